From an optimization exercise on the open Yosys and OpenROAD flow, aimed at small area; shortcuts taken in it are not production practice. Only simulation tests tie the RTL to the original design; equivalence was not proved. Order is by start time. A run may have started before the one above it ended, and the first run may already hold edits. The series may have gaps, and a smaller design here may also do less where the tests do not look.

## design/flow/constraint.sdc

```tcl
create_clock -name core_clock -period 9.0 [get_ports {clk}]
set_input_delay 1.8000 -clock core_clock [delete_from_list [all_inputs] [get_ports {clk}]]
set_output_delay 1.8000 -clock core_clock [all_outputs]
set_load 0.01 [all_outputs]
```

## design/flow/run.sh

```bash
#!/bin/bash
# synth_recipe.tcl (not shown) runs the flow's synth.tcl, then flattens the netlist and writes it again
# the make line also repeats each setting of config.mk as NAME=value (left out here)
make -C /OpenROAD-flow-scripts/flow DESIGN_CONFIG=/design/flow/config.mk WORK_HOME=/design/flow/orfs CLKGATE_MAP_FILE= SYNTH_SCRIPT=/design/flow/synth_recipe.tcl finish
```

## design/flow/config.mk

```make
export PLATFORM = sky130hd
export DESIGN_NAME = legCpu
export DESIGN_NICKNAME = legCpu
export VERILOG_FILES = /design/flow/design.v
export SDC_FILE = /design/flow/constraint.sdc
export NUM_CORES = 4
export LEC_CHECK = 0
export CAP_MARGIN = 20
export CORE_MARGIN = 2
export CORE_UTILIZATION = 25
export PLACE_DENSITY = 0.3
export SLEW_MARGIN = 20
```

## design/flow/design.v

```verilog
`default_nettype none
package legPkg;
	localparam int instrWidth = 32;
	localparam int regAddrWidth = 5;
	localparam int shamtWidth = 6;
	localparam int aluOpWidth = 3;
	localparam logic [regAddrWidth-1:0] zeroReg = 5'd31;
	localparam logic [aluOpWidth-1:0] aluAdd = 3'd0;
	localparam logic [aluOpWidth-1:0] aluSub = 3'd1;
	localparam logic [aluOpWidth-1:0] aluAnd = 3'd2;
	localparam logic [aluOpWidth-1:0] aluOrr = 3'd3;
	localparam logic [aluOpWidth-1:0] aluEor = 3'd4;
	localparam logic [aluOpWidth-1:0] aluEnor = 3'd5;
	localparam logic [10:0] opAdd = 11'b00101000000;
	localparam logic [10:0] opAnd = 11'b00101000010;
	localparam logic [10:0] opEor = 11'b00101000100;
	localparam logic [10:0] opEnor = 11'b00101000101;
	localparam logic [10:0] opLsl = 11'b00101000110;
	localparam logic [10:0] opLsr = 11'b00101000111;
	localparam logic [10:0] opOrr = 11'b00101001000;
	localparam logic [10:0] opSub = 11'b00101001001;
	localparam logic [10:0] opLdur = 11'b11010000000;
	localparam logic [10:0] opStur = 11'b11010000001;
	localparam logic [9:0] opAddi = 10'b1000100000;
	localparam logic [9:0] opAndi = 10'b1000100010;
	localparam logic [9:0] opEori = 10'b1000100100;
	localparam logic [9:0] opEnori = 10'b1000100101;
	localparam logic [9:0] opOrri = 10'b1000100110;
	localparam logic [9:0] opSubi = 10'b1000100111;
	localparam logic [8:0] opMovz = 9'b110010101;
	typedef struct packed {
		logic [10:0] opcode;
		logic [regAddrWidth-1:0] rm;
		logic [shamtWidth-1:0] shamt;
		logic [regAddrWidth-1:0] rn;
		logic [regAddrWidth-1:0] rd;
	} rFormat;
	typedef struct packed {
		logic [9:0] opcode;
		logic [11:0] imm;
		logic [regAddrWidth-1:0] rn;
		logic [regAddrWidth-1:0] rd;
	} iFormat;
	typedef struct packed {
		logic [10:0] opcode;
		logic [8:0] offset;
		logic [1:0] op2;
		logic [regAddrWidth-1:0] rn;
		logic [regAddrWidth-1:0] rt;
	} dFormat;
	typedef union packed {
		rFormat rView;
		iFormat iView;
		dFormat dView;
	} instrWord;
endpackage
`default_nettype wire
`timescale 1ns/1ns
`default_nettype none
import legPkg::*;
module fetchUnit (
	input  logic clk,
	input  logic reset,
	input  legPkg::instrWord instr,
	output logic [63:0] iaddr,
	output legPkg::instrWord decodeInstr
);
	always_ff @(posedge clk or posedge reset) begin
		if (reset) begin
			iaddr <= '0;
		end else begin
			iaddr <= iaddr + 64'(instrWidth / 8);
		end
	end
	always_ff @(posedge clk or posedge reset) begin
		if (reset) begin
			decodeInstr <= '0;
		end else begin
			decodeInstr <= instr;
		end
	end
endmodule
`default_nettype wire
`timescale 1ns/1ns
`default_nettype none
import legPkg::*;
module instrDecoder (
	input  legPkg::instrWord instr,
	output logic [legPkg::regAddrWidth-1:0] readRegA,
	output logic [legPkg::regAddrWidth-1:0] readRegB,
	output logic [legPkg::regAddrWidth-1:0] destReg,
	output logic [63:0] immediate,
	output logic [legPkg::shamtWidth-1:0] shamt,
	output logic [legPkg::aluOpWidth-1:0] aluOp,
	output logic useImm,
	output logic shiftLeft,
	output logic shiftRight,
	output logic regWrite,
	output logic memWrite,
	output logic memToReg
);
	logic rValid;
	logic [aluOpWidth-1:0] rAluOp;
	logic iValid;
	logic [aluOpWidth-1:0] iAluOp;
	logic isLsl;
	logic isLsr;
	logic isLdur;
	logic isStur;
	logic isMovz;
	logic [15:0] movImm;
	logic [1:0] movHw;
	always_comb begin
		rValid = 1'b1;
		rAluOp = aluAdd;
		case (instr.rView.opcode)
			opAdd: rAluOp = aluAdd;
			opSub: rAluOp = aluSub;
			opAnd: rAluOp = aluAnd;
			opOrr: rAluOp = aluOrr;
			opEor: rAluOp = aluEor;
			opEnor: rAluOp = aluEnor;
			default: rValid = 1'b0;
		endcase
	end
	always_comb begin
		iValid = 1'b1;
		iAluOp = aluAdd;
		case (instr.iView.opcode)
			opAddi: iAluOp = aluAdd;
			opSubi: iAluOp = aluSub;
			opAndi: iAluOp = aluAnd;
			opOrri: iAluOp = aluOrr;
			opEori: iAluOp = aluEor;
			opEnori: iAluOp = aluEnor;
			default: iValid = 1'b0;
		endcase
	end
	assign isLsl = instr.rView.opcode == opLsl;
	assign isLsr = instr.rView.opcode == opLsr;
	assign isLdur = instr.dView.opcode == opLdur;
	assign isStur = instr.dView.opcode == opStur;
	assign isMovz = instr.rView.opcode[10:2] == opMovz;
	assign movHw = instr.rView.opcode[1:0];
	assign movImm = {instr.rView.rm, instr.rView.shamt, instr.rView.rn};
	always_comb begin
		readRegA = instr.rView.rn;
		readRegB = instr.rView.rm;
		destReg = instr.rView.rd;
		shamt = instr.rView.shamt;
		immediate = '0;
		aluOp = aluAdd;
		useImm = 1'b0;
		shiftLeft = isLsl;
		shiftRight = isLsr;
		regWrite = rValid | iValid | isLsl | isLsr | isLdur | isMovz;
		memWrite = isStur;
		memToReg = isLdur;
		if (rValid) begin
			aluOp = rAluOp;
		end else if (iValid) begin
			aluOp = iAluOp;
			useImm = 1'b1;
			immediate = 64'(instr.iView.imm);
		end else if (isLdur || isStur) begin
			useImm = 1'b1;
			immediate = 64'(instr.dView.offset);
			readRegB = instr.dView.rt;
		end else if (isMovz) begin
			useImm = 1'b1;
			readRegA = zeroReg;
			immediate = 64'(movImm) << {movHw, 4'b0000};
		end
	end
endmodule
`default_nettype wire
`timescale 1ns/1ns
`default_nettype none
import legPkg::*;
module registerFile #(
	parameter int dataWidth = 64
) (
	input  logic clk,
	input  logic reset,
	input  logic [legPkg::regAddrWidth-1:0] readRegA,
	input  logic [legPkg::regAddrWidth-1:0] readRegB,
	input  logic [legPkg::regAddrWidth-1:0] writeReg,
	input  logic writeEnable,
	input  logic [dataWidth-1:0] writeValue,
	output logic [dataWidth-1:0] readA,
	output logic [dataWidth-1:0] readB
);
	logic [dataWidth-1:0] regs [0:zeroReg-1];
	always_ff @(negedge clk or posedge reset) begin
		if (reset) begin
			for (int i = 0; i < zeroReg; i++) begin
				regs[i] <= '0;
			end
		end else if (writeEnable && writeReg != zeroReg) begin
			regs[writeReg] <= writeValue;
		end
	end
	assign readA = (readRegA == zeroReg) ? '0 : regs[readRegA];
	assign readB = (readRegB == zeroReg) ? '0 : regs[readRegB];
endmodule
`default_nettype wire
`timescale 1ns/1ns
`default_nettype none
import legPkg::*;
module executeUnit #(
	parameter int dataWidth = 64
) (
	input  logic [dataWidth-1:0] operandA,
	input  logic [dataWidth-1:0] operandB,
	input  logic [dataWidth-1:0] immediate,
	input  logic useImm,
	input  logic [legPkg::aluOpWidth-1:0] aluOp,
	input  logic [legPkg::shamtWidth-1:0] shamt,
	input  logic shiftLeft,
	input  logic shiftRight,
	output logic [dataWidth-1:0] result
);
	logic [dataWidth-1:0] aluB;
	logic [dataWidth-1:0] aluOut;
	assign aluB = useImm ? immediate : operandB;
	always_comb begin
		case (aluOp)
			aluAdd: aluOut = operandA + aluB;
			aluSub: aluOut = operandA - aluB;
			aluAnd: aluOut = operandA & aluB;
			aluOrr: aluOut = operandA | aluB;
			aluEor: aluOut = operandA ^ aluB;
			aluEnor: aluOut = ~(operandA ^ aluB);
			default: aluOut = operandA + aluB;
		endcase
	end
	always_comb begin
		if (shiftLeft) begin
			result = operandA << shamt;
		end else if (shiftRight) begin
			result = operandA >> shamt;
		end else begin
			result = aluOut;
		end
	end
endmodule
`default_nettype wire
`timescale 1ns/1ns
`default_nettype none
import legPkg::*;
module legCpu #(
	parameter int dataWidth = 64
) (
	input  logic clk,
	input  logic reset,
	input  logic [legPkg::instrWidth-1:0] instr,
	output logic [63:0] iaddr,
	output logic [63:0] daddr,
	output logic [63:0] writeData,
	output logic memWrite,
	input  logic [63:0] readData
);
	legPkg::instrWord decodeInstr;
	logic [regAddrWidth-1:0] decRegA;
	logic [regAddrWidth-1:0] decRegB;
	logic [regAddrWidth-1:0] decDest;
	logic [63:0] decImm;
	logic [shamtWidth-1:0] decShamt;
	logic [aluOpWidth-1:0] decAluOp;
	logic decUseImm;
	logic decLsl;
	logic decLsr;
	logic decRegWrite;
	logic decMemWrite;
	logic decMemToReg;
	logic [dataWidth-1:0] regA;
	logic [dataWidth-1:0] regB;
	logic [dataWidth-1:0] idExA;
	logic [dataWidth-1:0] idExB;
	logic [dataWidth-1:0] idExImm;
	logic [shamtWidth-1:0] idExShamt;
	logic [aluOpWidth-1:0] idExAluOp;
	logic [regAddrWidth-1:0] idExDest;
	logic idExUseImm;
	logic idExLsl;
	logic idExLsr;
	logic idExRegWrite;
	logic idExMemWrite;
	logic idExMemToReg;
	logic [dataWidth-1:0] exResult;
	logic [dataWidth-1:0] exMemResult;
	logic [dataWidth-1:0] exMemStore;
	logic [regAddrWidth-1:0] exMemDest;
	logic exMemRegWrite;
	logic exMemMemToReg;
	logic [dataWidth-1:0] memWbResult;
	logic [dataWidth-1:0] memWbLoad;
	logic [regAddrWidth-1:0] memWbDest;
	logic memWbRegWrite;
	logic memWbMemToReg;
	logic [dataWidth-1:0] wbValue;
	fetchUnit fetch (
		.clk(clk),
		.reset(reset),
		.instr(instr),
		.iaddr(iaddr),
		.decodeInstr(decodeInstr)
	);
	instrDecoder decoder (
		.instr(decodeInstr),
		.readRegA(decRegA),
		.readRegB(decRegB),
		.destReg(decDest),
		.immediate(decImm),
		.shamt(decShamt),
		.aluOp(decAluOp),
		.useImm(decUseImm),
		.shiftLeft(decLsl),
		.shiftRight(decLsr),
		.regWrite(decRegWrite),
		.memWrite(decMemWrite),
		.memToReg(decMemToReg)
	);
	registerFile #(.dataWidth(dataWidth)) regFile (
		.clk(clk),
		.reset(reset),
		.readRegA(decRegA),
		.readRegB(decRegB),
		.writeReg(memWbDest),
		.writeEnable(memWbRegWrite),
		.writeValue(wbValue),
		.readA(regA),
		.readB(regB)
	);
	executeUnit #(.dataWidth(dataWidth)) execute (
		.operandA(idExA),
		.operandB(idExB),
		.immediate(idExImm),
		.useImm(idExUseImm),
		.aluOp(idExAluOp),
		.shamt(idExShamt),
		.shiftLeft(idExLsl),
		.shiftRight(idExLsr),
		.result(exResult)
	);
	always_ff @(posedge clk or posedge reset) begin
		if (reset) begin
			idExRegWrite <= 1'b0;
			idExMemWrite <= 1'b0;
			idExMemToReg <= 1'b0;
			idExLsl <= 1'b0;
			idExLsr <= 1'b0;
			exMemRegWrite <= 1'b0;
			memWrite <= 1'b0;
			exMemMemToReg <= 1'b0;
			memWbRegWrite <= 1'b0;
			memWbMemToReg <= 1'b0;
		end else begin
			idExRegWrite <= decRegWrite;
			idExMemWrite <= decMemWrite;
			idExMemToReg <= decMemToReg;
			idExLsl <= decLsl;
			idExLsr <= decLsr;
			exMemRegWrite <= idExRegWrite;
			memWrite <= idExMemWrite;
			exMemMemToReg <= idExMemToReg;
			memWbRegWrite <= exMemRegWrite;
			memWbMemToReg <= exMemMemToReg;
		end
	end
	always_ff @(posedge clk) begin
		idExA <= regA;
		idExB <= regB;
		idExImm <= decImm[dataWidth-1:0];
		idExShamt <= decShamt;
		idExAluOp <= decAluOp;
		idExDest <= decDest;
		idExUseImm <= decUseImm;
		exMemResult <= exResult;
		exMemStore <= idExB;
		exMemDest <= idExDest;
		memWbResult <= exMemResult;
		memWbLoad <= readData[dataWidth-1:0];
		memWbDest <= exMemDest;
	end
	assign daddr = 64'(exMemResult);
	assign writeData = 64'(exMemStore);
	assign wbValue = memWbMemToReg ? memWbLoad : memWbResult;
endmodule
`default_nettype wire
```

==> flow_metrics.py, run 1 <==
metrics = {
    "status": {
        "status": "finished clean",
    },
    "final_layout": {
        "area_delta_synth_final_pct": 21.11,
        "layout_common_cells": "dfrtn_1, nor2_1, a21oi_1, nand2_1, o21ai_0",
        "nNetsFinal": 13875,
        "fill_cells": 52177,
        "final_common_cell": "dfrtn_1",
        "drive_gt1_frac": 0.1160,
    },
    "routing": {
        "dr_total_vias": 123962,
        "drt-vias-per-instance": 6.016,
        "antenna_left": 0,
        "drt-total-wl_um": 920400,
        "drc": 0,
        "first_pass_iters": 9,
        "drt_iter0_drc": 17340,
        "wl_per_cell_um": 44.67,
    },
    "floorplan": {
        "initial_core_util": 0.2508,
        "core_area_um2": 501300,
        "num_io_pins": 291,
        "chipWidth_um": 713.2,
        "die-height_um": 713.2,
        "dieArea_um2": 508600,
        "fp-row-count": 260,
    },
    "clock_tree": {
        "clkLatencyLatePin_ps": 1020,
        "tritoncts": "built",
        "root_buffer": "clkbuf_16",
        "clk_pin_slew_worst_paths_ps": 70,
        "cts_max_level": 5,
        "cts_resized": 0,
        "cts_sinks": 2561,
        "clock_path_buffers": 4,
        "post-cts-setup-buffer-count": 0,
        "cts_hold_buf": 0,
        "cts_buffers": 332,
    },
    "placed_design": {
        "gp_congestion": 0.9127,
        "place_hpwl_um": 575800,
        "portBuffers": 288,
    },
    "sta": {
        "hold_viol": 0,
        "finClkSkew_ps": 131.5,
        "relSlewSlack": 0.1385,
        "rsz0062_at_grt": "no",
        "tns_ps": 0,
        "finalSetupViolCount": 0,
        "slew_violations": 0,
        "worst_slew_pin_slew_ps": 1292,
    },
    "critical_path": {
        "r2r_slack_ps": 1410,
        "cp.required_ps": 5220,
        "start_kind": "register",
        "critPathArrivalTime_ps": 3810,
        "critPathMaxFanout": 74,
        "end_kind": "register",
        "critPathKind": "reg2reg",
    },
    "global_routing": {
        "met1_usage": 0.4655,
        "grtUsageMet3": 0.07410,
        "grt_pass1_vias": 119314,
        "antenna_found_initial": 123,
        "grt_use_total": 0.3505,
        "grt_use_met2": 0.5389,
        "grt_pass1_wl_um": 1201000,
        "gr-total-overflow": 0,
        "busiest_layer": "met2",
        "grt_max_degree": 123,
    },
    "min_path": {
        "hold_class": "reg2reg",
    },
    "synthesis": {
        "yosysSeqAreaShare": 0.4909,
        "yosys_warnings": 6,
        "ys.flop_type": "dfrtn_1",
        "synth-edff-count": 0,
        "synth_cell_types": 92,
        "ys_ff_latch": 2561,
        "synth_area_um2": 125700,
        "syn_area_per_cell_um2": 9.254,
        "synth_async_sr_flop_share": 0.8153,
        "postSynthCellCount": 13587,
    },
    "flow_run": {
        "timing.max_cap.violations": 0,
    },
}
## critical path, cell delays in order, from the launching register on
cell and delay, ps:
dfxtp_1 350, nand2b_1 230, nor3_1 730, nand2_4 570
buf_12 460, nand2_1 190, o21ai_0 90
## routing by layer
| metal | vias to the layer above | part of all wire |
|---|---|---|
| li1 | 49763 | - |
| met1 | 64416 | 0.42 |
| met2 | 7744 | 0.44 |
| met3 | 1991 | 0.082 |
| met4 | 48 | 0.059 |
| met5 | - | 0.00035 |
## cells by family (layout without fill, tap and decap cells)
logic type | after synthesis | count (layout) | share of synthesized area
flip-flops | 2561 | 2561 | 0.4909
multiplexers | 443 | 443 | 0.04870
AO/OA/AOI/OAI | 4821 | 4821 | 0.2457
XOR/XNOR | 231 | 231 | 0.01609
AND/OR/NAND/NOR | 3856 | 3856 | 0.1333
other | 1 | 78 | 0.00002983
buffers and inverters | 1480 | 1741 | 0.04588
adder cells (fa/ha/maj) | 194 | 194 | 0.01937
## through the flow
| step | cell area (um2) | setup WS (ps) | std cells | hold slack, ps | util |
|---|---|---|---|---|---|
| after CTS | 152000 | 1485 | 20526 | 298.9 | 0.3032 |
| final | 152300 | 1409 | 20606 | 299.1 | 0.3038 |
| after global routing | 152200 | 1369 | 20566 | 327.6 | 0.3036 |
| after detailed placement | 140400 | 915.6 | 19926 | 313.2 | 0.2801 |
| after floorplan | 125700 | -25580 | 13588 | 309.6 | - |
| after global placement | 140100 | 919.6 | 19914 | 313.9 | 0.2795 |
## synthesized netlist by cell type, drive strengths merged, types with 26 or more instances
| cell | n | area share |
|---|---|---|
| xnor2 | 159 | 0.011 |
| nand2 | 1274 | 0.038 |
| a21o | 31 | 0.0019 |
| nand4 | 288 | 0.014 |
| nor2 | 1652 | 0.049 |
| mux2 | 34 | 0.0030 |
| nor4 | 67 | 0.0045 |
| nand3 | 162 | 0.0064 |
| xor2 | 72 | 0.0050 |
| a222oi | 134 | 0.011 |
| o2111ai | 55 | 0.0038 |
| mux4 | 131 | 0.023 |
| dfxtp | 473 | 0.075 |
| and3 | 45 | 0.0022 |
| nor3 | 171 | 0.0076 |
| a21oi | 1403 | 0.056 |
| and2 | 67 | 0.0033 |
| a211oi | 44 | 0.0026 |
| a22o | 274 | 0.019 |
| clkbuf | 1073 | 0.032 |
| ha | 193 | 0.019 |
| o21ai | 1180 | 0.047 |
| a221oi | 267 | 0.019 |
| inv | 196 | 0.0059 |
| dfrtp | 104 | 0.021 |
| a22oi | 1160 | 0.069 |
| o221ai | 26 | 0.0018 |
| o22ai | 78 | 0.0039 |
| dfrtn | 1984 | 0.39 |
| mux2i | 278 | 0.022 |
| buf | 208 | 0.0079 |
## flip-flops by register name, indices dropped and copies added, names as in the netlist, 3 cells and up
signal and cells:
exMemDest 5, exMemResult 64, exMemStore 64, fetch.decodeInstr 32
fetch.iaddr 62, idExA 64, idExAluOp 3, idExB 64
idExDest 5, idExImm 64, idExShamt 6, memWbDest 5
memWbLoad 64, memWbResult 64, regFile.regs 1984
## layout make-up
class,count,area [um2],share of cell area
flip-flops and latches,2561,61760,0.4055
multi-input cells,9547,59880,0.3932
repair buffers,942,9753,0.06405
clock buffers,483,9707,0.06374
well taps,6681,8359,0.05490
clock inverters,117,1881,0.01235
inverters,199,754.5,0.004955
diodes,76,190.2,0.001249
## path summary, 6_finish.rpt
| path | from | endpoint | cells past startpoint |
|---|---|---|---|
| min in group asynchronous | reset | memWbRegWrite$_DFF_PP0_ | 4 |
| hold reg to reg | idExDest[4]$_DFF_P_ | exMemDest[4]$_DFF_P_ | 0 |
| hold / removal | idExDest[4]$_DFF_P_ | exMemDest[4]$_DFF_P_ | 0 |
| setup reg to reg | memWbDest[4]$_DFF_P_ | regFile.regs[8][30]$_DFFE_NP0P_ | 6 |
| max in group asynchronous | reset | regFile.regs[5][25]$_DFFE_NP0P_ | 4 |
| setup / recovery | memWbDest[4]$_DFF_P_ | regFile.regs[8][30]$_DFFE_NP0P_ | 6 |
Power of run 1 is not shown: the default activity estimate is doubtful for this run.
==> inputs of run 2 (changes only) <==
==> design/flow/design.v (replaced) <==
`default_nettype none
package legPkg;
	localparam int instrWidth = 32;
	localparam int regAddrWidth = 5;
	localparam int shamtWidth = 6;
	localparam logic [regAddrWidth-1:0] zeroReg = 5'd31;
	localparam logic [2:0] aluAdd = 3'd0;
	localparam logic [2:0] aluSub = 3'd1;
	localparam logic [2:0] aluAnd = 3'd2;
	localparam logic [2:0] aluOrr = 3'd3;
	localparam logic [2:0] aluEor = 3'd4;
	localparam logic [2:0] aluEnor = 3'd5;
	localparam logic [2:0] aluLsl = 3'd6;
	localparam logic [2:0] aluLsr = 3'd7;
	localparam logic [1:0] immNone = 2'd0;
	localparam logic [1:0] immI12 = 2'd1;
	localparam logic [1:0] immD9 = 2'd2;
	localparam logic [1:0] immMov = 2'd3;
	typedef struct packed {
		logic [2:0] op;
		logic [1:0] immKind;
		logic [22:0] bits;
	} decWord;
endpackage
`default_nettype wire
`timescale 1ns/1ns
`default_nettype none
module fetchUnit (
	input  logic clk,
	input  logic reset,
	output logic [63:0] iaddr
);
	logic [61:0] pc;
	always_ff @(posedge clk or posedge reset) begin
		if (reset) begin
			pc <= '0;
		end else begin
			pc <= pc + 62'd1;
		end
	end
	assign iaddr = {pc, 2'b00};
endmodule
`default_nettype wire
`timescale 1ns/1ns
`default_nettype none
import legPkg::*;
module instrDecoder (
	input  logic [31:0] instr,
	output legPkg::decWord dec,
	output logic regWrite,
	output logic isLoad,
	output logic isStore
);
	logic [10:0] op11;
	logic [9:0] op10;
	logic rValid;
	logic iValid;
	logic isMovz;
	logic isShift;
	assign op11 = instr[31:21];
	assign op10 = instr[31:22];
	always_comb begin
		rValid = 1'b1;
		dec.op = aluAdd;
		case (op11)
			11'b00101000000: dec.op = aluAdd;
			11'b00101001001: dec.op = aluSub;
			11'b00101000010: dec.op = aluAnd;
			11'b00101001000: dec.op = aluOrr;
			11'b00101000100: dec.op = aluEor;
			11'b00101000101: dec.op = aluEnor;
			11'b00101000110: dec.op = aluLsl;
			11'b00101000111: dec.op = aluLsr;
			default: rValid = 1'b0;
		endcase
		iValid = 1'b1;
		case (op10)
			10'b1000100000: dec.op = aluAdd;
			10'b1000100111: dec.op = aluSub;
			10'b1000100010: dec.op = aluAnd;
			10'b1000100110: dec.op = aluOrr;
			10'b1000100100: dec.op = aluEor;
			10'b1000100101: dec.op = aluEnor;
			default: iValid = 1'b0;
		endcase
	end
	assign isLoad = op11 == 11'b11010000000;
	assign isStore = op11 == 11'b11010000001;
	assign isMovz = instr[31:23] == 9'b110010101;
	always_comb begin
		if (iValid) dec.immKind = immI12;
		else if (isLoad || isStore) dec.immKind = immD9;
		else if (isMovz) dec.immKind = immMov;
		else dec.immKind = immNone;
	end
	assign dec.bits = instr[22:0];
	assign regWrite = (rValid | iValid | isLoad | isMovz) & (instr[4:0] != zeroReg);
endmodule
`default_nettype wire
`timescale 1ns/1ns
`default_nettype none
import legPkg::*;
module registerFile #(
	parameter int dataWidth = 64
) (
	input  logic clk,
	input  logic reset,
	input  logic [legPkg::regAddrWidth-1:0] readRegA,
	input  logic readEnableA,
	input  logic [legPkg::regAddrWidth-1:0] readRegB,
	input  logic [legPkg::regAddrWidth-1:0] writeReg,
	input  logic writeEnable,
	input  logic [dataWidth-1:0] writeValue,
	output logic [dataWidth-1:0] readA,
	output logic [dataWidth-1:0] readB
);
	logic [dataWidth-1:0] regs [0:zeroReg-1];
	logic [zeroReg-1:0] valid;
	logic [zeroReg-1:0] sel;
	logic [legPkg::regAddrWidth-1:0] readReg;
	logic readEnable;
	logic [dataWidth-1:0] readPort;
	logic phaseRise;
	logic phaseFall;
	logic firstHalf;
	always_ff @(posedge clk or posedge reset) begin
		if (reset) begin
			phaseRise <= 1'b0;
		end else begin
			phaseRise <= ~phaseRise;
		end
	end
	always_ff @(negedge clk or posedge reset) begin
		if (reset) begin
			phaseFall <= 1'b0;
		end else begin
			phaseFall <= phaseRise;
		end
	end
	assign firstHalf = phaseRise ^ phaseFall;
	always_ff @(posedge clk or posedge reset) begin
		if (reset) begin
			valid <= '0;
		end else if (writeEnable) begin
			valid[writeReg] <= 1'b1;
		end
	end
	always_ff @(posedge clk) begin
		if (writeEnable) begin
			regs[writeReg] <= writeValue;
		end
	end
	assign readReg = firstHalf ? readRegA : readRegB;
	assign readEnable = firstHalf ? readEnableA : 1'b1;
	always_comb begin
		readPort = '0;
		for (int i = 0; i < zeroReg; i++) begin
			sel[i] = valid[i] && readEnable && readReg == i[4:0];
			readPort = readPort | ({dataWidth{sel[i]}} & regs[i]);
		end
	end
	always_ff @(negedge clk or posedge reset) begin
		if (reset) begin
			readA <= '0;
		end else begin
			readA <= readPort;
		end
	end
	assign readB = readPort;
endmodule
`default_nettype wire
`timescale 1ns/1ns
`default_nettype none
import legPkg::*;
module executeUnit #(
	parameter int dataWidth = 64
) (
	input  logic [dataWidth-1:0] operandA,
	input  logic [dataWidth-1:0] operandB,
	input  legPkg::decWord dec,
	output logic [dataWidth-1:0] result
);
	logic [dataWidth-1:0] imm;
	logic [dataWidth-1:0] aluB;
	logic [5:0] shamt;
	always_comb begin
		case (dec.immKind)
			immI12: imm = 64'(dec.bits[21:10]);
			immD9: imm = 64'(dec.bits[20:12]);
			immMov: imm = 64'(dec.bits[20:5]) << {dec.bits[22:21], 4'b0000};
			default: imm = '0;
		endcase
	end
	assign aluB = (dec.immKind == immNone) ? operandB : imm;
	assign shamt = dec.bits[15:10];
	always_comb begin
		case (dec.op)
			aluAdd: result = operandA + aluB;
			aluSub: result = operandA - aluB;
			aluAnd: result = operandA & aluB;
			aluOrr: result = operandA | aluB;
			aluEor: result = operandA ^ aluB;
			aluEnor: result = ~(operandA ^ aluB);
			aluLsl: result = operandA << shamt;
			default: result = operandA >> shamt;
		endcase
	end
endmodule
`default_nettype wire
`timescale 1ns/1ns
`default_nettype none
import legPkg::*;
module legCpu #(
	parameter int dataWidth = 64
) (
	input  logic clk,
	input  logic reset,
	input  logic [legPkg::instrWidth-1:0] instr,
	output logic [63:0] iaddr,
	output logic [63:0] daddr,
	output logic [63:0] writeData,
	output logic memWrite,
	input  logic [63:0] readData
);
	legPkg::decWord fetchDec;
	logic fetchWe;
	logic fetchLd;
	logic fetchSt;
	legPkg::decWord idDec;
	logic idWe;
	logic idLd;
	logic idSt;
	logic [dataWidth-1:0] regA;
	logic [dataWidth-1:0] regB;
	legPkg::decWord exDec;
	logic exWe;
	logic exLd;
	logic exSt;
	logic [dataWidth-1:0] exA;
	logic [dataWidth-1:0] exB;
	logic [dataWidth-1:0] exResult;
	logic [dataWidth-1:0] memResult;
	logic [dataWidth-1:0] memStore;
	logic [4:0] memDest;
	logic memWe;
	logic memLd;
	fetchUnit fetch (
		.clk(clk),
		.reset(reset),
		.iaddr(iaddr)
	);
	instrDecoder decoder (
		.instr(instr),
		.dec(fetchDec),
		.regWrite(fetchWe),
		.isLoad(fetchLd),
		.isStore(fetchSt)
	);
	registerFile #(.dataWidth(dataWidth)) regFile (
		.clk(clk),
		.reset(reset),
		.readRegA(idDec.bits[9:5]),
		.readEnableA(idDec.immKind != immMov),
		.readRegB(idSt ? idDec.bits[4:0] : idDec.bits[20:16]),
		.writeReg(memDest),
		.writeEnable(memWe),
		.writeValue(memLd ? readData : memResult),
		.readA(regA),
		.readB(regB)
	);
	executeUnit #(.dataWidth(dataWidth)) execute (
		.operandA(exA),
		.operandB(exB),
		.dec(exDec),
		.result(exResult)
	);
	always_ff @(posedge clk or posedge reset) begin
		if (reset) begin
			idWe <= 1'b0;
			idLd <= 1'b0;
			idSt <= 1'b0;
			exWe <= 1'b0;
			exLd <= 1'b0;
			exSt <= 1'b0;
			memWe <= 1'b0;
			memLd <= 1'b0;
			memWrite <= 1'b0;
		end else begin
			idWe <= fetchWe;
			idLd <= fetchLd;
			idSt <= fetchSt;
			exWe <= idWe;
			exLd <= idLd;
			exSt <= idSt;
			memWe <= exWe;
			memLd <= exLd;
			memWrite <= exSt;
		end
	end
	always_ff @(posedge clk) begin
		idDec <= fetchDec;
		exDec <= idDec;
		exA <= regA;
		exB <= regB;
		memResult <= exResult;
		memStore <= exB;
		memDest <= exDec.bits[4:0];
	end
	assign daddr = memResult;
	assign writeData = memStore;
endmodule
`default_nettype wire
--- a/design/flow/config.mk
+++ b/design/flow/config.mk
@@ -7,6 +7,6 @@
 export LEC_CHECK = 0
 export CAP_MARGIN = 20
 export CORE_MARGIN = 2
-export CORE_UTILIZATION = 25
-export PLACE_DENSITY = 0.3
+export CORE_UTILIZATION = 50
+export PLACE_DENSITY = 0.6
 export SLEW_MARGIN = 20
==> run 2 against run 1 <==
Net effect: largest cell class unchanged; synthesized cell count shrank 49%; still clean; critical path depth grew 4; clock skew shrank 4.2 ps; critical path type unchanged.
==> flow_metrics.py, run 2 <==
metrics = {
    "status": {
        "status": "finished clean",
    },
    "routing": {
        "drt-total-wl_um": 432500,
        "wl_per_cell_um": 42.24,
        "dr_total_vias": 71869,
        "drc": 0,
        "antenna_left": 0,
        "drt-vias-per-instance": 7.019,
        "drt_iter0_drc": 12645,
        "first_pass_iters": 6,
    },
    "final_layout": {
        "final_common_cell": "edfxtp_1",
        "largest_register_ffs": 1984,
        "nNetsFinal": 7637,
        "drive_gt1_frac": 0.1183,
        "regMostFlops": "regFile.regs",
        "layout_common_cells": "edfxtp_1, a22oi_1, nor2_1, dfxtp_1, clkdlybuf4s50_1",
        "area_delta_synth_final_pct": 15.99,
    },
    "critical_path": {
        "reg2reg_to": "regFile.readA[51]$_DFF_NP0_",
        "worstRegToRegCells": 10,
        "regToRegStartpoint": "idSt$_DFF_PP0_",
        "critPathMaxFanout": 21,
        "cp.required_ps": 5040,
        "start_kind": "register",
        "path_buf_inv": 2,
        "path_cells": "mux2_2, mux2_2, nand2_1, nor2_1, and3_4, buf_12, buf_4, a221oi_1, nand3_1, or4_1",
        "r2r_slack_ps": 440,
        "cpPeakStageDelay_ps": 820,
        "cp_top_family": "simple AND/OR/NAND/NOR gates",
        "end_kind": "register",
        "cpMostUsedCell": "mux2_2",
        "critPathKind": "reg2reg",
        "cp_slowest_cell": "or4_1",
        "critPathArrivalTime_ps": 4600,
    },
    "synthesis": {
        "synth_common_cells": "edfxtp_1, a22oi_1, nor2_1, dfxtp_1, clkbuf_1",
        "synth-edff-count": 1984,
        "postSynthCellCount": 6962,
        "synth_area_um2": 100900,
        "syn_area_per_cell_um2": 14.49,
        "synth_cell_types": 87,
        "yosys_warnings": 6,
        "synth_async_sr_flop_share": 0.06804,
        "ys.flop_type": "edfxtp_1",
        "yosysSeqAreaShare": 0.6953,
        "synth.most_common_cell": "edfxtp_1",
        "ys_ff_latch": 2469,
        "synth_top_area_frac": 0.5907,
        "synthTopCellsByArea": "edfxtp_1, dfxtp_1, a22oi_1",
        "synth_top_cell_by_area": "edfxtp_1",
    },
    "global_routing": {
        "gr-total-overflow": 0,
        "grt_pass1_wl_um": 580200,
        "grt_max_degree": 157,
        "grt_pass1_vias": 67915,
        "antenna_found_initial": 44,
        "grt_use_total": 0.4142,
    },
    "clock_tree": {
        "cts_buffers": 274,
        "cts_resized": 0,
        "clock_path_buffers": 4,
        "tritoncts": "built",
        "clkLatencyLatePin_ps": 930,
        "cts_hold_buf": 0,
        "cts_max_level": 5,
        "root_buffer": "clkbuf_16",
        "post-cts-setup-buffer-count": 0,
        "clk_pin_slew_worst_paths_ps": 60,
        "cts_sinks": 2469,
    },
    "floorplan": {
        "num_io_pins": 291,
        "die-height_um": 453.1,
        "initial_core_util": 0.5041,
        "fp-row-count": 164,
        "chipWidth_um": 453.1,
        "core_area_um2": 200100,
        "dieArea_um2": 205300,
    },
    "sta": {
        "tns_ps": 0,
        "relSlewSlack": 0.1009,
        "worst_slew_pin_slew_ps": 1335,
        "finClkSkew_ps": 127.2,
        "hold_viol": 0,
        "rsz0062_at_grt": "no",
        "finalSetupViolCount": 0,
        "hold_slack_ps": 318.8,
        "slew_violations": 0,
    },
    "placed_design": {
        "portBuffers": 288,
        "gp_congestion": 1.027,
        "place_hpwl_um": 279000,
    },
    "min_path": {
        "hold_class": "reg2reg",
        "worstHoldPathCells": 0,
        "min-delay-start": "idDec[21]$_DFF_P_",
        "hold_path_end": "exDec[21]$_DFF_P_",
    },
    "flow_run": {
        "timing.max_cap.violations": 0,
    },
}
==> run 2: cell count changes after synthesis, moves of 204 or more <==
| cell | change |
|---|---|
| o21ai_0 | -973 |
| nand4_1 | -204 |
| nand2_1 | -1073 |
| clkbuf_1 | -767 |
| a21oi_1 | -1205 |
| edfxtp_1 | +1984 |
| dfrtn_1 | -1919 |
| nor2_1 | -1305 |
| a22oi_1 | -550 |
==> run 2: kinds of logic (layout without fill, tap and decap cells) <==
family	after synthesis	count (layout)	share of synthesized area
flip-flops	2469	2469	0.6953
AO/OA/AOI/OAI	1915	1915	0.1418
AND/OR/NAND/NOR	1227	1227	0.06030
buffers and inverters	623	1197	0.02361
multiplexers	352	352	0.03896
adder cells (fa/ha/maj)	198	198	0.02464
XOR/XNOR	177	177	0.01537
other	1	48	0.00003718
==> run 2: per-stage QoR <==
| stage | area [um2] | util | std cells | worst slack (ps) |
|---|---|---|---|---|
| 2_1_floorplan | 100900 | - | 6963 | 677.4 |
| 3_3_place_gp | 108200 | 0.5408 | 9719 | 654.2 |
| 3_5_place_dp | 108200 | 0.5410 | 9721 | 597.7 |
| 4_1_cts | 116900 | 0.5842 | 10193 | 521.3 |
| 5_1_grt | 116900 | 0.5845 | 10218 | 329.9 |
| 6_report | 117000 | 0.5848 | 10239 | 439.1 |
==> run 2: layout make-up <==
cell class	instances	area, um2
fill	15660	83080
multi-input combinational	3871	28790
clock inverter	111	1130
sequential	2469	70150
clock buffer	361	7511
antenna	46	115.1
timing repair buffer	556	5333
tap	2656	3323
inverter	169	641.9
==> run 2: layer usage <==
metal / share of wire / up-vias / wire length [um] / GRT usage
li1: - / 28624 / - / -
met3: 0.13 / 993 / 54770 / 0.1089
met2: 0.45 / 5644 / 195200 / 0.6368
met1: 0.36 / 36588 / 155600 / 0.5395
met5: 0.00031 / - / 133 / 0
met4: 0.062 / 20 / 26710 / 0.2212
==> run 2: worst max-delay path by stage <==
stage	startpoint	end	slack, ps	cells after the start
6_report	idSt$_DFF_PP0_	regFile.readA[51]$_DFF_NP0_	440	10
5_1_grt	regFile.phaseRise$_DFF_PP0_	regFile.readA[51]$_DFF_NP0_	330	12
4_1_cts	idSt$_DFF_PP0_	regFile.readA[51]$_DFF_NP0_	520	10
3_5_place_dp	idSt$_DFF_PP0_	regFile.readA[51]$_DFF_NP0_	600	10
3_3_place_gp	regFile.phaseRise$_DFF_PP0_	regFile.readA[51]$_DFF_NP0_	650	11
2_1_floorplan	reset	regFile.phaseFall$_DFF_NP0_	680	1
Power of run 2 is not shown: the default activity estimate is doubtful for this run.
==> inputs of run 3 (changes only) <==
==> design/flow/design.v (replaced) <==
`default_nettype none
package legPkg;
	localparam int instrWidth = 32;
	localparam int regAddrWidth = 5;
	localparam int shamtWidth = 6;
	localparam logic [regAddrWidth-1:0] zeroReg = 5'd31;
	localparam logic [2:0] aluAdd = 3'd0;
	localparam logic [2:0] aluSub = 3'd1;
	localparam logic [2:0] aluAnd = 3'd2;
	localparam logic [2:0] aluOrr = 3'd3;
	localparam logic [2:0] aluEor = 3'd4;
	localparam logic [2:0] aluEnor = 3'd5;
	localparam logic [2:0] aluLsl = 3'd6;
	localparam logic [2:0] aluLsr = 3'd7;
	localparam logic [1:0] immNone = 2'd0;
	localparam logic [1:0] immI12 = 2'd1;
	localparam logic [1:0] immD9 = 2'd2;
	localparam logic [1:0] immMov = 2'd3;
	typedef struct packed {
		logic [2:0] op;
		logic [1:0] immKind;
		logic [22:0] bits;
	} decWord;
	typedef struct packed {
		logic [2:0] op;
		logic useImm;
		logic [1:0] chunk;
		logic [15:0] imm;
		logic [4:0] dest;
	} exWord;
endpackage
`default_nettype wire
`timescale 1ns/1ns
`default_nettype none
module fuHa (
	input  logic a, b,
	output logic s, c
);
	assign s = a ^ b;
	assign c = a & b;
endmodule
module fuAll8 (
	input  logic [7:0] a,
	output logic y
);
	assign y = &a;
endmodule
module fuAnd2 (
	input  logic a, b,
	output logic y
);
	assign y = a & b;
endmodule
module fetchUnit (
	input  logic [61:0] pc,
	output logic [61:0] pcNext
);
	localparam int groups = 8;
	logic [groups-1:0] allOnes;
	logic [groups:0] groupCarry;
	logic [63:0] pcExt;
	logic [63:0] nextExt;
	assign pcExt = {2'b00, pc};
	assign groupCarry[0] = 1'b1;
	for (genvar k = 0; k < groups; k++) begin : grp
		logic [8:0] c;
		if (k < groups - 1) begin : full
			fuAll8 all (.a(pcExt[8*k +: 8]), .y(allOnes[k]));
		end else begin : top
			assign allOnes[k] = 1'b0;
		end
		if (k == 0) begin : first
			assign groupCarry[1] = allOnes[0];
		end else begin : chain
			fuAnd2 ch (.a(groupCarry[k]), .b(allOnes[k]), .y(groupCarry[k + 1]));
		end
		assign c[0] = groupCarry[k];
		for (genvar i = 0; i < 8; i++) begin : b
			if (8*k + i < 62) begin : ha
				fuHa h (.a(pcExt[8*k + i]), .b(c[i]), .s(nextExt[8*k + i]), .c(c[i + 1]));
			end else begin : pad
				assign nextExt[8*k + i] = 1'b0;
				assign c[i + 1] = 1'b0;
			end
		end
	end
	assign pcNext = nextExt[61:0];
endmodule
`default_nettype wire
`timescale 1ns/1ns
`default_nettype none
import legPkg::*;
module instrDecoder (
	input  logic [31:0] instr,
	output legPkg::decWord dec,
	output logic regWrite,
	output logic isLoad,
	output logic isStore
);
	logic [10:0] op11;
	logic [9:0] op10;
	logic rValid;
	logic iValid;
	logic isMovz;
	assign op11 = instr[31:21];
	assign op10 = instr[31:22];
	always_comb begin
		rValid = 1'b1;
		dec.op = aluAdd;
		case (op11)
			11'b00101000000: dec.op = aluAdd;
			11'b00101001001: dec.op = aluSub;
			11'b00101000010: dec.op = aluAnd;
			11'b00101001000: dec.op = aluOrr;
			11'b00101000100: dec.op = aluEor;
			11'b00101000101: dec.op = aluEnor;
			11'b00101000110: dec.op = aluLsl;
			11'b00101000111: dec.op = aluLsr;
			default: rValid = 1'b0;
		endcase
		iValid = 1'b1;
		case (op10)
			10'b1000100000: dec.op = aluAdd;
			10'b1000100111: dec.op = aluSub;
			10'b1000100010: dec.op = aluAnd;
			10'b1000100110: dec.op = aluOrr;
			10'b1000100100: dec.op = aluEor;
			10'b1000100101: dec.op = aluEnor;
			default: iValid = 1'b0;
		endcase
	end
	assign isLoad = op11 == 11'b11010000000;
	assign isStore = op11 == 11'b11010000001;
	assign isMovz = instr[31:23] == 9'b110010101;
	always_comb begin
		if (iValid) dec.immKind = immI12;
		else if (isLoad || isStore) dec.immKind = immD9;
		else if (isMovz) dec.immKind = immMov;
		else dec.immKind = immNone;
	end
	assign dec.bits = instr[22:0];
	assign regWrite = (rValid | iValid | isLoad | isMovz) & (instr[4:0] != zeroReg);
endmodule
module immFormat (
	input  legPkg::decWord dec,
	output legPkg::exWord ex
);
	assign ex.op = dec.op;
	assign ex.useImm = dec.immKind != immNone;
	assign ex.chunk = (dec.immKind == immMov) ? dec.bits[22:21] : 2'd0;
	assign ex.dest = dec.bits[4:0];
	always_comb begin
		case (dec.immKind)
			immMov: ex.imm = dec.bits[20:5];
			immD9: ex.imm = 16'(dec.bits[20:12]);
			default: ex.imm = 16'(dec.bits[21:10]);
		endcase
	end
endmodule
`default_nettype wire
`timescale 1ns/1ns
`default_nettype none
module rfHold (
	input  logic we, w, nwe, q,
	output logic d
);
	assign d = (we & w) | (nwe & q);
endmodule
module rfAoi222 (
	input  logic s0, d0, s1, d1, s2, d2,
	output logic y
);
	assign y = ~((s0 & d0) | (s1 & d1) | (s2 & d2));
endmodule
module rfNand2 (
	input  logic a, b,
	output logic y
);
	assign y = ~(a & b);
endmodule
module rfNand3 (
	input  logic a, b, c,
	output logic y
);
	assign y = ~(a & b & c);
endmodule
module rfNand4 (
	input  logic a, b, c, d,
	output logic y
);
	assign y = ~(a & b & c & d);
endmodule
module rfOr3 (
	input  logic a, b, c,
	output logic y
);
	assign y = a | b | c;
endmodule
module rfReadBit (
	input  logic [30:0] sel,
	input  logic [30:0] r,
	output logic y
);
	logic [10:0] t;
	logic [2:0] u;
	for (genvar k = 0; k < 10; k++) begin : grp
		rfAoi222 aoi (
			.s0(sel[3*k]), .d0(r[3*k]),
			.s1(sel[3*k+1]), .d1(r[3*k+1]),
			.s2(sel[3*k+2]), .d2(r[3*k+2]),
			.y(t[k])
		);
	end
	rfNand2 last (.a(sel[30]), .b(r[30]), .y(t[10]));
	rfNand4 n0 (.a(t[0]), .b(t[1]), .c(t[2]), .d(t[3]), .y(u[0]));
	rfNand4 n1 (.a(t[4]), .b(t[5]), .c(t[6]), .d(t[7]), .y(u[1]));
	rfNand3 n2 (.a(t[8]), .b(t[9]), .c(t[10]), .y(u[2]));
	rfOr3 o (.a(u[0]), .b(u[1]), .c(u[2]), .y(y));
endmodule
module registerFile #(
	parameter int dataWidth = 64
) (
	input  logic [30:0] sel,
	input  logic [dataWidth*31-1:0] regs,
	output logic [dataWidth-1:0] readData
);
	for (genvar j = 0; j < dataWidth; j++) begin : bitSlice
		logic [30:0] r;
		for (genvar i = 0; i < 31; i++) begin : reg_
			assign r[i] = regs[dataWidth*i + j];
		end
		rfReadBit rb (.sel(sel), .r(r), .y(readData[j]));
	end
endmodule
`default_nettype wire
`timescale 1ns/1ns
`default_nettype none
import legPkg::*;
module euA22o (
	input  logic a1, a2, b1, b2,
	output logic y
);
	assign y = (a1 & a2) | (b1 & b2);
endmodule
module euXor (
	input  logic a, b,
	output logic y
);
	assign y = a ^ b;
endmodule
module euPg (
	input  logic a, b,
	output logic p, g
);
	assign p = a ^ b;
	assign g = a & b;
endmodule
module euNodeGp (
	input  logic gh, ph, gl, pl,
	output logic g, p
);
	assign g = gh | (ph & gl);
	assign p = ph & pl;
endmodule
module euNodeG (
	input  logic gh, ph, gl,
	output logic g
);
	assign g = gh | (ph & gl);
endmodule
module euMux (
	input  logic s, ns, a, b,
	output logic y
);
	assign y = (s | a) & (ns | b);
endmodule
module euMuxI (
	input  logic s, ns, a, b,
	output logic y
);
	assign y = ~((s | a) & (ns | b));
endmodule
module euFillT (
	input  logic s, a,
	output logic y
);
	assign y = ~(~s & a);
endmodule
module euFillI (
	input  logic s, a,
	output logic y
);
	assign y = ~(s | a);
endmodule
module euAo221 (
	input  logic a1, a2, b1, b2, c1,
	output logic y
);
	assign y = (a1 & a2) | (b1 & b2) | c1;
endmodule
module euAnd2 (
	input  logic a, b,
	output logic y
);
	assign y = a & b;
endmodule
module euOut (
	input  logic p, g, c, shR, shL,
	input  logic pEn, gEn, arith, enor, lsr, lsl,
	output logic r
);
	logic v;
	logic m;
	logic q;
	euAo221 sh (.a1(lsr), .a2(shR), .b1(lsl), .b2(shL), .c1(enor), .y(v));
	euAo221 gc (.a1(g), .a2(gEn), .b1(c), .b2(arith), .c1(v), .y(m));
	euAnd2 pq (.a(p), .b(pEn), .y(q));
	euXor x (.a(q), .b(m), .y(r));
endmodule
module executeUnit #(
	parameter int dataWidth = 64
) (
	input  logic [dataWidth-1:0] operandA,
	input  logic [dataWidth-1:0] operandB,
	input  legPkg::exWord ex,
	output logic [dataWidth-1:0] result
);
	localparam int levels = 6;
	logic sub;
	logic arith;
	logic pEn;
	logic gEn;
	logic enor;
	logic lsr;
	logic lsl;
	logic useB;
	logic [3:0] immSel;
	logic [5:0] shamt;
	logic [dataWidth-1:0] bx;
	logic [dataWidth-1:0] p;
	logic [dataWidth-1:0] g;
	logic [dataWidth:0] carry;
	assign sub = ex.op == aluSub;
	assign arith = ex.op == aluAdd || ex.op == aluSub;
	assign pEn = ex.op != aluAnd && ex.op != aluLsl && ex.op != aluLsr;
	assign gEn = ex.op == aluAnd || ex.op == aluOrr;
	assign enor = ex.op == aluEnor;
	assign lsr = ex.op == aluLsr;
	assign lsl = ex.op == aluLsl;
	assign useB = ~ex.useImm;
	assign shamt = ex.imm[5:0];
	for (genvar k = 0; k < 4; k++) begin : immChunk
		assign immSel[k] = ex.useImm && ex.chunk == k;
	end
	for (genvar i = 0; i < dataWidth; i++) begin : operand
		logic bs;
		euA22o sel (
			.a1(operandB[i]), .a2(useB), .b1(immSel[i / 16]), .b2(ex.imm[i % 16]),
			.y(bs)
		);
		euXor inv (.a(bs), .b(sub), .y(bx[i]));
		euPg pg (.a(operandA[i]), .b(bx[i]), .p(p[i]), .g(g[i]));
	end
	logic [dataWidth-1:0] gs [0:2*levels];
	logic [dataWidth-1:0] ps [0:2*levels];
	euNodeG cin (.gh(g[0]), .ph(p[0]), .gl(sub), .g(gs[0][0]));
	assign ps[0][0] = 1'b0;
	assign gs[0][dataWidth-1:1] = g[dataWidth-1:1];
	assign ps[0][dataWidth-1:1] = p[dataWidth-1:1];
	for (genvar l = 0; l < levels; l++) begin : up
		for (genvar i = 0; i < dataWidth; i++) begin : node
			if ((i + 1) % (2 << l) == 0) begin : comb
				if (i + 1 == (2 << l)) begin : toZero
					euNodeG n (
						.gh(gs[l][i]), .ph(ps[l][i]), .gl(gs[l][i - (1 << l)]),
						.g(gs[l + 1][i])
					);
					assign ps[l + 1][i] = 1'b0;
				end else begin : mid
					euNodeGp n (
						.gh(gs[l][i]), .ph(ps[l][i]),
						.gl(gs[l][i - (1 << l)]), .pl(ps[l][i - (1 << l)]),
						.g(gs[l + 1][i]), .p(ps[l + 1][i])
					);
				end
			end else begin : pass
				assign gs[l + 1][i] = gs[l][i];
				assign ps[l + 1][i] = ps[l][i];
			end
		end
	end
	for (genvar d = 0; d < levels - 1; d++) begin : down
		localparam int l = levels - 2 - d;
		for (genvar i = 0; i < dataWidth; i++) begin : node
			if ((i + 1) % (2 << l) == (1 << l) && i >= (2 << l)) begin : comb
				euNodeG n (
					.gh(gs[levels + d][i]), .ph(ps[levels + d][i]),
					.gl(gs[levels + d][i - (1 << l)]),
					.g(gs[levels + d + 1][i])
				);
				assign ps[levels + d + 1][i] = 1'b0;
			end else begin : pass
				assign gs[levels + d + 1][i] = gs[levels + d][i];
				assign ps[levels + d + 1][i] = ps[levels + d][i];
			end
		end
	end
	assign carry[0] = sub;
	assign carry[dataWidth:1] = gs[2 * levels - 1];
	localparam logic [17:0] stageBits = {3'd3, 3'd2, 3'd4, 3'd1, 3'd5, 3'd0};
	logic [dataWidth-1:0] sh [0:6];
	for (genvar i = 0; i < dataWidth; i++) begin : reverse
		euMux m (.s(lsl), .ns(~lsl), .a(operandA[i]), .b(operandA[dataWidth - 1 - i]), .y(sh[0][i]));
	end
	for (genvar k = 0; k < 6; k++) begin : stage
		localparam int bitK = stageBits[3*k +: 3];
		localparam int shiftK = 1 << bitK;
		for (genvar i = 0; i < dataWidth; i++) begin : b
			if (i + shiftK < dataWidth) begin : mux
				euMuxI m (
					.s(shamt[bitK]), .ns(~shamt[bitK]), .a(sh[k][i]), .b(sh[k][i + shiftK]),
					.y(sh[k + 1][i])
				);
			end else if (k % 2 == 1) begin : fillInv
				euFillI f (.s(shamt[bitK]), .a(sh[k][i]), .y(sh[k + 1][i]));
			end else begin : fillTrue
				euFillT f (.s(shamt[bitK]), .a(sh[k][i]), .y(sh[k + 1][i]));
			end
		end
	end
	for (genvar i = 0; i < dataWidth; i++) begin : out
		euOut o (
			.p(p[i]), .g(g[i]), .c(carry[i]),
			.shR(sh[6][i]), .shL(sh[6][dataWidth - 1 - i]),
			.pEn(pEn), .gEn(gEn), .arith(arith), .enor(enor), .lsr(lsr), .lsl(lsl),
			.r(result[i])
		);
	end
endmodule
`default_nettype wire
`timescale 1ns/1ns
`default_nettype none
import legPkg::*;
module legCpu #(
	parameter int dataWidth = 64
) (
	input  logic clk,
	input  logic reset,
	input  logic [legPkg::instrWidth-1:0] instr,
	output logic [63:0] iaddr,
	output logic [63:0] daddr,
	output logic [63:0] writeData,
	output logic memWrite,
	input  logic [63:0] readData
);
	logic [61:0] pc;
	logic [61:0] pcNext;
	legPkg::decWord fetchDec;
	logic fetchWe;
	logic fetchLd;
	logic fetchSt;
	legPkg::decWord idDec;
	logic idWe;
	logic idLd;
	logic idSt;
	logic [dataWidth-1:0] regs [0:zeroReg-1];
	logic [dataWidth*zeroReg-1:0] regsFlat;
	logic [zeroReg-1:0] valid;
	logic [zeroReg-1:0] wsel;
	logic [zeroReg-1:0] rsel;
	logic [regAddrWidth-1:0] readReg;
	logic readEnable;
	logic [dataWidth-1:0] readPort;
	logic [dataWidth-1:0] wbValue;
	logic phaseRise;
	logic phaseFall;
	logic firstHalf;
	logic [dataWidth-1:0] idA;
	legPkg::exWord idEx;
	legPkg::exWord exDec;
	logic exWe;
	logic exLd;
	logic exSt;
	logic [dataWidth-1:0] exA;
	logic [dataWidth-1:0] exB;
	logic [dataWidth-1:0] exResult;
	logic [dataWidth-1:0] memResult;
	logic [dataWidth-1:0] memStore;
	logic [4:0] memDest;
	logic memWe;
	logic memLd;
	fetchUnit fetch (
		.pc(pc),
		.pcNext(pcNext)
	);
	always_ff @(posedge clk or posedge reset) begin
		if (reset) begin
			pc <= '0;
		end else begin
			pc <= pcNext;
		end
	end
	assign iaddr = {pc, 2'b00};
	instrDecoder decoder (
		.instr(instr),
		.dec(fetchDec),
		.regWrite(fetchWe),
		.isLoad(fetchLd),
		.isStore(fetchSt)
	);
	always_ff @(posedge clk or posedge reset) begin
		if (reset) begin
			phaseRise <= 1'b0;
		end else begin
			phaseRise <= ~phaseRise;
		end
	end
	always_ff @(negedge clk or posedge reset) begin
		if (reset) begin
			phaseFall <= 1'b0;
		end else begin
			phaseFall <= phaseRise;
		end
	end
	assign firstHalf = phaseRise ^ phaseFall;
	assign wbValue = memLd ? readData : memResult;
	always_comb begin
		for (int i = 0; i < zeroReg; i++) begin
			wsel[i] = memWe && memDest == i[4:0];
		end
	end
	always_ff @(posedge clk or posedge reset) begin
		if (reset) begin
			valid <= '0;
		end else begin
			valid <= valid | wsel;
		end
	end
	for (genvar i = 0; i < zeroReg; i++) begin : row
		logic [dataWidth-1:0] d;
		for (genvar j = 0; j < dataWidth; j++) begin : col
			rfHold hold (.we(wsel[i]), .w(wbValue[j]), .nwe(~wsel[i]), .q(regs[i][j]), .d(d[j]));
		end
		always_ff @(posedge clk) begin
			regs[i] <= d;
		end
	end
	assign readReg = firstHalf ? idDec.bits[9:5] : (idSt ? idDec.bits[4:0] : idDec.bits[20:16]);
	assign readEnable = ~firstHalf | (idDec.immKind != immMov);
	always_comb begin
		for (int i = 0; i < zeroReg; i++) begin
			rsel[i] = valid[i] && readEnable && readReg == i[4:0];
			regsFlat[dataWidth*i +: dataWidth] = regs[i];
		end
	end
	registerFile #(.dataWidth(dataWidth)) regRead (
		.sel(rsel),
		.regs(regsFlat),
		.readData(readPort)
	);
	always_ff @(negedge clk or posedge reset) begin
		if (reset) begin
			idA <= '0;
		end else begin
			idA <= readPort;
		end
	end
	immFormat format (
		.dec(idDec),
		.ex(idEx)
	);
	executeUnit #(.dataWidth(dataWidth)) execute (
		.operandA(exA),
		.operandB(exB),
		.ex(exDec),
		.result(exResult)
	);
	always_ff @(posedge clk or posedge reset) begin
		if (reset) begin
			idWe <= 1'b0;
			idLd <= 1'b0;
			idSt <= 1'b0;
			exWe <= 1'b0;
			exLd <= 1'b0;
			exSt <= 1'b0;
			memWe <= 1'b0;
			memLd <= 1'b0;
			memWrite <= 1'b0;
		end else begin
			idWe <= fetchWe;
			idLd <= fetchLd;
			idSt <= fetchSt;
			exWe <= idWe;
			exLd <= idLd;
			exSt <= idSt;
			memWe <= exWe;
			memLd <= exLd;
			memWrite <= exSt;
		end
	end
	always_ff @(posedge clk) begin
		idDec <= fetchDec;
		exDec <= idEx;
		exA <= idA;
		exB <= readPort;
		memResult <= exResult;
		memStore <= exB;
		memDest <= exDec.dest;
	end
	assign daddr = memResult;
	assign writeData = memStore;
endmodule
`default_nettype wire
--- a/design/flow/config.mk
+++ b/design/flow/config.mk
@@ -8,5 +8,8 @@
 export CAP_MARGIN = 20
 export CORE_MARGIN = 2
 export CORE_UTILIZATION = 50
+export CTS_CLUSTER_DIAMETER = 120
+export CTS_CLUSTER_SIZE = 25
 export PLACE_DENSITY = 0.6
 export SLEW_MARGIN = 20
+export SYNTH_HIERARCHICAL = 1
==> run 3 against run 2 <==
Net effect: still clean on timing, DRC and antenna; wire length fell by 5.9%; first-iteration DRC count rose by 25%; die area fell by 13%; sequential share of layout area fell by 8.9 points; clock skew fell by 12 ps; final cell count fell by 2.9%; synthesized cell count barely moved; design area fell by 16%; non-clock buffer count fell by 72; critical path type unchanged; critical endpoint is now idA[1]$_DFF_NP0_.
==> flow_metrics.py, run 3 <==
metrics = {
    "clock_tree": {
        "cts_hold_buf": 0,
        "post-cts-setup-buffer-count": 0,
        "cts_max_level": 3,
        "root_buffer": "clkbuf_16",
        "cts_resized": 0,
        "clk_pin_slew_worst_paths_ps": 110,
        "cts_sinks": 2468,
        "tritoncts": "built",
        "cts_buffers": 109,
        "clock_path_buffers": 3,
        "clkLatencyLatePin_ps": 850,
    },
    "sta": {
        "rsz0062_at_grt": "no",
        "hold_viol": 0,
        "finClkSkew_ps": 114.9,
        "hold_slack_ps": 338.3,
        "relSlewSlack": 0.1859,
        "worst_slack_ps": 403.2,
        "worst_slew_pin_slew_ps": 1221,
        "slew_violations": 0,
        "finalSetupViolCount": 0,
        "tns_ps": 0,
    },
    "synthesis": {
        "ys.flop_type": "dfxtp_1",
        "synth_xor_area_frac": 0.01311,
        "synth_top_cell_by_area": "dfxtp_1",
        "postSynthCellCount": 6957,
        "synth.most_common_cell": "dfxtp_1",
        "synthTopCellsByArea": "dfxtp_1, a22o_1, a222oi_1",
        "synth_async_sr_flop_share": 0.06807,
        "synth-edff-count": 0,
        "yosysSeqAreaShare": 0.5735,
        "yosys_warnings": 18,
        "synth_top_area_frac": 0.5255,
        "synth_adder_area_share": 0.01799,
        "synth-simple-area-share": 0.04478,
        "synth_cell_types": 50,
        "syn_area_per_cell_um2": 12.59,
        "synth_area_um2": 87620,
        "synth_common_cells": "dfxtp_1, a22o_1, a222oi_1, o22ai_1, nand4_1",
        "synth_compound_area_frac": 0.3332,
        "synth_comb_area_leader": "compound AO/OA/AOI/OAI gates",
        "ys_ff_latch": 2468,
        "muxShareOfSynthArea": 0.01151,
    },
    "routing": {
        "drt-vias-per-instance": 7.750,
        "wl_met2_um": 166200,
        "drt_iter0_drc": 15818,
        "dr_total_vias": 77066,
        "wl_per_cell_um": 40.94,
        "drt-met1-wl_um": 156200,
        "drt-total-wl_um": 407100,
        "antenna_left": 0,
        "drc": 0,
        "highest_layer": "met5",
        "met3_wirelength_um": 55110,
        "first_pass_iters": 13,
    },
    "global_routing": {
        "grt_max_degree": 73,
        "grt_use_total": 0.4337,
        "grt_pass1_wl_um": 558300,
        "gr-total-overflow": 0,
        "grt_pass1_vias": 71547,
        "antenna_found_initial": 35,
    },
    "critical_path": {
        "cp-startpoint": "phaseRise$_DFF_PP0_",
        "start_kind": "register",
        "critPathMaxFanout": 45,
        "critPathArrivalTime_ps": 4670,
        "reg2reg_to": "idA[1]$_DFF_NP0_",
        "critPathKind": "reg2reg",
        "cp.required_ps": 5070,
        "crit_path_end": "idA[1]$_DFF_NP0_",
        "worstRegToRegCells": 8,
        "end_kind": "register",
        "r2r_slack_ps": 400,
        "regToRegStartpoint": "phaseRise$_DFF_PP0_",
    },
    "min_path": {
        "hold_class": "reg2reg",
    },
    "placed_design": {
        "place_hpwl_um": 251700,
        "pre_cts_ws_ps": 677.3,
        "gp_congestion": 1.075,
        "portBuffers": 288,
    },
    "flow_run": {
        "timing.max_cap.violations": 0,
    },
    "floorplan": {
        "num_io_pins": 291,
        "core_area_um2": 174000,
        "chipWidth_um": 422.6,
        "dieArea_um2": 178600,
        "die-height_um": 422.6,
        "initial_core_util": 0.5035,
        "fp-row-count": 153,
    },
    "status": {
        "status": "finished clean",
    },
    "final_layout": {
        "largest_register_ffs": 1984,
        "area_delta_synth_final_pct": 12.39,
        "nNetsFinal": 7728,
        "regMostFlops": "regs",
        "layout_common_cells": "dfxtp_1, a22o_1, a222oi_1, o22ai_1, clkdlybuf4s50_1",
        "drive_gt1_frac": 0.06858,
        "final_common_cell": "dfxtp_1",
        "fill_cells": 14484,
    },
}
==> run 3: how the worst min path moves through the flow <==
stage	cells after the start	startpoint	endpoint	slack (ps)
final	0	exDec[2]$_DFF_P_	memDest[2]$_DFF_P_	340
after global routing	0	exDec[3]$_DFF_P_	memDest[3]$_DFF_P_	340
after CTS	0	exDec[2]$_DFF_P_	memDest[2]$_DFF_P_	340
after detailed placement	0	idDec[27]$_DFF_P_	exDec[26]$_DFF_P_	310
after global placement	0	exDec[1]$_DFF_P_	memDest[1]$_DFF_P_	310
after floorplan	0	exDec[0]$_DFF_P_	memDest[0]$_DFF_P_	310
==> run 3: cells by family after synthesis <==
family,Yosys count
AO/OA/AOI/OAI,3339
flip-flops,2468
AND/OR/NAND/NOR,708
XOR/XNOR,129
adder cells (fa/ha/maj),126
buffers and inverters,95
multiplexers,90
other,2
==> run 3: layout make-up <==
| class | count | area (um2) | area share |
|---|---|---|---|
| antenna | 22 | 55.05 | 0.0005591 |
| timing repair buffer | 484 | 4464 | 0.04534 |
| clock buffer | 197 | 3122 | 0.03170 |
| clock inverter | 7 | 80.08 | 0.0008132 |
| tap | 2325 | 2909 | 0.02954 |
| inverter | 46 | 254.0 | 0.002579 |
| multi-input combinational | 4395 | 37320 | 0.3790 |
| sequential | 2468 | 50260 | 0.5104 |
==> run 3: layer usage <==
metal / global-route usage / up-vias
met1: 0.5775 / 38375
met2: 0.6085 / 6602
met3: 0.1316 / 1200
met4: 0.2763 / 20
li1: - / 30869
met5: 0.009409 / -
==> run 3: critical path, stage by stage (launching register included) <==
cell and delay (ps):
dfrtp_1 460, xnor2_4 400, mux2i_1 580, nor3_2 140, and3_4 530, buf_4 430, a222oi_1 470, nand4_1 340
or3_1 470
==> run 3: modules after synthesis (local to each module, per instance), a selection <==
module / flip-flops and latches / area (um2) / copies in the design / cells
euA22o: 0 / 8.758 / 64 / 1
euAnd2: 0 / 6.256 / 64 / 1
euFillI: 0 / 3.754 / 56 / 1
euFillT: 0 / 6.256 / 7 / 1
euMux: 0 / 8.758 / 64 / 1
euMuxI: 0 / 6.256 / 321 / 1
euNodeG: 0 / 7.507 / 63 / 1
euNodeGp: 0 / 13.76 / 52 / 2
euXor: 0 / 8.758 / 128 / 1
fuHa: 0 / 12.51 / 62 / 1
immFormat: 0 / 351.6 / 1 / 56
instrDecoder: 0 / 436.7 / 1 / 60
rfHold: 0 / 8.758 / 1984 / 1
rfNand4: 0 / 6.256 / 128 / 1
==> run 3: stage by stage <==
| step | instance area, um2 | instances | util |
|---|---|---|---|
| detailed placement | 95210 | 9717 | 0.5471 |
| global route | 98410 | 9922 | 0.5655 |
| floorplan | 87630 | 6958 | - |
| finish | 98470 | 9944 | 0.5659 |
| global placement | 95210 | 9717 | 0.5471 |
| CTS | 98410 | 9921 | 0.5655 |
Power of run 3 is not shown: the default activity estimate is doubtful for this run.
==> inputs of run 4 (changes only) <==
--- a/design/flow/design.v
+++ b/design/flow/design.v
@@ -523,7 +523,9 @@
 		end
 	end
 	assign firstHalf = phaseRise ^ phaseFall;
-	assign wbValue = memLd ? readData : memResult;
+	for (genvar j = 0; j < dataWidth; j++) begin : wb
+		rfHold sel (.we(memLd), .w(readData[j]), .nwe(~memLd), .q(memResult[j]), .d(wbValue[j]));
+	end
 	always_comb begin
 		for (int i = 0; i < zeroReg; i++) begin
 			wsel[i] = memWe && memDest == i[4:0];
==> design/flow/flow/run.sh (new file) <==
#!/bin/bash
# Layout flow: the standard flow (standard.sh), with two changes:
# ports are buffered with the smallest buffer, and the clock tree is
# built from larger sink clusters without dummy loads.
export BUFFER_PORTS_ARGS="-buffer_cell sky130_fd_sc_hd__buf_1"
export CTS_ARGS="-sink_clustering_enable -repair_clock_nets -dont_use_dummy_load -sink_clustering_size 25 -sink_clustering_max_diameter 120"
bash standard.sh finish > standard.log 2>&1
==> design/flow/standard.sh (new file) <==
#!/bin/bash
# synth_recipe.tcl (not shown) runs the flow's synth.tcl, then flattens the netlist and writes it again
# the make line also repeats each setting of config.mk as NAME=value (left out here)
make -C /OpenROAD-flow-scripts/flow DESIGN_CONFIG=/design/flow/config.mk WORK_HOME=/design/flow/orfs CLKGATE_MAP_FILE= SYNTH_SCRIPT=/design/flow/synth_recipe.tcl "${@:-finish}"
--- a/design/flow/config.mk
+++ b/design/flow/config.mk
@@ -8,8 +8,6 @@
 export CAP_MARGIN = 20
 export CORE_MARGIN = 2
 export CORE_UTILIZATION = 50
-export CTS_CLUSTER_DIAMETER = 120
-export CTS_CLUSTER_SIZE = 25
 export PLACE_DENSITY = 0.6
 export SLEW_MARGIN = 20
 export SYNTH_HIERARCHICAL = 1
removed: design/flow/run.sh
==> run 4 against run 3 <==
Net effect: still clean; worst setup slack worse by 190 ps; clock-buffer cell count shrank 88; final cell count decreased by 0.77%; design area fell by 2.3%; worst hold slack got worse by 0.93 ps; non-clock buffer count up 25; die area shrank 0.21%; first-iteration DRC count fell by 1.3%; synthesized cell count is essentially flat; clock skew rose by 2.7 ps; register-to-register slack worse by 190 ps; critical endpoint is now idA[45]$_DFF_NP0_.
==> flow_metrics.py, run 4 <==
metrics = {
    "global_routing": {
        "gr-total-overflow": 0,
        "grt_max_degree": 70,
        "antenna_found_initial": 48,
        "grt_pass1_wl_um": 547100,
        "grt_use_total": 0.4224,
        "grt_pass1_vias": 70619,
    },
    "floorplan": {
        "fp-row-count": 153,
        "die-height_um": 422.2,
        "initial_core_util": 0.5030,
        "core_area_um2": 173800,
        "dieArea_um2": 178200,
        "chipWidth_um": 422.2,
        "num_io_pins": 291,
    },
    "critical_path": {
        "cpPeakStageDelay_ps": 1080,
        "cp_top_family": "simple AND/OR/NAND/NOR gates",
        "end_kind": "register",
        "critPathMaxFanout": 31,
        "start_kind": "register",
        "path_buf_inv": 1,
        "cp_slowest_cell": "a222oi_1",
        "critPathArrivalTime_ps": 4870,
        "r2r_slack_ps": 210,
        "cp.depth": 8,
        "cp.required_ps": 5080,
        "critPathKind": "reg2reg",
        "worstRegToRegCells": 8,
        "path_cells": "xnor2_4, mux2i_1, nor3_2, and3_4, buf_4, a222oi_1, nand4_1, or3_1",
    },
    "synthesis": {
        "yosysSeqAreaShare": 0.5747,
        "synthTopCellsByArea": "dfxtp_1, a22o_1, a222oi_1",
        "synth_top_cell_by_area": "dfxtp_1",
        "synth_top_area_frac": 0.5267,
        "synth.most_common_cell": "dfxtp_1",
        "synth_common_cells": "dfxtp_1, a22o_1, a222oi_1, o22ai_1, nand4_1",
        "ys.flop_type": "dfxtp_1",
        "synth-edff-count": 0,
        "synth_async_sr_flop_share": 0.06807,
        "ys_ff_latch": 2468,
        "yosys_warnings": 18,
        "postSynthCellCount": 6951,
        "syn_area_per_cell_um2": 12.58,
        "synth_area_um2": 87430,
        "synth_cell_types": 51,
    },
    "status": {
        "status": "finished clean",
    },
    "sta": {
        "relSlewSlack": 0.1163,
        "hold_slack_ps": 337.4,
        "slew_violations": 0,
        "finClkSkew_ps": 117.6,
        "worst_slack_ps": 211.3,
        "finalSetupViolCount": 0,
        "hold_viol": 0,
        "tns_ps": 0,
        "worst_slew_pin_slew_ps": 1312,
        "rsz0062_at_grt": "no",
    },
    "placed_design": {
        "gp_congestion": 1.088,
        "place_area_um2": 93400,
        "portBuffers": 288,
        "pre_cts_ws_ps": 443.0,
        "place_hpwl_um": 250800,
    },
    "clock_tree": {
        "cts_sinks": 2468,
        "cts_buffers": 109,
        "cts_hold_buf": 0,
        "clk_pin_slew_worst_paths_ps": 110,
        "tritoncts": "built",
        "root_buffer": "clkbuf_16",
        "clkLatencyLatePin_ps": 830,
        "clock_path_buffers": 3,
        "cts_resized": 0,
        "cts_max_level": 3,
        "post-cts-setup-buffer-count": 0,
    },
    "routing": {
        "drt-vias-per-instance": 7.735,
        "antenna_left": 0,
        "drt_iter0_drc": 15611,
        "dr_total_vias": 76325,
        "drc": 0,
        "wl_per_cell_um": 40.14,
        "first_pass_iters": 10,
        "drt-total-wl_um": 396100,
    },
    "final_layout": {
        "area_delta_synth_final_pct": 10.02,
        "final_common_cell": "dfxtp_1",
        "layout_common_cells": "dfxtp_1, a22o_1, a222oi_1, o22ai_1, buf_1",
        "drive_gt1_frac": 0.06562,
        "largest_register_ffs": 1984,
        "regMostFlops": "regs",
        "final_area_um2": 96190,
        "nNetsFinal": 7754,
    },
    "flow_run": {
        "timing.max_cap.violations": 0,
    },
    "min_path": {
        "worstHoldPathCells": 0,
        "hold_class": "reg2reg",
    },
}
## run 4: changes by cell type after synthesis
cell and delta:
buf_2 -4, and2_1 -1, clkbuf_1 -3, a22o_1 +64, and2_0 +1, mux2_2 -64
inv_1 +1
## run 4: area by class of cell
cell class              count  area [um2]
diodes                     14       35.03
clock buffers             109        2728
fillers                 14866       77630
inverters                  47       260.3
multi-input cells        4395       37190
flip-flops and latches   2468       50260
well taps                2325        2909
repair buffers            509        2808
## run 4: worst paths after layout
path                                startpoint                  end
max in group asynchronous                reset    idA[30]$_DFF_NP0_
hold / removal                exDec[0]$_DFF_P_   memDest[0]$_DFF_P_
setup reg to reg           phaseRise$_DFF_PP0_    idA[45]$_DFF_NP0_
min in group asynchronous                reset  valid[16]$_DFF_PP0_
setup / recovery           phaseRise$_DFF_PP0_    idA[45]$_DFF_NP0_
hold reg to reg               exDec[0]$_DFF_P_   memDest[0]$_DFF_P_
## run 4: logic make-up (layout without fill, tap and decap cells)
logic type | after synthesis | count (layout) | synth area share
flip-flops | 2468 | 2468 | 0.5747
XOR/XNOR | 129 | 129 | 0.01314
AO/OA/AOI/OAI | 3403 | 3403 | 0.3403
adder cells (fa/ha/maj) | 126 | 126 | 0.01803
multiplexers | 26 | 26 | 0.003292
AND/OR/NAND/NOR | 708 | 708 | 0.04488
buffers and inverters | 89 | 665 | 0.005538
other | 2 | 17 | 0.00008590
## run 4: modules after synthesis, one instance, submodules excluded, a selection
module	copies in the design	flip-flops and latches	cells inside
euNodeGp	52	0	2
euPg	64	0	1
euA22o	64	0	1
fuAnd2	6	0	1
fuHa	62	0	1
instrDecoder	1	0	60
euFillT	7	0	1
rfNand3	64	0	1
euNodeG	63	0	1
rfNand4	128	0	1
euXor	128	0	1
immFormat	1	0	56
rfOr3	64	0	1
euFillI	56	0	1
## run 4: layer usage
metal  GRT usage  wire, um  up-vias
met5    0.003495       253        -
met4      0.2213     23810       26
met3      0.1289     52530     1070
met2      0.5969    162400     6035
met1      0.5777    157100    38331
li1            -         -    30863
## run 4: through the flow
step,util,instances
floorplan,-,6952
global route,0.5532,9856
finish,0.5534,9867
detailed placement,0.5373,9743
CTS,0.5530,9852
global placement,0.5372,9742
Power of run 4 is not shown: the default activity estimate is doubtful for this run.
==> inputs of run 5 (changes only) <==
==> design/flow/flow/run.sh (replaced) <==
#!/bin/bash
# Layout flow: the standard flow (standard.sh), with two changes:
# ports are buffered with the smallest buffer, and the clock tree is
# built from larger sink clusters without dummy loads.
export BUFFER_PORTS_ARGS="-buffer_cell sky130_fd_sc_hd__buf_1"
export CTS_ARGS="-sink_clustering_enable -repair_clock_nets -dont_use_dummy_load -sink_clustering_size 30 -sink_clustering_max_diameter 100"
bash standard.sh finish > standard.log 2>&1
--- a/design/flow/config.mk
+++ b/design/flow/config.mk
@@ -7,7 +7,7 @@
 export LEC_CHECK = 0
 export CAP_MARGIN = 20
 export CORE_MARGIN = 2
-export CORE_UTILIZATION = 50
-export PLACE_DENSITY = 0.6
+export CORE_UTILIZATION = 70
+export PLACE_DENSITY = 0.78
 export SLEW_MARGIN = 20
 export SYNTH_HIERARCHICAL = 1
==> run 5 against run 4 <==
Net effect: flip-flop and latch count did not move; critical endpoint is now idA[49]$_DFF_NP0_; synthesized cell count did not move; sequential share of layout area rose by 0.84 points; worst setup slack improved by 280 ps; design area fell by 1.6%; utilization rose by 21 points; via count rose by 7.5%; non-clock buffer count fell by 54.
==> flow_metrics.py, run 5 <==
metrics = {
    "synthesis": {
        "synth_async_sr_flop_share": 0.06807,
        "synth.most_common_cell": "dfxtp_1",
        "synth_top_cell_by_area": "dfxtp_1",
        "yosysSeqAreaShare": 0.5747,
        "synth-edff-count": 0,
        "ys.flop_type": "dfxtp_1",
        "synth_area_um2": 87430,
        "postSynthCellCount": 6951,
        "yosys_warnings": 18,
        "synthTopCellsByArea": "dfxtp_1, a22o_1, a222oi_1",
        "synth_cell_types": 51,
        "syn_area_per_cell_um2": 12.58,
        "ys_ff_latch": 2468,
        "synth_common_cells": "dfxtp_1, a22o_1, a222oi_1, o22ai_1, nand4_1",
        "synth_top_area_frac": 0.5267,
    },
    "sta": {
        "relSlewSlack": 0.1205,
        "slew_violations": 0,
        "finClkSkew_ps": 105.0,
        "hold_viol": 0,
        "worst_slew_pin_slew_ps": 1319,
        "rsz0062_at_grt": "no",
        "tns_ps": 0,
        "finalSetupViolCount": 0,
    },
    "critical_path": {
        "critPathMaxFanout": 47,
        "critPathKind": "reg2reg",
        "path_cells": "xnor2_4, mux2i_1, nor2_1, and3_4, buf_4, a222oi_1, nand4_1, or3_1",
        "cp.required_ps": 5020,
        "critPathArrivalTime_ps": 4530,
        "cpPeakStageDelay_ps": 560,
        "start_kind": "register",
        "path_buf_inv": 1,
        "cp-startpoint": "phaseRise$_DFF_PP0_",
        "cp_top_family": "simple AND/OR/NAND/NOR gates",
        "cp_slowest_cell": "and3_4",
        "end_kind": "register",
        "regToRegStartpoint": "phaseRise$_DFF_PP0_",
    },
    "clock_tree": {
        "tritoncts": "built",
        "root_buffer": "clkbuf_16",
        "cts_resized": 0,
        "post-cts-setup-buffer-count": 0,
        "cts_sinks": 2468,
        "clkLatencyLatePin_ps": 800,
        "clk_pin_slew_worst_paths_ps": 110,
        "clock_path_buffers": 3,
        "cts_buffers": 92,
        "cts_max_level": 3,
        "cts_hold_buf": 0,
    },
    "floorplan": {
        "initial_core_util": 0.7062,
        "core_area_um2": 123800,
        "fp-row-count": 129,
        "dieArea_um2": 127700,
        "num_io_pins": 291,
        "chipWidth_um": 357.4,
        "die-height_um": 357.4,
    },
    "global_routing": {
        "grt_max_degree": 77,
        "grt_pass1_vias": 77313,
        "grt_pass1_wl_um": 540300,
        "grt_use_total": 0.5830,
        "gr-total-overflow": 0,
        "antenna_found_initial": 42,
    },
    "final_layout": {
        "area_delta_synth_final_pct": 8.276,
        "regMostFlops": "regs",
        "layout_common_cells": "dfxtp_1, a22o_1, a222oi_1, o22ai_1, buf_1",
        "drive_gt1_frac": 0.06008,
        "final_common_cell": "dfxtp_1",
        "nNetsFinal": 7683,
        "largest_register_ffs": 1984,
    },
    "placed_design": {
        "gp_congestion": 1.132,
        "place_hpwl_um": 230600,
        "portBuffers": 288,
    },
    "routing": {
        "antenna_left": 0,
        "drt-total-wl_um": 389900,
        "dr_total_vias": 82045,
        "first_pass_iters": 12,
        "wl_per_cell_um": 42.75,
        "drc": 0,
        "drt-vias-per-instance": 8.996,
        "drt_iter0_drc": 21944,
    },
    "min_path": {
        "min-delay-start": "idDec[25]$_DFF_P_",
        "hold_class": "reg2reg",
    },
    "status": {
        "status": "finished clean",
    },
    "flow_run": {
        "timing.max_cap.violations": 0,
    },
}
## run 5: Yosys stat by module (local to each module, per instance), excerpt
module	flops+latches	copies in the design
instrDecoder	0	1
fuAll8	0	7
rfAoi222	0	640
euAnd2	0	64
rfNand3	0	64
rfNand2	0	64
## run 5: cell type report
type / count / area (um2)
fillers: 7858 / 29130
inverters: 47 / 261.5
diodes: 26 / 65.06
flip-flops and latches: 2468 / 50260
clock buffers: 92 / 2302
multi-input cells: 4395 / 37220
well taps: 1637 / 2048
repair buffers: 455 / 2505
## run 5: stage by stage
step | std cells | worst slack [ps] | instance area, um2 | util | hold WS, ps
global route | 9097 | 582.5 | 94610 | 0.7642 | 350.8
CTS | 9092 | 791.1 | 94500 | 0.7634 | 345.4
floorplan | 6952 | 677.4 | 87440 | - | 309.6
global placement | 9000 | 957.7 | 92190 | 0.7447 | 314.5
finish | 9120 | 490.1 | 94660 | 0.7647 | 345.8
detailed placement | 9000 | 898.6 | 92200 | 0.7448 | 312.1
## run 5: kinds of logic (layout without fill, tap and decap cells)
family | after synthesis | count (layout) | synth area share
flops | 2468 | 2468 | 0.5747
buf+inv | 89 | 594 | 0.005538
xor+xnor | 129 | 129 | 0.01314
mux | 26 | 26 | 0.003292
other cells | 2 | 29 | 0.00008590
compound gates | 3403 | 3403 | 0.3403
simple gates | 708 | 708 | 0.04488
fa+ha+maj | 126 | 126 | 0.01803
## run 5: worst register-to-register path, stage by stage (launching register included)
cell and delay (ps):
dfrtp_1 470, xnor2_4 410, mux2i_1 480, nor2_1 160, and3_4 560, buf_4 510, a222oi_1 460, nand4_1 250
or3_1 470
## run 5: worst paths after layout
path	to	slack (ps)	cells after the start
max	idA[49]$_DFF_NP0_	490	8
min	exDec[24]$_DFF_P_	350	0
max reg2reg	idA[49]$_DFF_NP0_	490	8
min reg2reg	exDec[24]$_DFF_P_	350	0
max in group asynchronous	idA[26]$_DFF_NP0_	2790	3
min in group asynchronous	valid[29]$_DFF_PP0_	1220	3
## run 5: per-layer routing
metal,GRT usage,vias to the layer above,routed length (um),part of all wire
li1,-,30752,-,-
met1,0.7008,38559,126100,0.32
met2,0.7570,9789,146000,0.37
met3,0.3186,2892,74900,0.19
met4,0.4751,53,42190,0.11
met5,0.01333,-,700,0.0018
Power of run 5 is not shown: the default activity estimate is doubtful for this run.
==> inputs of run 6 (changes only) <==
--- a/design/flow/config.mk
+++ b/design/flow/config.mk
@@ -7,7 +7,7 @@
 export LEC_CHECK = 0
 export CAP_MARGIN = 20
 export CORE_MARGIN = 2
-export CORE_UTILIZATION = 70
-export PLACE_DENSITY = 0.78
+export CORE_UTILIZATION = 62
+export PLACE_DENSITY = 0.7
 export SLEW_MARGIN = 20
 export SYNTH_HIERARCHICAL = 1
==> run 6 against run 5 <==
Net effect: die area up 13%; clock-buffer cell count up 1; non-clock buffer count up 18; first-iteration DRC count down 18%; register-to-register slack better by 150 ps; via count down 4.3%; synthesized area unchanged; flip-flop and latch count unchanged; utilization down 8.4 points; critical path type unchanged.
==> flow_metrics.py, run 6 <==
metrics = {
    "status": {
        "status": "finished clean",
    },
    "placed_design": {
        "portBuffers": 288,
        "gp_congestion": 1.109,
        "place_hpwl_um": 235100,
    },
    "critical_path": {
        "end_kind": "register",
        "r2r_slack_ps": 640,
        "cp.required_ps": 5020,
        "critPathKind": "reg2reg",
        "cp-startpoint": "phaseRise$_DFF_PP0_",
        "critPathMaxFanout": 44,
        "start_kind": "register",
        "critPathArrivalTime_ps": 4380,
        "cpPeakStageDelay_ps": 570,
        "worstRegToRegCells": 8,
        "path_cells": "xnor2_4, mux2i_1, nor3_2, and3_4, buf_4, a222oi_1, nand4_1, or3_1",
        "regToRegStartpoint": "phaseRise$_DFF_PP0_",
        "cp_slowest_cell": "mux2i_1",
        "reg2reg_to": "idA[26]$_DFF_NP0_",
    },
    "routing": {
        "drt-total-wl_um": 381800,
        "wl_per_cell_um": 40.75,
        "drt-vias-per-instance": 8.380,
        "first_pass_iters": 14,
        "dr_total_vias": 78533,
        "antenna_left": 0,
        "drt_iter0_drc": 17927,
        "drc": 0,
    },
    "sta": {
        "finalSetupViolCount": 0,
        "worst_slew_pin_slew_ps": 1346,
        "slew_violations": 0,
        "rsz0062_at_grt": "no",
        "relSlewSlack": 0.1025,
        "hold_viol": 0,
        "finClkSkew_ps": 114.6,
        "tns_ps": 0,
    },
    "synthesis": {
        "synth_cell_types": 51,
        "ys_ff_latch": 2468,
        "synth.most_common_cell": "dfxtp_1",
        "yosysSeqAreaShare": 0.5747,
        "postSynthCellCount": 6951,
        "synth_async_sr_flop_share": 0.06807,
        "synth_common_cells": "dfxtp_1, a22o_1, a222oi_1, o22ai_1, nand4_1",
        "ys.flop_type": "dfxtp_1",
        "synthTopCellsByArea": "dfxtp_1, a22o_1, a222oi_1",
        "synth-edff-count": 0,
        "syn_area_per_cell_um2": 12.58,
        "synth_area_um2": 87430,
        "yosys_warnings": 18,
        "synth_top_area_frac": 0.5267,
        "synth_top_cell_by_area": "dfxtp_1",
    },
    "floorplan": {
        "chipWidth_um": 379.5,
        "num_io_pins": 291,
        "fp-row-count": 137,
        "dieArea_um2": 144000,
        "initial_core_util": 0.6258,
        "core_area_um2": 139700,
        "die-height_um": 379.5,
    },
    "clock_tree": {
        "post-cts-setup-buffer-count": 0,
        "cts_resized": 0,
        "clock_path_buffers": 3,
        "clkLatencyLatePin_ps": 780,
        "tritoncts": "built",
        "cts_max_level": 3,
        "cts_buffers": 93,
        "clk_pin_slew_worst_paths_ps": 110,
        "cts_sinks": 2468,
        "cts_hold_buf": 0,
        "root_buffer": "clkbuf_16",
    },
    "final_layout": {
        "regArea_um2": 50260,
        "final_common_cell": "dfxtp_1",
        "largest_register_ffs": 1984,
        "nNetsFinal": 7702,
        "layout_common_cells": "dfxtp_1, a22o_1, a222oi_1, o22ai_1, buf_1",
        "area_delta_synth_final_pct": 8.784,
        "multi_input_area_um2": 37230,
        "regMostFlops": "regs",
        "fill_cells": 10378,
        "drive_gt1_frac": 0.06260,
    },
    "global_routing": {
        "grt_pass1_wl_um": 532100,
        "grt_pass1_vias": 74099,
        "gr-total-overflow": 0,
        "grt_max_degree": 91,
        "antenna_found_initial": 43,
        "grt_use_total": 0.5022,
    },
    "min_path": {
        "worstHoldPathCells": 0,
        "min-delay-start": "exDec[3]$_DFF_P_",
        "hold_path_end": "memDest[3]$_DFF_P_",
        "hold_class": "reg2reg",
    },
    "flow_run": {
        "timing.max_cap.violations": 0,
    },
}
[run 6: metrics by stage]
step / hold slack, ps / std cells / instance area (um2) / util / setup WS, ps
CTS: 342.3 / 9352 / 95000 / 0.6800 / 833.2
finish: 341.8 / 9371 / 95110 / 0.6808 / 644.4
detailed placement: 315.7 / 9259 / 92670 / 0.6633 / 891.4
floorplan: 309.6 / 6952 / 87440 / - / 677.4
global placement: 309.9 / 9259 / 92660 / 0.6633 / 966.1
global route: 344.9 / 9354 / 95060 / 0.6805 / 557.0
[run 6: worst max-delay path by stage]
stage | cells past startpoint | slack, ps | end
after CTS | 8 | 830 | idA[13]$_DFF_NP0_
final | 8 | 640 | idA[26]$_DFF_NP0_
after floorplan | 1 | 680 | idA[0]$_DFF_NP0_
after global placement | 8 | 970 | idA[13]$_DFF_NP0_
after detailed placement | 8 | 890 | idA[13]$_DFF_NP0_
after global routing | 8 | 560 | idA[13]$_DFF_NP0_
[run 6: critical path, delay by kind of cell (launching register included)]
family                 cells  cell delay, ps
AND/OR/NAND/NOR            4            1220
multiplexers               1             570
flip-flops                 1             480
AO/OA/AOI/OAI              1             480
XOR/XNOR                   1             410
buffers and inverters      1             400
[run 6: per-module statistics from Yosys, one instance, submodules excluded, excerpt]
| module | area [um2] | copies in the design | flip-flops and latches | cells inside |
|---|---|---|---|---|
| rfHold | 8.758 | 2048 | 0 | 1 |
| rfOr3 | 6.256 | 64 | 0 | 1 |
| fetchUnit | 3.754 | 1 | 0 | 1 |
| immFormat | 351.6 | 1 | 0 | 56 |
| legCpu | 51320 | 1 | 2468 | 2652 |
| rfAoi222 | 10.01 | 640 | 0 | 1 |
| instrDecoder | 436.7 | 1 | 0 | 60 |
| rfNand3 | 5.005 | 64 | 0 | 1 |
| fuHa | 12.51 | 62 | 0 | 1 |
| euFillI | 3.754 | 56 | 0 | 1 |
| euAnd2 | 6.256 | 64 | 0 | 1 |
| fuAll8 | 16.27 | 7 | 0 | 3 |
[run 6: layer usage]
layer  vias to the layer above  global-route usage  wire [um]
li1                      30768                   -          -
met2                      7839              0.6838     150700
met5                         -           0.0006614        222
met3                      1768              0.2234      66240
met1                     38124              0.6402     134600
met4                        34              0.3308      30090
[run 6: kinds of logic (layout without fill, tap and decap cells)]
| kind of cell | count (synthesis) | after routing | synth area share |
|---|---|---|---|
| AO/OA/AOI/OAI | 3403 | 3403 | 0.3403 |
| other | 2 | 22 | 0.00008590 |
| buffers and inverters | 89 | 613 | 0.005538 |
| flip-flops | 2468 | 2468 | 0.5747 |
| multiplexers | 26 | 26 | 0.003292 |
| AND/OR/NAND/NOR | 708 | 708 | 0.04488 |
| adder cells (fa/ha/maj) | 126 | 126 | 0.01803 |
| XOR/XNOR | 129 | 129 | 0.01314 |
[run 6: area by class of cell]
cell class,count,share of cell area
diodes,19,0.0004999
well taps,1876,0.02468
flip-flops and latches,2468,0.5284
clock buffers,93,0.02447
repair buffers,473,0.02772
inverters,47,0.002723
multi-input cells,4395,0.3915
Power of run 6 is not shown: the default activity estimate is doubtful for this run.
==> inputs of run 7 (changes only) <==
--- a/design/flow/design.v
+++ b/design/flow/design.v
@@ -547,7 +547,7 @@
 			regs[i] <= d;
 		end
 	end
-	assign readReg = firstHalf ? idDec.bits[9:5] : (idSt ? idDec.bits[4:0] : idDec.bits[20:16]);
+	assign readReg = firstHalf ? idDec.bits[9:5] : ((idDec.immKind == immD9) ? idDec.bits[4:0] : idDec.bits[20:16]);
 	assign readEnable = ~firstHalf | (idDec.immKind != immMov);
 	always_comb begin
 		for (int i = 0; i < zeroReg; i++) begin
==> design/flow/flow/run.sh (replaced) <==
#!/bin/bash
# Layout flow: the standard flow (standard.sh), with two changes:
# ports are buffered with the smallest buffer, and the clock tree is
# built from clkbuf_8 sink clusters without dummy loads.
export BUFFER_PORTS_ARGS="-buffer_cell sky130_fd_sc_hd__buf_1"
export CTS_ARGS="-sink_clustering_enable -repair_clock_nets -dont_use_dummy_load -sink_clustering_size 18 -sink_clustering_max_diameter 70 -buf_list sky130_fd_sc_hd__clkbuf_8"
bash standard.sh finish > standard.log 2>&1
--- a/design/flow/config.mk
+++ b/design/flow/config.mk
@@ -7,7 +7,7 @@
 export LEC_CHECK = 0
 export CAP_MARGIN = 20
 export CORE_MARGIN = 2
-export CORE_UTILIZATION = 62
-export PLACE_DENSITY = 0.7
+export CORE_UTILIZATION = 70
+export PLACE_DENSITY = 0.78
 export SLEW_MARGIN = 20
 export SYNTH_HIERARCHICAL = 1
==> run 7 against run 6 <==
Net effect: still clean; synthesized cell count grew 0.49%; final cell count shrank 1.6%; via count grew 5.4%; worst setup slack lost 360 ps; critical path depth grew 1; die area shrank 11%.
==> flow_metrics.py, run 7 <==
metrics = {
    "critical_path": {
        "cpMostUsedCell": "buf_4",
        "cp.depth": 9,
        "critPathMaxFanout": 36,
        "start_kind": "register",
        "worstRegToRegCells": 9,
        "path_buf_inv": 2,
        "critPathArrivalTime_ps": 4870,
        "cp.required_ps": 5150,
        "critPathKind": "reg2reg",
        "end_kind": "register",
        "cp_top_family": "compound AO/OA/AOI/OAI gates",
        "path_cells": "and2b_1, nand2_1, o21ai_4, nor4b_4, buf_4, buf_4, a222oi_1, nand4_1, or3_1",
        "cp_slowest_cell": "o21ai_4",
        "cpPeakStageDelay_ps": 840,
    },
    "final_layout": {
        "regMostFlops": "regs",
        "final_common_cell": "dfxtp_1",
        "layout_common_cells": "dfxtp_1, a22o_1, a222oi_1, o22ai_1, buf_1",
        "nNetsFinal": 7773,
        "area_delta_synth_final_pct": 8.264,
        "drive_gt1_frac": 0.06652,
        "largest_register_ffs": 1984,
    },
    "routing": {
        "antenna_left": 0,
        "drt-total-wl_um": 391400,
        "drt_iter0_drc": 21544,
        "drt-vias-per-instance": 8.977,
        "drc": 0,
        "dr_total_vias": 82790,
        "first_pass_iters": 22,
        "wl_per_cell_um": 42.44,
    },
    "synthesis": {
        "synth_async_sr_flop_share": 0.06807,
        "postSynthCellCount": 6985,
        "ys_ff_latch": 2468,
        "synth_comb_area_leader": "compound AO/OA/AOI/OAI gates",
        "synth_area_um2": 87630,
        "yosysSeqAreaShare": 0.5734,
        "synthTopCellsByArea": "dfxtp_1, a22o_1, a222oi_1",
        "synth.most_common_cell": "dfxtp_1",
        "synth_common_cells": "dfxtp_1, a22o_1, a222oi_1, o22ai_1, nand4_1",
        "synth_xor_area_frac": 0.01298,
        "synth_compound_area_frac": 0.3416,
        "muxShareOfSynthArea": 0.001870,
        "yosys_warnings": 18,
        "synth_top_cell_by_area": "dfxtp_1",
        "synth_adder_area_share": 0.01799,
        "synth_cell_types": 61,
        "ys.flop_type": "dfxtp_1",
        "synth-edff-count": 0,
        "syn_area_per_cell_um2": 12.55,
        "synth-simple-area-share": 0.04592,
        "synth_top_area_frac": 0.5254,
    },
    "placed_design": {
        "place_hpwl_um": 231400,
        "portBuffers": 288,
        "gp_congestion": 1.113,
    },
    "global_routing": {
        "grt_pass1_vias": 77332,
        "antenna_found_initial": 36,
        "grt_use_total": 0.5831,
        "grt_max_degree": 70,
        "grt_pass1_wl_um": 541500,
        "gr-total-overflow": 0,
    },
    "min_path": {
        "worstHoldPathCells": 0,
        "hold_class": "reg2reg",
    },
    "floorplan": {
        "dieArea_um2": 128000,
        "num_io_pins": 291,
        "initial_core_util": 0.7069,
        "chipWidth_um": 357.8,
        "fp-row-count": 129,
        "die-height_um": 357.8,
        "core_area_um2": 124000,
    },
    "sta": {
        "slew_violations": 0,
        "rsz0062_at_grt": "no",
        "hold_viol": 0,
        "worst_slew_pin_slew_ps": 1356,
        "tns_ps": 0,
        "finalSetupViolCount": 0,
        "finClkSkew_ps": 239.8,
        "relSlewSlack": 0.09612,
    },
    "clock_tree": {
        "cts_sinks": 2468,
        "cts_buffers": 158,
        "clk_pin_slew_worst_paths_ps": 120,
        "cts_max_level": 4,
        "cts_resized": 0,
        "tritoncts": "built",
        "clock_path_buffers": 3,
        "cts_hold_buf": 0,
        "clkLatencyLatePin_ps": 1030,
        "post-cts-setup-buffer-count": 0,
        "root_buffer": "clkbuf_8",
    },
    "flow_run": {
        "timing.max_cap.violations": 0,
    },
    "status": {
        "status": "finished clean",
    },
}
## run 7: cell count changes in the layout (fill, tap and decap cells not counted), sizes merged, moves of 4 or more
cell,before,now
a31oi,0,5
and3,39,23
buf,473,449
clkbuf,93,158
clkinv,2,11
diode,19,38
inv,44,40
mux2,10,3
nand3,71,75
nor2,95,90
nor3,13,7
nor4b,2,18
o21ai,6,11
o31ai,0,5
## run 7: per-layer routing
layer,vias to the layer above,GRT usage,wire [um]
li1,30979,-,-
met5,-,0.02889,667
met1,38868,0.6955,127200
met2,10005,0.7639,147900
met3,2896,0.3291,75420
met4,42,0.4541,40200
## run 7: final timing paths
path	start	endpoint	slack, ps
min in group asynchronous	reset	pc[26]$_DFF_PP0_	930
setup / recovery	idDec[23]$_DFF_P_	idA[21]$_DFF_NP0_	280
hold reg to reg	exDec[1]$_DFF_P_	memDest[1]$_DFF_P_	330
setup reg to reg	idDec[23]$_DFF_P_	idA[21]$_DFF_NP0_	280
max in group asynchronous	reset	idA[28]$_DFF_NP0_	2630
hold / removal	exDec[1]$_DFF_P_	memDest[1]$_DFF_P_	330
## run 7: per-module statistics from Yosys, one instance, submodules excluded, a selection
module        cells  flip-flops and latches  times used
instrDecoder     60                       0           1
legCpu         2686                    2468           1
rfAoi222          1                       0         640
euFillI           1                       0          56
euXor             1                       0         128
fuAll8            3                       0           7
rfNand3           1                       0          64
euNodeGp          2                       0          52
## run 7: final cells by class
| type | count | area (um2) |
|---|---|---|
| timing repair buffer | 449 | 2475 |
| clock buffer | 158 | 2175 |
| multi-input combinational | 4420 | 37550 |
| antenna | 38 | 95.09 |
| sequential | 2468 | 50260 |
| fill | 7771 | 29090 |
| inverter | 52 | 266.5 |
| tap | 1637 | 2048 |
## run 7: kinds of logic after synthesis
logic type	after synthesis
xor gates and xnor gates	129
DFF	2468
muxes	16
AOI/OAI and AO/OA	3429
buffers and inverters	98
and+or+nand+nor	717
other	2
adders and majority gates	126
## run 7: metrics by stage
step                      std cells  worst slack (ps)    util  instance area [um2]  hold WS [ps]
after floorplan                6986             23.69       -                87800         309.6
after global placement         9022             629.1  0.7459                92450         313.9
after detailed placement       9023             584.2  0.7461                92490         312.1
after CTS                      9181             406.1  0.7636                94660         339.2
after global routing           9191             226.1  0.7647                94790         335.7
final                          9222             284.3  0.7653                94870         334.6
Power of run 7 is not shown: the default activity estimate is doubtful for this run.
==> inputs of run 8 (changes only) <==
==> design/flow/flow/run.sh (replaced) <==
#!/bin/bash
# Layout flow: the standard flow (standard.sh), with two changes:
# ports are buffered with the smallest buffer, and the clock tree is
# built from larger sink clusters without dummy loads.
export BUFFER_PORTS_ARGS="-buffer_cell sky130_fd_sc_hd__buf_1"
export CTS_ARGS="-sink_clustering_enable -repair_clock_nets -dont_use_dummy_load -sink_clustering_size 30 -sink_clustering_max_diameter 100"
bash standard.sh finish > standard.log 2>&1
--- a/design/flow/config.mk
+++ b/design/flow/config.mk
@@ -7,7 +7,7 @@
 export LEC_CHECK = 0
 export CAP_MARGIN = 20
 export CORE_MARGIN = 2
-export CORE_UTILIZATION = 70
-export PLACE_DENSITY = 0.78
+export CORE_UTILIZATION = 66
+export PLACE_DENSITY = 0.74
 export SLEW_MARGIN = 20
 export SYNTH_HIERARCHICAL = 1
==> run 8 against run 7 <==
Net effect: still clean on timing, DRC and antenna; design area grew 0.49%; clock-buffer cell count shrank 66; utilization shrank 4.1 points; sequential share of layout area shrank 0.26 points.
==> flow_metrics.py, run 8 <==
metrics = {
    "critical_path": {
        "critPathArrivalTime_ps": 4530,
        "path_cells": "xor2_2, o211ai_1, o21ai_4, nor4b_4, buf_12, a222oi_1, nand4_1, or3_1",
        "critPathMaxFanout": 64,
        "end_kind": "register",
        "cp_slowest_cell": "xor2_2",
        "reg2reg_to": "idA[44]$_DFF_NP0_",
        "path_buf_inv": 1,
        "cp.required_ps": 5030,
        "cp_top_family": "compound AO/OA/AOI/OAI gates",
        "critPathKind": "reg2reg",
        "regToRegStartpoint": "phaseRise$_DFF_PP0_",
        "start_kind": "register",
        "r2r_slack_ps": 500,
        "cpPeakStageDelay_ps": 760,
        "worstRegToRegCells": 8,
    },
    "status": {
        "status": "finished clean",
    },
    "placed_design": {
        "portBuffers": 288,
        "place_hpwl_um": 224400,
        "gp_congestion": 1.143,
    },
    "floorplan": {
        "num_io_pins": 291,
        "core_area_um2": 131600,
        "fp-row-count": 133,
        "chipWidth_um": 368.4,
        "die-height_um": 368.4,
        "dieArea_um2": 135700,
        "initial_core_util": 0.6657,
    },
    "synthesis": {
        "synth_common_cells": "dfxtp_1, a22o_1, a222oi_1, o22ai_1, nand4_1",
        "synth_top_area_frac": 0.5254,
        "syn_area_per_cell_um2": 12.55,
        "synthTopCellsByArea": "dfxtp_1, a22o_1, a222oi_1",
        "synth_async_sr_flop_share": 0.06807,
        "synth_cell_types": 61,
        "synth_top_cell_by_area": "dfxtp_1",
        "ys.flop_type": "dfxtp_1",
        "synth_area_um2": 87630,
        "ys_ff_latch": 2468,
        "yosys_warnings": 18,
        "postSynthCellCount": 6985,
        "synth.most_common_cell": "dfxtp_1",
        "yosysSeqAreaShare": 0.5734,
        "synth-edff-count": 0,
    },
    "routing": {
        "first_pass_iters": 14,
        "drc": 0,
        "drt-total-wl_um": 378700,
        "drt-vias-per-instance": 8.629,
        "drt_iter0_drc": 18810,
        "dr_total_vias": 79936,
        "wl_per_cell_um": 40.88,
        "antenna_left": 0,
    },
    "sta": {
        "hold_viol": 0,
        "slew_violations": 0,
        "rsz0062_at_grt": "no",
        "finClkSkew_ps": 108.1,
        "worst_slew_pin_slew_ps": 1341,
        "relSlewSlack": 0.1060,
        "finalSetupViolCount": 0,
        "tns_ps": 0,
    },
    "clock_tree": {
        "cts_max_level": 3,
        "root_buffer": "clkbuf_16",
        "cts_buffers": 92,
        "clkLatencyLatePin_ps": 780,
        "tritoncts": "built",
        "cts_hold_buf": 0,
        "clock_path_buffers": 3,
        "cts_resized": 0,
        "clk_pin_slew_worst_paths_ps": 110,
        "cts_sinks": 2468,
        "post-cts-setup-buffer-count": 0,
    },
    "global_routing": {
        "grt_pass1_wl_um": 528700,
        "grt_use_total": 0.5306,
        "gr-total-overflow": 0,
        "grt_pass1_vias": 74920,
        "antenna_found_initial": 39,
        "grt_max_degree": 73,
    },
    "min_path": {
        "worstHoldPathCells": 0,
        "hold_class": "reg2reg",
        "hold_path_end": "exDec[26]$_DFF_P_",
        "min-delay-start": "idDec[27]$_DFF_P_",
    },
    "final_layout": {
        "multi_input_area_um2": 37540,
        "layout_common_cells": "dfxtp_1, a22o_1, a222oi_1, o22ai_1, buf_1",
        "regArea_um2": 50260,
        "fill_cells": 9250,
        "nNetsFinal": 7717,
        "drive_gt1_frac": 0.05860,
        "final_common_cell": "dfxtp_1",
        "regMostFlops": "regs",
        "largest_register_ffs": 1984,
        "area_delta_synth_final_pct": 8.797,
    },
    "flow_run": {
        "timing.max_cap.violations": 0,
    },
}
[run 8: cell counts after synthesis]
No cell type changed its count.
[run 8: layer usage]
layer	GRT usage	part of all wire	wire length (um)
met5	0.003205	0.0012	471
met1	0.6537	0.34	127900
met4	0.4054	0.095	35960
met3	0.2479	0.18	66400
met2	0.7147	0.39	147900
[run 8: metrics by stage]
step	std cells	setup WS [ps]	utilization	hold WS [ps]	area, um2
4_1_cts	9243	684.3	0.7231	341.2	95180
5_1_grt	9247	401.5	0.7240	348.3	95300
3_5_place_dp	9151	775.5	0.7056	315.0	92880
2_1_floorplan	6986	23.69	-	309.6	87800
6_report	9264	496.1	0.7243	339.0	95340
3_3_place_gp	9150	833.1	0.7053	315.5	92840
[run 8: kinds of logic after synthesis]
family | after synthesis | synth area share
AND/OR/NAND/NOR | 717 | 0.04592
multiplexers | 16 | 0.001870
XOR/XNOR | 129 | 0.01298
other | 2 | 0.00008570
adder cells (fa/ha/maj) | 126 | 0.01799
AO/OA/AOI/OAI | 3429 | 0.3416
buffers and inverters | 98 | 0.006125
flip-flops | 2468 | 0.5734
[run 8: per-module statistics from Yosys, one instance, submodules excluded, excerpt]
module        times used  flip-flops and latches  cells
instrDecoder           1                       0     60
euNodeGp              52                       0      2
fuHa                  62                       0      1
euXor                128                       0      1
rfHold              2048                       0      1
rfNand4              128                       0      1
euAnd2                64                       0      1
rfNand2               64                       0      1
euFillI               56                       0      1
[run 8: worst max path at each step]
stage                                    from           endpoint  slack, ps  cells past startpoint
final                     phaseRise$_DFF_PP0_  idA[44]$_DFF_NP0_        500                      8
after global routing      phaseRise$_DFF_PP0_  idA[62]$_DFF_NP0_        400                      7
after CTS                 phaseRise$_DFF_PP0_  idA[62]$_DFF_NP0_        680                      8
after detailed placement  phaseRise$_DFF_PP0_  idA[62]$_DFF_NP0_        780                      8
after global placement    phaseRise$_DFF_PP0_  idA[44]$_DFF_NP0_        830                      8
after floorplan           phaseFall$_DFF_NP0_     exB[0]$_DFF_P_         20                      8
[run 8: cell type report]
cell class,instances,area share
antenna,18,0.0004725
clock buffer,92,0.02415
inverter,52,0.002940
multi-input combinational,4420,0.3938
sequential,2468,0.5272
tap,1755,0.02303
timing repair buffer,459,0.02845
Power of run 8 is not shown: the default activity estimate is doubtful for this run.
==> inputs of run 9 (changes only) <==
--- a/design/flow/config.mk
+++ b/design/flow/config.mk
@@ -7,7 +7,7 @@
 export LEC_CHECK = 0
 export CAP_MARGIN = 20
 export CORE_MARGIN = 2
-export CORE_UTILIZATION = 66
-export PLACE_DENSITY = 0.74
+export CORE_UTILIZATION = 70
+export PLACE_DENSITY = 0.78
 export SLEW_MARGIN = 20
 export SYNTH_HIERARCHICAL = 1
==> run 9 against run 8 <==
Net effect: still clean; clock-buffer cell count did not move; final cell count fell by 1.4%; via count rose by 3.1%; critical path depth rose by 3; clock skew rose by 1.8 ps; non-clock buffer count fell by 10; largest cell class unchanged.
==> flow_metrics.py, run 9 <==
metrics = {
    "floorplan": {
        "die-height_um": 357.8,
        "chipWidth_um": 357.8,
        "initial_core_util": 0.7069,
        "fp-row-count": 129,
        "dieArea_um2": 128000,
        "num_io_pins": 291,
        "core_area_um2": 124000,
    },
    "synthesis": {
        "postSynthCellCount": 6985,
        "synth-simple-area-share": 0.04592,
        "synth_xor_area_frac": 0.01298,
        "synth_top_cell_by_area": "dfxtp_1",
        "synth_compound_area_frac": 0.3416,
        "synth_common_cells": "dfxtp_1, a22o_1, a222oi_1, o22ai_1, nand4_1",
        "ys_ff_latch": 2468,
        "yosys_warnings": 18,
        "synth.most_common_cell": "dfxtp_1",
        "synth_comb_area_leader": "compound AO/OA/AOI/OAI gates",
        "synth-edff-count": 0,
        "synth_async_sr_flop_share": 0.06807,
        "synthTopCellsByArea": "dfxtp_1, a22o_1, a222oi_1",
        "yosysSeqAreaShare": 0.5734,
        "muxShareOfSynthArea": 0.001870,
        "synth_cell_types": 61,
        "synth_top_area_frac": 0.5254,
        "ys.flop_type": "dfxtp_1",
        "synth_adder_area_share": 0.01799,
        "synth_area_um2": 87630,
        "syn_area_per_cell_um2": 12.55,
    },
    "flow_run": {
        "timing.max_cap.violations": 0,
    },
    "clock_tree": {
        "clock_path_buffers": 3,
        "root_buffer": "clkbuf_16",
        "cts_sinks": 2468,
        "clkLatencyLatePin_ps": 810,
        "cts_resized": 0,
        "tritoncts": "built",
        "post-cts-setup-buffer-count": 0,
        "cts_buffers": 92,
        "cts_max_level": 3,
        "clk_pin_slew_worst_paths_ps": 120,
        "cts_hold_buf": 0,
    },
    "final_layout": {
        "regMostFlops": "regs",
        "nNetsFinal": 7707,
        "drive_gt1_frac": 0.05841,
        "area_delta_synth_final_pct": 8.357,
        "largest_register_ffs": 1984,
        "multi_input_area_um2": 37550,
        "final_common_cell": "dfxtp_1",
        "fill_cells": 7691,
        "layout_common_cells": "dfxtp_1, a22o_1, a222oi_1, o22ai_1, buf_1",
        "regArea_um2": 50260,
    },
    "critical_path": {
        "worstRegToRegCells": 11,
        "reg2reg_to": "idA[21]$_DFF_NP0_",
        "critPathKind": "reg2reg",
        "r2r_slack_ps": 390,
        "critPathArrivalTime_ps": 4670,
        "end_kind": "register",
        "crit_path_end": "idA[21]$_DFF_NP0_",
        "regToRegStartpoint": "phaseRise$_DFF_PP0_",
        "cp.required_ps": 5060,
        "cp-startpoint": "phaseRise$_DFF_PP0_",
        "critPathMaxFanout": 36,
        "start_kind": "register",
    },
    "placed_design": {
        "portBuffers": 288,
        "gp_congestion": 1.113,
        "place_hpwl_um": 231400,
    },
    "global_routing": {
        "grt_max_degree": 70,
        "grt_use_total": 0.5824,
        "antenna_found_initial": 31,
        "grt_pass1_vias": 77100,
        "gr-total-overflow": 0,
        "grt_pass1_wl_um": 541300,
    },
    "routing": {
        "first_pass_iters": 15,
        "antenna_left": 0,
        "wl_per_cell_um": 42.97,
        "drt-total-wl_um": 392400,
        "dr_total_vias": 82448,
        "drc": 0,
        "drt_iter0_drc": 21748,
        "drt-vias-per-instance": 9.027,
    },
    "sta": {
        "finalSetupViolCount": 0,
        "rsz0062_at_grt": "no",
        "worst_slew_pin_slew_ps": 1361,
        "hold_viol": 0,
        "finClkSkew_ps": 109.9,
        "tns_ps": 0,
        "relSlewSlack": 0.09263,
        "slew_violations": 0,
    },
    "status": {
        "status": "finished clean",
    },
    "min_path": {
        "hold_class": "reg2reg",
    },
}
==> run 9: cell counts after synthesis <==
No cell type changed its count.
==> run 9: modules after synthesis (local to each module, per instance), a selection <==
module     cells  copies in the design  flip-flops and latches
immFormat     56                     1                       0
fuHa           1                    62                       0
rfAoi222       1                   640                       0
euAo221        1                   128                       0
euA22o         1                    64                       0
euNodeG        1                    63                       0
euMuxI         1                   321                       0
rfNand4        1                   128                       0
rfOr3          1                    64                       0
rfNand2        1                    64                       0
==> run 9: cell families after synthesis <==
group | after synthesis
AND/OR/NAND/NOR | 717
multiplexers | 16
flip-flops | 2468
adder cells (fa/ha/maj) | 126
other | 2
AO/OA/AOI/OAI | 3429
buffers and inverters | 98
XOR/XNOR | 129
==> run 9: worst min-delay path by stage <==
stage	start	endpoint	slack [ps]	cells after the start
final	exDec[2]$_DFF_P_	memDest[2]$_DFF_P_	340	0
after global placement	idDec[27]$_DFF_P_	exDec[26]$_DFF_P_	310	0
after detailed placement	idDec[27]$_DFF_P_	exDec[26]$_DFF_P_	310	0
after floorplan	exDec[0]$_DFF_P_	memDest[0]$_DFF_P_	310	0
after CTS	exDec[2]$_DFF_P_	memDest[2]$_DFF_P_	340	0
after global routing	exDec[1]$_DFF_P_	memDest[1]$_DFF_P_	350	0
==> run 9: critical path, cell delays in order (launching register included) <==
cell and delay [ps]:
dfrtp_1 440, xor2_2 520, buf_4 280, o21ai_0 130, o31ai_1 100, buf_4 220, nor4b_4 70, buf_4 360
buf_4 320, a222oi_1 790, nand4_1 140, or3_1 430
==> run 9: final cells by class <==
class | count | area share
clock buffer | 92 | 0.02425
sequential | 2468 | 0.5293
inverter | 52 | 0.002833
antenna | 15 | 0.0003953
timing repair buffer | 449 | 0.02614
multi-input combinational | 4420 | 0.3955
tap | 1637 | 0.02157
==> run 9: per-layer routing <==
layer	share of wire	global-route usage	up-vias
li1	-	-	30875
met1	0.33	0.7031	38849
met2	0.38	0.7628	9799
met3	0.19	0.3145	2881
met4	0.10	0.4563	44
met5	0.0019	0.02889	-
==> run 9: through the flow <==
stage	worst slack [ps]	cell area [um2]	std cells	util	hold WS, ps
after floorplan	23.69	87800	6986	-	309.6
after global placement	629.1	92450	9022	0.7459	313.9
after detailed placement	584.2	92490	9023	0.7461	312.1
after CTS	489.0	94790	9115	0.7647	343.0
after global routing	318.5	94920	9122	0.7658	347.8
final	386.2	94950	9133	0.7660	342.5
Power of run 9 is not shown: the default activity estimate is doubtful for this run.
